This is an optimization exercise on Yosys and OpenROAD, whose aim is small area, a short achievable clock period and few clock cycles per item, not a production implementation.
Function was checked by simulation only, so behaviour that the tests miss may differ from the original.
The runs stand in the order in which they began. Some may have run side by side, so a run need not build on the results above it, and the first need not be the original design.
The series may have gaps, and a smaller design here may also do less where the tests do not look.
Power figures rest on the tool's default switching activity, not on a simulated workload.

### design/flow/design.v
`timescale 1ns / 1ps
package gstb_pkg;
	localparam int unsigned MAX_SATS_DEF = 32;
	localparam int unsigned IN_TDATA_W  = 64;
	localparam int unsigned OUT_TDATA_W = 56;
	localparam int unsigned COUNT_W     = 6;
	localparam logic [1:0] CMD_VISIBLE = 2'd0;
	localparam logic [1:0] CMD_USED    = 2'd1;
	localparam logic [1:0] CMD_COMMIT  = 2'd2;
	localparam logic [7:0] CONST_GPS     = 8'd0;
	localparam logic [7:0] CONST_GALILEO = 8'd2;
	localparam logic [7:0] CONST_BEIDOU  = 8'd3;
	localparam logic [7:0] CONST_QZSS    = 8'd5;
	localparam logic [7:0] CONST_GLONASS = 8'd6;
	localparam logic [7:0] CONST_UNKNOWN = 8'd255;
	localparam logic [2:0] BAND_NONE = 3'd0;
	localparam logic [2:0] BAND_L1   = 3'd1;
	localparam logic [2:0] BAND_L2   = 3'd2;
	localparam logic [2:0] BAND_L5   = 3'd5;
	localparam logic signed [7:0] ELEV_NONE = -8'sd128;
	localparam logic signed [9:0] AZIM_NONE = -10'sd1;
	localparam int unsigned USED_KEY_W = 16;
	localparam int unsigned VIS_CELL_W = 46;
	localparam int unsigned VIS_CTRL_W = 18;
	typedef struct packed {
		logic [7:0] constellation;
		logic [7:0] sat;
	} used_key_t;
	typedef struct packed {
		logic [7:0]        constellation;
		logic [7:0]        sat;
		logic [6:0]        cn0;
		logic [2:0]        band;
		logic signed [7:0] elev;
		logic signed [9:0] azim;
		logic              healthy;
	} vis_entry_t;
	typedef struct packed {
		vis_entry_t entry;
		logic       used;
	} vis_cell_t;
	typedef struct packed {
		logic      shift;
		logic      mark;
		used_key_t mark_key;
	} vis_ctrl_t;
	typedef struct packed {
		logic [1:0]        cmd;
		logic [7:0]        talker_first;
		logic [7:0]        talker_second;
		logic [7:0]        signal_id;
		logic [7:0]        sat;
		logic signed [7:0] snr;
		logic [6:0]        elevation;
		logic [8:0]        azimuth;
		logic [3:0]        sys_code;
	} item_t;
	function automatic logic [7:0] talker_to_const(input logic [7:0] a, input logic [7:0] b);
		logic [7:0] c;
		c = CONST_UNKNOWN;
		if (a == "G") begin
			case (b)
				"P": c = CONST_GPS;
				"L": c = CONST_GLONASS;
				"A": c = CONST_GALILEO;
				"B": c = CONST_BEIDOU;
				"Q": c = CONST_QZSS;
				default: c = CONST_UNKNOWN;
			endcase
		end else if (a == "B" && b == "D") begin
			c = CONST_BEIDOU;
		end else if (a == "Q" && b == "Z") begin
			c = CONST_QZSS;
		end
		talker_to_const = c;
	endfunction
	function automatic logic [7:0] system_to_const(input logic [3:0] s);
		logic [7:0] c;
		case (s)
			4'd1: c = CONST_GPS;
			4'd2: c = CONST_GLONASS;
			4'd3: c = CONST_GALILEO;
			4'd4: c = CONST_BEIDOU;
			4'd5: c = CONST_QZSS;
			default: c = CONST_UNKNOWN;
		endcase
		system_to_const = c;
	endfunction
	function automatic logic [2:0] band_of(input logic [7:0] c, input logic [7:0] s);
		logic [2:0] b;
		b = BAND_NONE;
		case (c)
			CONST_GPS: begin
				if (s == 8'd0) b = BAND_L1;
				else if (s == 8'd3 || s == 8'd4) b = BAND_L2;
				else if (s == 8'd6 || s == 8'd7) b = BAND_L5;
			end
			CONST_GALILEO: begin
				if (s <= 8'd1) b = BAND_L1;
				else if (s >= 8'd3 && s <= 8'd6) b = BAND_L5;
			end
			CONST_BEIDOU: begin
				if (s <= 8'd1) b = BAND_L1;
				else if (s == 8'd2 || s == 8'd3) b = BAND_L2;
				else if (s == 8'd5 || s == 8'd7) b = BAND_L5;
			end
			CONST_QZSS: begin
				if (s <= 8'd1) b = BAND_L1;
				else if (s == 8'd4 || s == 8'd5) b = BAND_L2;
				else if (s == 8'd8 || s == 8'd9) b = BAND_L5;
			end
			CONST_GLONASS: begin
				if (s == 8'd0) b = BAND_L1;
				else if (s == 8'd2) b = BAND_L2;
			end
			default: b = BAND_NONE;
		endcase
		band_of = b;
	endfunction
endpackage
`timescale 1ns / 1ps
module gstb_used_cell (
	input  logic                clk,
	input  logic                wr_en,
	input  logic [gstb_pkg::USED_KEY_W-1:0] wr_key,
	input  logic                valid,
	input  logic [gstb_pkg::USED_KEY_W-1:0] probe,
	output logic                hit
);
	logic [gstb_pkg::USED_KEY_W-1:0] key_q;
	always_ff @(posedge clk) begin
		if (wr_en) begin
			key_q <= wr_key;
		end
	end
	assign hit = valid && (key_q == probe);
endmodule
`timescale 1ns / 1ps
module gstb_vis_cell (
	input  logic              clk,
	input  logic              wr_en,
	input  logic [gstb_pkg::VIS_CELL_W-1:0] wr_data,
	input  logic [gstb_pkg::VIS_CTRL_W-1:0] ctrl_bits,
	input  logic [gstb_pkg::VIS_CELL_W-1:0] nb_in,
	output logic [gstb_pkg::VIS_CELL_W-1:0] data
);
	gstb_pkg::vis_cell_t cell_q;
	gstb_pkg::vis_ctrl_t ctrl;
	logic      key_hit;
	assign ctrl = ctrl_bits;
	assign key_hit = (cell_q.entry.constellation == ctrl.mark_key.constellation) &&
		(cell_q.entry.sat == ctrl.mark_key.sat);
	always_ff @(posedge clk) begin
		if (wr_en) begin
			cell_q <= wr_data;
		end else if (ctrl.shift) begin
			cell_q <= nb_in;
		end else if (ctrl.mark && key_hit) begin
			cell_q.used <= 1'b1;
		end
	end
	assign data = cell_q;
endmodule
`timescale 1ns / 1ps
module gnss_satellite_table_builder_top #(
	parameter int unsigned MAX_SATS = gstb_pkg::MAX_SATS_DEF
) (
	input  logic                                clk,
	input  logic                                arst_n,
	input  logic                                s_tvalid,
	output logic                                s_tready,
	input  logic [gstb_pkg::IN_TDATA_W-1:0]     s_tdata,
	input  logic [1:0]                          s_tuser,
	output logic                                m_tvalid,
	input  logic                                m_tready,
	output logic [gstb_pkg::OUT_TDATA_W-1:0]    m_tdata,
	output logic                                m_tuser,
	output logic                                m_tlast
);
	localparam int unsigned FILL_W = $clog2(MAX_SATS + 1);
	typedef enum logic [2:0] {
		ST_IDLE  = 3'b001,
		ST_EXEC  = 3'b010,
		ST_DRAIN = 3'b100
	} state_t;
	state_t              state_q;
	gstb_pkg::item_t               item_q;
	logic [FILL_W-1:0]   vfill_q;
	logic [FILL_W-1:0]   ufill_q;
	logic [FILL_W-1:0]   rem_q;
	logic [FILL_W-1:0]   count_q;
	logic                m_tvalid_q;
	logic [gstb_pkg::OUT_TDATA_W-1:0] m_tdata_q;
	logic                m_tuser_q;
	logic                m_tlast_q;
	gstb_pkg::vis_entry_t          new_entry;
	logic                not_reported;
	logic [7:0]          used_const;
	gstb_pkg::used_key_t           probe_key;
	gstb_pkg::used_key_t           used_key;
	logic                is_exec;
	logic                vis_ok;
	logic                used_ok;
	logic                out_free;
	logic                load_marker;
	logic                load_entry;
	logic [MAX_SATS-1:0] used_hit;
	gstb_pkg::vis_ctrl_t           vctrl;
	logic [MAX_SATS*gstb_pkg::VIS_CELL_W-1:0] vcell;
	gstb_pkg::vis_cell_t           head;
	assign s_tready = (state_q == ST_IDLE);
	assign out_free = !m_tvalid_q || m_tready;
	assign is_exec  = (state_q == ST_EXEC);
	always_ff @(posedge clk) begin
		if (s_tvalid && s_tready) begin
			item_q.cmd           <= s_tuser;
			item_q.talker_first  <= s_tdata[7:0];
			item_q.talker_second <= s_tdata[15:8];
			item_q.signal_id     <= s_tdata[23:16];
			item_q.sat           <= s_tdata[31:24];
			item_q.snr           <= $signed(s_tdata[39:32]);
			item_q.elevation     <= s_tdata[46:40];
			item_q.azimuth       <= s_tdata[55:47];
			item_q.sys_code      <= s_tdata[59:56];
		end
	end
	always_comb begin
		not_reported            = (item_q.elevation == 7'd0) && (item_q.azimuth == 9'd0);
		new_entry.constellation = gstb_pkg::talker_to_const(item_q.talker_first, item_q.talker_second);
		new_entry.sat           = item_q.sat;
		new_entry.cn0           = item_q.snr[7] ? 7'd0 : item_q.snr[6:0];
		new_entry.band          = gstb_pkg::band_of(new_entry.constellation, item_q.signal_id);
		new_entry.elev          = not_reported ? gstb_pkg::ELEV_NONE : $signed({1'b0, item_q.elevation});
		new_entry.azim          = not_reported ? gstb_pkg::AZIM_NONE : $signed({1'b0, item_q.azimuth});
		new_entry.healthy       = !item_q.snr[7] && (item_q.snr != 8'sd0);
		used_const              = gstb_pkg::system_to_const(item_q.sys_code);
		probe_key.constellation = new_entry.constellation;
		probe_key.sat           = item_q.sat;
		used_key.constellation  = used_const;
		used_key.sat            = item_q.sat;
	end
	assign vis_ok = is_exec && (item_q.cmd == gstb_pkg::CMD_VISIBLE) && (item_q.sat != 8'd0) &&
		(vfill_q < FILL_W'(MAX_SATS));
	assign used_ok = is_exec && (item_q.cmd == gstb_pkg::CMD_USED) && (item_q.sat != 8'd0) &&
		(used_const != gstb_pkg::CONST_UNKNOWN) && (ufill_q < FILL_W'(MAX_SATS));
	assign load_marker = is_exec && (item_q.cmd == gstb_pkg::CMD_COMMIT) &&
		(vfill_q == '0) && out_free;
	assign load_entry  = (state_q == ST_DRAIN) && out_free;
	always_comb begin
		vctrl.shift    = load_entry;
		vctrl.mark     = used_ok;
		vctrl.mark_key = used_key;
	end
	for (genvar j = 0; j < MAX_SATS; j++) begin : g_used
		gstb_used_cell u_cell (
			.clk   (clk),
			.wr_en (used_ok && (ufill_q == FILL_W'(j))),
			.wr_key(used_key),
			.valid (ufill_q > FILL_W'(j)),
			.probe (probe_key),
			.hit   (used_hit[j])
		);
	end
	for (genvar i = 0; i < MAX_SATS; i++) begin : g_vis
		logic [gstb_pkg::VIS_CELL_W-1:0] wr_cell;
		logic [gstb_pkg::VIS_CELL_W-1:0] nb_cell;
		assign wr_cell = {new_entry, |used_hit};
		if (i == MAX_SATS - 1) begin : g_end
			assign nb_cell = vcell[i*gstb_pkg::VIS_CELL_W +: gstb_pkg::VIS_CELL_W];
		end else begin : g_mid
			assign nb_cell = vcell[(i+1)*gstb_pkg::VIS_CELL_W +: gstb_pkg::VIS_CELL_W];
		end
		gstb_vis_cell u_cell (
			.clk    (clk),
			.wr_en  (vis_ok && (vfill_q == FILL_W'(i))),
			.wr_data(wr_cell),
			.ctrl_bits(vctrl),
			.nb_in  (nb_cell),
			.data   (vcell[i*gstb_pkg::VIS_CELL_W +: gstb_pkg::VIS_CELL_W])
		);
	end
	assign head = vcell[gstb_pkg::VIS_CELL_W-1:0];
	always_ff @(posedge clk or negedge arst_n) begin
		if (!arst_n) begin
			state_q <= ST_IDLE;
			vfill_q <= '0;
			ufill_q <= '0;
			rem_q   <= '0;
			count_q <= '0;
		end else begin
			case (state_q)
				ST_IDLE: begin
					if (s_tvalid) begin
						state_q <= ST_EXEC;
					end
				end
				ST_EXEC: begin
					case (item_q.cmd)
						gstb_pkg::CMD_VISIBLE: begin
							if (vis_ok) vfill_q <= vfill_q + 1'b1;
							state_q <= ST_IDLE;
						end
						gstb_pkg::CMD_USED: begin
							if (used_ok) ufill_q <= ufill_q + 1'b1;
							state_q <= ST_IDLE;
						end
						gstb_pkg::CMD_COMMIT: begin
							if (vfill_q == '0) begin
								if (out_free) begin
									ufill_q <= '0;
									state_q <= ST_IDLE;
								end
							end else begin
								rem_q   <= vfill_q;
								count_q <= vfill_q;
								state_q <= ST_DRAIN;
							end
						end
						default: begin
							state_q <= ST_IDLE;
						end
					endcase
				end
				ST_DRAIN: begin
					if (out_free) begin
						rem_q <= rem_q - 1'b1;
						if (rem_q == FILL_W'(1)) begin
							vfill_q <= '0;
							ufill_q <= '0;
							state_q <= ST_IDLE;
						end
					end
				end
				default: begin
					state_q <= ST_IDLE;
				end
			endcase
		end
	end
	always_ff @(posedge clk or negedge arst_n) begin
		if (!arst_n) begin
			m_tvalid_q <= 1'b0;
		end else if (load_marker || load_entry) begin
			m_tvalid_q <= 1'b1;
		end else if (m_tready) begin
			m_tvalid_q <= 1'b0;
		end
	end
	always_ff @(posedge clk) begin
		if (load_entry) begin
			m_tdata_q <= {4'd0, gstb_pkg::COUNT_W'(count_q), head.entry.healthy, head.used,
				head.entry.azim, head.entry.elev, head.entry.band, head.entry.cn0,
				head.entry.sat, head.entry.constellation};
			m_tuser_q <= 1'b0;
			m_tlast_q <= (rem_q == FILL_W'(1));
		end else if (load_marker) begin
			m_tdata_q <= {4'd0, gstb_pkg::COUNT_W'(0), 1'b0, 1'b0, gstb_pkg::AZIM_NONE, gstb_pkg::ELEV_NONE,
				gstb_pkg::BAND_NONE, 7'd0, 8'd0, gstb_pkg::CONST_UNKNOWN};
			m_tuser_q <= 1'b1;
			m_tlast_q <= 1'b1;
		end
	end
	assign m_tvalid = m_tvalid_q;
	assign m_tdata  = m_tdata_q;
	assign m_tuser  = m_tuser_q;
	assign m_tlast  = m_tlast_q;
endmodule
### design/flow/constraint.sdc
create_clock -name core_clock -period 5.5 [get_ports {clk}]
set_input_delay 1.1000 -clock core_clock [delete_from_list [all_inputs] [get_ports {clk}]]
set_output_delay 1.1000 -clock core_clock [all_outputs]
set_load 0.01 [all_outputs]
### design/flow/config.mk
export PLATFORM = sky130hd
export DESIGN_NAME = gnss_satellite_table_builder_top
export DESIGN_NICKNAME = gnss_satellite_table_builder_top
export VERILOG_FILES = /design/flow/design.v
export SDC_FILE = /design/flow/constraint.sdc
export NUM_CORES = 4
export LEC_CHECK = 0
export CAP_MARGIN = 20
export CORE_MARGIN = 2
export CORE_UTILIZATION = 40
export SLEW_MARGIN = 20
### design/flow/run.sh
#!/bin/bash
# synth_recipe.tcl (not shown) runs the flow's synth.tcl, then flattens the netlist and writes it again
# the make line also repeats each setting of config.mk as NAME=value (left out here)
make -C /OpenROAD-flow-scripts/flow DESIGN_CONFIG=/design/flow/config.mk WORK_HOME=/design/flow/orfs CLKGATE_MAP_FILE= SYNTH_SCRIPT=/design/flow/synth_recipe.tcl finish
==> qor.txt, run 1 <==
status - timing/DRC/antenna clean
leakage dissipation - 33.3 nW
number of failing setup endpoints in the final timing report - 0
clock input transition at the sequential cells of the worst setup and hold paths - 0.06 ns
total iterations of the first detailed-routing run - 6
synth unique cells - 100
clock net sink count - 1,835
Synth async-reset ratio - 1.53%
number of nets in the layout - 7,356
antenna violations before repair - 3
initial core utilization - 40.2%
required time reported for the critical path endpoint - 6.17 ns
slew margin rel. - 22.7%
DRC violation count after routing - 0
layout-stage area growth over the synthesis result - 13.0%
n_diodes - 0
total count of max-transition violations in the final report - 0
number of vias per cell after detailed routing - 5.33
Die Span X - 460 um
TritonCTS clock tree - done
Root Driver - sky130_fd_sc_hd__clkbuf_16
final worst-path setup slack - 0.498 ns
library cell with the largest summed area after synthesis - sky130_fd_sc_hd__edfxtp_1
global-route wire length before repair - 321 mm
most numerous cell types in the synthesized netlist - sky130_fd_sc_hd__nand2_1 (2,185), sky130_fd_sc_hd__edfxtp_1 (1,806), sky130_fd_sc_hd__o21ai_0 (812)
cell area after synthesis - 83,000 sq um
number of setup buffers added after CTS - 0
critical path launch point type - flop
share of the clock period used by the worst path after layout - 90.9%
area share of the largest cell type after synthesis - 65.3%
number of max-capacitance violations reported - 0
average wire per cell in the routed design - 20.5 um
initial drt markers - 4,364
minimum clock period after layout - 5.00 ns
primary flip-flop cell chosen by synthesis mapping - sky130_fd_sc_hd__edfxtp_1
cts bufs inserted - 190
Arr. time, crit path - 5.67 ns
count of hold-fix buffers inserted at cts - 0
Post-Synthesis Mean Instance Area - 11.4 sq um
post-cts sizing count - 0
final weighted congestion of routability-driven global placement - 0.930
Gate Count Post-Synth - 7,289
number of flops mapped to enable cells by yosys - 1,806
actual transition at the worst max-transition pin - 1.16 ns
proportion of layout cells with a drive suffix above 1 - 8.83%
number of levels in the clock H-tree - 4
Hold Fails Final Rpt - 0
worst-case clock skew - 0.0460 ns
Seq cells post-synth - 1,835
post-detail-place hpwl - 139 mm
final-layout fill cell count - 18,500
sequential-to-total area share from yosys stat - 66.2%
type of the worst setup path - reg2reg
unrepaired setup endpoints after global routing - false
GR Util All Layers - 19.7%
vias in the first global route - 53,600
die extent in y - 460 um
endpoint kind of the worst setup timing path - flop
worst min-delay path category - reg2reg
sum of negative setup slack - 0 ns
Worst IR Drop VDD - 0.000321 V
die area - 211,000 sq um
vias post-DR - 54,000
ratio of total power to cell area - 354 nW/um^2
leading post-synthesis cells by cell area - sky130_fd_sc_hd__edfxtp_1 (65%), sky130_fd_sc_hd__nand2_1 (9.9%), sky130_fd_sc_hd__xnor2_1 (5.4%), sky130_fd_sc_hd__o21ai_0 (4.9%), sky130_fd_sc_hd__clkbuf_1 (2.1%)
Setup WS pre-CTS - 0.631 ns
floorplan row count - 167
most used standard cell by instance count after synthesis - sky130_fd_sc_hd__nand2_1
total length of routed wires - 207 mm
number of routed nets with antenna violations - 0
Core ar. - 207,000 sq um
maximum number of pins on one net before global-route repair - 80
clock tree buffer depth - 3
number of ports placed on the die boundary - 130
Synthesis Warnings - 3
clock latency on the worst-skew pair - 0.84 ns
overall overflow remaining after global route - 0
achievable clock frequency - 200 MHz
Crit Path Max Fanout - 29
count of buffers from port buffering - 121
[cells by family (layout without fill, tap and decap cells)]
family	after synthesis	in the layout	synth area share, %
and+or+nand+nor	3023	3023	15.5
other	1	4	0.00452
buffers and inverters	596	733	2.86
AOI/OAI and AO/OA	1083	1083	7.28
muxes	48	48	0.648
adders and majority gates	10	10	0.151
DFF	1835	1835	66.2
xor gates and xnor gates	693	693	7.31
[path summary, 6_finish.rpt]
kind                       startpoint                         end  slack (ns)  cells after the start
setup / recovery           item_q[45]  g_vis[28].u_cell.cell_q[0]        0.50                     10
setup reg to reg           item_q[45]  g_vis[28].u_cell.cell_q[0]        0.50                     10
max in group asynchronous      arst_n                  state_q[0]        4.43                      2
hold / removal             count_q[2]                  count_q[2]        0.48                      2
hold reg to reg            count_q[2]                  count_q[2]        0.48                      2
min in group asynchronous      arst_n                  ufill_q[2]        0.68                      2
[worst max-delay path, cell delays in order (launching register included)]
cell	delay (ns)
sky130_fd_sc_hd__edfxtp_1	0.53
sky130_fd_sc_hd__or4b_1	0.77
sky130_fd_sc_hd__a21o_1	0.30
sky130_fd_sc_hd__a22oi_2	0.50
sky130_fd_sc_hd__a21boi_4	0.53
sky130_fd_sc_hd__a211oi_1	0.17
sky130_fd_sc_hd__a2111oi_1	1.03
sky130_fd_sc_hd__a32o_1	0.28
sky130_fd_sc_hd__or4_4	0.44
sky130_fd_sc_hd__nor2_1	0.10
sky130_fd_sc_hd__a21oi_1	0.19
[cell type report]
type	count	area, sq um	share of cell area, %
flip-flops and latches	1835	55000	58.6
multi-input cells	4861	26100	27.8
clock buffers	238	5010	5.34
well taps	2704	3380	3.61
repair buffers	345	3180	3.39
clock inverters	107	1010	1.07
inverters	43	161	0.172
[layer usage]
metal	track usage, %	share of wire (%)
met5	0	0
met4	7.14	3.6
met3	3.00	5.3
met2	34.3	50
met1	24.7	41
[power breakdown]
group	switching [mW]	leakage [nW]	internal, mW
clock	5.48	2.93	7.09
sequential	0.443	16.5	16.1
combinational	2.84	13.9	1.26
total	8.76	33.3	24.4
[placed cells by master, fill, tap and decap left out, drive strengths merged, types with 9 or more instances in the layout]
cell type,n
o211ai,9
nand4,164
nor2b,14
nor2,221
a21o,10
clkdlybuf4s50,121
dfrtp,27
clkbuf,238
a21oi,99
clkinv,83
mux2,46
nand2b,21
o21ai,814
o221ai,11
or3,22
xor2,177
o2111ai,13
edfxtp,1806
a2111oi,17
ha,10
nand2,2187
a22o,9
a31oi,10
and3,48
and2,10
or4,18
bufinv,13
nor4,97
inv,52
nor3,69
buf,224
xnor2,516
nand3,99
[sequential cells by signal, summed over array words and instances, names as in the netlist]
register	flops
count_q	6
g_used.u_cell.key_q	384
g_vis.u_cell.cell_q	1312
item_q	62
m_tdata_q	47
m_tlast_q	1
m_tuser_q	1
m_tvalid_q	1
rem_q	6
state_q	3
ufill_q	6
vfill_q	6
[per-stage QoR]
stage	area (sq um)	power (mW)	cells	hold WS (ns)	utilization, %
after floorplan	83000	19.2	7292	0.438	-
after global placement	87700	20.8	9785	0.467	42.4
after detailed placement	87700	20.9	9788	0.468	42.5
after CTS	93800	33.5	10100	0.484	45.4
after global routing	93800	34.4	10100	0.507	45.4
final	93800	33.2	10100	0.477	45.4
Testbench counts, summed over its fixed seeds: cycles 42,635, items 16,018.
==> run 2, diff against run 1 <==
==> design/flow/design.v (replaced) <==
`timescale 1ns / 1ps
package gstb_pkg;
	localparam int unsigned MAX_SATS_DEF = 32;
	localparam int unsigned IN_TDATA_W  = 64;
	localparam int unsigned OUT_TDATA_W = 56;
	localparam int unsigned COUNT_W     = 6;
	localparam logic [1:0] CMD_VISIBLE = 2'd0;
	localparam logic [1:0] CMD_USED    = 2'd1;
	localparam logic [1:0] CMD_COMMIT  = 2'd2;
	localparam logic [7:0] CONST_GPS     = 8'd0;
	localparam logic [7:0] CONST_GALILEO = 8'd2;
	localparam logic [7:0] CONST_BEIDOU  = 8'd3;
	localparam logic [7:0] CONST_QZSS    = 8'd5;
	localparam logic [7:0] CONST_GLONASS = 8'd6;
	localparam logic [7:0] CONST_UNKNOWN = 8'd255;
	localparam logic [2:0] BAND_NONE = 3'd0;
	localparam logic [2:0] BAND_L1   = 3'd1;
	localparam logic [2:0] BAND_L2   = 3'd2;
	localparam logic [2:0] BAND_L5   = 3'd5;
	localparam logic signed [7:0] ELEV_NONE = -8'sd128;
	localparam logic signed [9:0] AZIM_NONE = -10'sd1;
	localparam int unsigned USED_KEY_W = 16;
	localparam int unsigned VIS_CELL_W = 46;
	localparam int unsigned VIS_CTRL_W = 18;
	typedef struct packed {
		logic [7:0] constellation;
		logic [7:0] sat;
	} used_key_t;
	typedef struct packed {
		logic [7:0]        constellation;
		logic [7:0]        sat;
		logic [6:0]        cn0;
		logic [2:0]        band;
		logic signed [7:0] elev;
		logic signed [9:0] azim;
		logic              healthy;
	} vis_entry_t;
	typedef struct packed {
		vis_entry_t entry;
		logic       used;
	} vis_cell_t;
	typedef struct packed {
		logic      shift;
		logic      mark;
		used_key_t mark_key;
	} vis_ctrl_t;
	typedef struct packed {
		logic [1:0]        cmd;
		logic [7:0]        talker_first;
		logic [7:0]        talker_second;
		logic [7:0]        signal_id;
		logic [7:0]        sat;
		logic signed [7:0] snr;
		logic [6:0]        elevation;
		logic [8:0]        azimuth;
		logic [3:0]        sys_code;
	} item_t;
	function automatic logic [7:0] talker_to_const(input logic [7:0] a, input logic [7:0] b);
		logic [7:0] c;
		c = CONST_UNKNOWN;
		if (a == "G") begin
			case (b)
				"P": c = CONST_GPS;
				"L": c = CONST_GLONASS;
				"A": c = CONST_GALILEO;
				"B": c = CONST_BEIDOU;
				"Q": c = CONST_QZSS;
				default: c = CONST_UNKNOWN;
			endcase
		end else if (a == "B" && b == "D") begin
			c = CONST_BEIDOU;
		end else if (a == "Q" && b == "Z") begin
			c = CONST_QZSS;
		end
		talker_to_const = c;
	endfunction
	function automatic logic [7:0] system_to_const(input logic [3:0] s);
		logic [7:0] c;
		case (s)
			4'd1: c = CONST_GPS;
			4'd2: c = CONST_GLONASS;
			4'd3: c = CONST_GALILEO;
			4'd4: c = CONST_BEIDOU;
			4'd5: c = CONST_QZSS;
			default: c = CONST_UNKNOWN;
		endcase
		system_to_const = c;
	endfunction
	function automatic logic [2:0] band_of(input logic [7:0] c, input logic [7:0] s);
		logic [2:0] b;
		b = BAND_NONE;
		case (c)
			CONST_GPS: begin
				if (s == 8'd0) b = BAND_L1;
				else if (s == 8'd3 || s == 8'd4) b = BAND_L2;
				else if (s == 8'd6 || s == 8'd7) b = BAND_L5;
			end
			CONST_GALILEO: begin
				if (s <= 8'd1) b = BAND_L1;
				else if (s >= 8'd3 && s <= 8'd6) b = BAND_L5;
			end
			CONST_BEIDOU: begin
				if (s <= 8'd1) b = BAND_L1;
				else if (s == 8'd2 || s == 8'd3) b = BAND_L2;
				else if (s == 8'd5 || s == 8'd7) b = BAND_L5;
			end
			CONST_QZSS: begin
				if (s <= 8'd1) b = BAND_L1;
				else if (s == 8'd4 || s == 8'd5) b = BAND_L2;
				else if (s == 8'd8 || s == 8'd9) b = BAND_L5;
			end
			CONST_GLONASS: begin
				if (s == 8'd0) b = BAND_L1;
				else if (s == 8'd2) b = BAND_L2;
			end
			default: b = BAND_NONE;
		endcase
		band_of = b;
	endfunction
endpackage
`timescale 1ns / 1ps
module gstb_used_cell (
	input  logic                clk,
	input  logic                wr_en,
	input  logic [gstb_pkg::USED_KEY_W-1:0] wr_key,
	input  logic                valid,
	input  logic [gstb_pkg::USED_KEY_W-1:0] probe,
	output logic                hit
);
	logic [gstb_pkg::USED_KEY_W-1:0] key_q;
	always_ff @(posedge clk) begin
		if (wr_en) begin
			key_q <= wr_key;
		end
	end
	assign hit = valid && (key_q == probe);
endmodule
`timescale 1ns / 1ps
module gstb_vis_cell (
	input  logic              clk,
	input  logic              wr_en,
	input  logic [gstb_pkg::VIS_CELL_W-1:0] wr_data,
	input  logic [gstb_pkg::VIS_CTRL_W-1:0] ctrl_bits,
	input  logic [gstb_pkg::VIS_CELL_W-1:0] nb_in,
	output logic [gstb_pkg::VIS_CELL_W-1:0] data
);
	gstb_pkg::vis_cell_t cell_q;
	gstb_pkg::vis_ctrl_t ctrl;
	logic      key_hit;
	assign ctrl = ctrl_bits;
	assign key_hit = (cell_q.entry.constellation == ctrl.mark_key.constellation) &&
		(cell_q.entry.sat == ctrl.mark_key.sat);
	always_ff @(posedge clk) begin
		if (wr_en) begin
			cell_q <= wr_data;
		end else if (ctrl.shift) begin
			cell_q <= nb_in;
		end else if (ctrl.mark && key_hit) begin
			cell_q.used <= 1'b1;
		end
	end
	assign data = cell_q;
endmodule
`timescale 1ns / 1ps
module gnss_satellite_table_builder_top #(
	parameter int unsigned MAX_SATS = gstb_pkg::MAX_SATS_DEF
) (
	input  logic                                clk,
	input  logic                                arst_n,
	input  logic                                s_tvalid,
	output logic                                s_tready,
	input  logic [gstb_pkg::IN_TDATA_W-1:0]     s_tdata,
	input  logic [1:0]                          s_tuser,
	output logic                                m_tvalid,
	input  logic                                m_tready,
	output logic [gstb_pkg::OUT_TDATA_W-1:0]    m_tdata,
	output logic                                m_tuser,
	output logic                                m_tlast
);
	localparam int unsigned PW = $clog2(MAX_SATS);    
	localparam int unsigned CW = PW + 1;              
	localparam int unsigned EW = 36;                  
	localparam int unsigned KW = 11;                  
	logic           rdy_q;
	logic           in_v_q;
	logic [1:0]     in_cmd_q;
	logic [59:0]    in_d_q;
	logic [EW-1:0]  vmem [MAX_SATS];
	logic [PW-1:0]  vhead_q, vtail_q;
	logic [CW-1:0]  vocc_q;
	logic [KW-1:0]  ukey [MAX_SATS];
	logic [1:0]     utag_q [MAX_SATS];
	logic [MAX_SATS-1:0] uval_q;
	logic [PW-1:0]  uwp_q;
	logic [CW-1:0]  cur_vcnt_q;
	logic [CW-1:0]  cur_ucnt_q;
	logic [1:0]     cur_tag_q;
	logic           rd_act_q;
	logic           rd_mark_q;
	logic [CW-1:0]  rd_rem_q;
	logic [CW-1:0]  rd_cnt_q;
	logic [1:0]     rd_tag_q;
	logic           pd_v_q;
	logic [CW-1:0]  pd_cnt_q;
	logic [1:0]     pd_tag_q;
	logic           h_v_q;
	logic [EW-1:0]  h_e_q;
	logic           h_mark_q;
	logic           h_last_q;
	logic [1:0]     h_tag_q;
	logic [CW-1:0]  h_cnt_q;
	logic           o_v_q;
	logic [2:0]     o_code_q;
	logic           o_unk_q;
	logic [7:0]     o_sat_q;
	logic [6:0]     o_cn0_q;
	logic [2:0]     o_band_q;
	logic [6:0]     o_el_q;
	logic [8:0]     o_az_q;
	logic           o_nr_q;
	logic           o_sol_q;
	logic           o_hl_q;
	logic [5:0]     o_cnt_q;
	logic           o_user_q;
	logic           o_last_q;
	logic [7:0] ta, tb, sig, sat, snr;
	logic [6:0] el;
	logic [8:0] az;
	logic [3:0] sys;
	logic [2:0] vcode;
	logic [1:0] vband;
	logic [2:0] ucode;
	logic       uknown;
	logic [6:0] cn0;
	assign ta  = in_d_q[7:0];
	assign tb  = in_d_q[15:8];
	assign sig = in_d_q[23:16];
	assign sat = in_d_q[31:24];
	assign snr = in_d_q[39:32];
	assign el  = in_d_q[46:40];
	assign az  = in_d_q[55:47];
	assign sys = in_d_q[59:56];
	always_comb begin
		vcode = 3'd7;
		if (ta == "G") begin
			case (tb)
				"P": vcode = 3'd0;
				"L": vcode = 3'd6;
				"A": vcode = 3'd2;
				"B": vcode = 3'd3;
				"Q": vcode = 3'd5;
				default: vcode = 3'd7;
			endcase
		end else if (ta == "B" && tb == "D") begin
			vcode = 3'd3;
		end else if (ta == "Q" && tb == "Z") begin
			vcode = 3'd5;
		end
	end
	always_comb begin
		vband = 2'd0;
		case (vcode)
			3'd0: begin
				if (sig == 8'd0) vband = 2'd1;
				else if (sig == 8'd3 || sig == 8'd4) vband = 2'd2;
				else if (sig == 8'd6 || sig == 8'd7) vband = 2'd3;
			end
			3'd2: begin
				if (sig <= 8'd1) vband = 2'd1;
				else if (sig >= 8'd3 && sig <= 8'd6) vband = 2'd3;
			end
			3'd3: begin
				if (sig <= 8'd1) vband = 2'd1;
				else if (sig == 8'd2 || sig == 8'd3) vband = 2'd2;
				else if (sig == 8'd5 || sig == 8'd7) vband = 2'd3;
			end
			3'd5: begin
				if (sig <= 8'd1) vband = 2'd1;
				else if (sig == 8'd4 || sig == 8'd5) vband = 2'd2;
				else if (sig == 8'd8 || sig == 8'd9) vband = 2'd3;
			end
			3'd6: begin
				if (sig == 8'd0) vband = 2'd1;
				else if (sig == 8'd2) vband = 2'd2;
			end
			default: vband = 2'd0;
		endcase
	end
	always_comb begin
		uknown = 1'b1;
		ucode  = 3'd7;
		case (sys)
			4'd1: ucode = 3'd0;
			4'd2: ucode = 3'd6;
			4'd3: ucode = 3'd2;
			4'd4: ucode = 3'd3;
			4'd5: ucode = 3'd5;
			default: uknown = 1'b0;
		endcase
	end
	assign cn0 = snr[7] ? 7'd0 : snr[6:0];
	logic is_vis, is_used, is_cmt;
	logic vstore, ustore;
	logic blocked, consume;
	logic vwr, uwr, cmt;
	assign is_vis  = in_v_q && (in_cmd_q == gstb_pkg::CMD_VISIBLE);
	assign is_used = in_v_q && (in_cmd_q == gstb_pkg::CMD_USED);
	assign is_cmt  = in_v_q && (in_cmd_q == gstb_pkg::CMD_COMMIT);
	assign vstore = (sat != 8'd0) && (cur_vcnt_q != CW'(MAX_SATS));
	assign ustore = (sat != 8'd0) && uknown && (cur_ucnt_q != CW'(MAX_SATS));
	assign blocked = (is_vis && vstore && vocc_q[PW]) ||
		(is_used && ustore && uval_q[uwp_q]) ||
		(is_cmt && rd_act_q && pd_v_q);
	assign consume = in_v_q && !blocked;
	assign vwr = consume && is_vis && vstore;
	assign uwr = consume && is_used && ustore;
	assign cmt = consume && is_cmt;
	logic       in_v_nx;
	logic [1:0] cmd_nx;
	logic       vis_ok_nx, used_ok_nx, cmt_ok_nx;
	logic [PW-1:0] uwp1;
	assign s_tready = rdy_q;
	assign in_v_nx = rdy_q ? s_tvalid : (in_v_q && !consume);
	assign cmd_nx  = rdy_q ? s_tuser : in_cmd_q;
	assign uwp1    = uwp_q + 1'b1;
	assign vis_ok_nx  = (vocc_q < CW'(MAX_SATS - 1));
	assign used_ok_nx = !uval_q[uwp1];
	assign cmt_ok_nx  = !pd_v_q && !(is_cmt && rd_act_q);
	always_ff @(posedge clk or negedge arst_n) begin
		if (!arst_n) begin
			rdy_q  <= 1'b1;
			in_v_q <= 1'b0;
		end else begin
			in_v_q <= in_v_nx;
			rdy_q  <= !in_v_nx ||
				(cmd_nx == gstb_pkg::CMD_VISIBLE && vis_ok_nx) ||
				(cmd_nx == gstb_pkg::CMD_USED && used_ok_nx) ||
				(cmd_nx == gstb_pkg::CMD_COMMIT && cmt_ok_nx) ||
				(cmd_nx == 2'd3);
		end
	end
	always_ff @(posedge clk) begin
		if (rdy_q) begin
			in_cmd_q <= s_tuser;
			in_d_q   <= s_tdata[59:0];
		end
	end
	logic h_adv, o_adv, rd_fire, rd_pop, rd_done;
	assign o_adv   = !o_v_q || m_tready;
	assign h_adv   = !h_v_q || o_adv;
	assign rd_fire = rd_act_q && h_adv;
	assign rd_pop  = rd_fire && !rd_mark_q;
	assign rd_done = rd_fire && (rd_mark_q || rd_rem_q == CW'(1));
	always_ff @(posedge clk) begin
		if (vwr) vmem[vtail_q] <= {vcode, sat, cn0, vband, el, az};
	end
	always_ff @(posedge clk) begin
		if (uwr) ukey[uwp_q] <= {ucode, sat};
	end
	logic free_ev;
	assign free_ev = o_adv && h_v_q && h_last_q;
	always_ff @(posedge clk or negedge arst_n) begin
		if (!arst_n) begin
			uval_q <= '0;
		end else begin
			for (int j = 0; j < MAX_SATS; j++) begin
				if (uwr && uwp_q == PW'(j)) uval_q[j] <= 1'b1;
				else if (free_ev && utag_q[j] == h_tag_q) uval_q[j] <= 1'b0;
			end
		end
	end
	always_ff @(posedge clk) begin
		for (int j = 0; j < MAX_SATS; j++) begin
			if (uwr && uwp_q == PW'(j)) utag_q[j] <= cur_tag_q;
		end
	end
	always_ff @(posedge clk or negedge arst_n) begin
		if (!arst_n) begin
			vhead_q    <= '0;
			vtail_q    <= '0;
			vocc_q     <= '0;
			uwp_q      <= '0;
			cur_vcnt_q <= '0;
			cur_ucnt_q <= '0;
			cur_tag_q  <= 2'd0;
			rd_act_q   <= 1'b0;
			pd_v_q     <= 1'b0;
		end else begin
			if (vwr) vtail_q <= vtail_q + 1'b1;
			if (rd_pop) vhead_q <= vhead_q + 1'b1;
			vocc_q <= vocc_q + CW'(vwr) - CW'(rd_pop);
			if (uwr) uwp_q <= uwp_q + 1'b1;
			if (cmt) begin
				cur_vcnt_q <= '0;
				cur_ucnt_q <= '0;
				cur_tag_q  <= cur_tag_q + 1'b1;
			end else begin
				if (vwr) cur_vcnt_q <= cur_vcnt_q + 1'b1;
				if (uwr) cur_ucnt_q <= cur_ucnt_q + 1'b1;
			end
			if (!rd_act_q || rd_done) begin
				rd_act_q <= pd_v_q || cmt;
				pd_v_q   <= pd_v_q && cmt;
			end else if (cmt) begin
				pd_v_q   <= 1'b1;
			end
		end
	end
	logic rd_load;
	logic pd_load;
	logic [CW-1:0] rd_src_cnt;
	logic [1:0]    rd_src_tag;
	assign rd_load    = (!rd_act_q || rd_done) && (pd_v_q || cmt);
	assign pd_load    = cmt && !((!rd_act_q || rd_done) && !pd_v_q);
	assign rd_src_cnt = pd_v_q ? pd_cnt_q : cur_vcnt_q;
	assign rd_src_tag = pd_v_q ? pd_tag_q : cur_tag_q;
	always_ff @(posedge clk) begin
		if (rd_load) begin
			rd_mark_q <= (rd_src_cnt == '0);
			rd_rem_q  <= rd_src_cnt;
			rd_cnt_q  <= rd_src_cnt;
			rd_tag_q  <= rd_src_tag;
		end else if (rd_pop) begin
			rd_rem_q  <= rd_rem_q - 1'b1;
		end
		if (pd_load) begin
			pd_cnt_q <= cur_vcnt_q;
			pd_tag_q <= cur_tag_q;
		end
	end
	always_ff @(posedge clk or negedge arst_n) begin
		if (!arst_n) begin
			h_v_q <= 1'b0;
		end else if (h_adv) begin
			h_v_q <= rd_act_q;
		end
	end
	always_ff @(posedge clk) begin
		if (rd_fire) begin
			h_e_q    <= rd_mark_q ? {3'd7, 33'd0} : vmem[vhead_q];
			h_mark_q <= rd_mark_q;
			h_last_q <= rd_mark_q || (rd_rem_q == CW'(1));
			h_tag_q  <= rd_tag_q;
			h_cnt_q  <= rd_cnt_q;
		end
	end
	logic [2:0] h_code;
	logic [7:0] h_sat;
	logic [6:0] h_cn0;
	logic [1:0] h_band;
	logic [6:0] h_el;
	logic [8:0] h_az;
	logic       h_nr;
	logic [MAX_SATS-1:0] hit;
	assign {h_code, h_sat, h_cn0, h_band, h_el, h_az} = h_e_q;
	assign h_nr = (h_el == 7'd0) && (h_az == 9'd0);
	for (genvar j = 0; j < MAX_SATS; j++) begin : g_hit
		assign hit[j] = uval_q[j] && (utag_q[j] == h_tag_q) && (ukey[j] == {h_code, h_sat});
	end
	always_ff @(posedge clk or negedge arst_n) begin
		if (!arst_n) begin
			o_v_q <= 1'b0;
		end else if (o_adv) begin
			o_v_q <= h_v_q;
		end
	end
	always_ff @(posedge clk) begin
		if (o_adv && h_v_q) begin
			o_code_q <= h_code;
			o_unk_q  <= (h_code == 3'd7);
			o_sat_q  <= h_sat;
			o_cn0_q  <= h_cn0;
			o_band_q <= {h_band == 2'd3, h_band == 2'd2, h_band[0]};
			o_el_q   <= h_el;
			o_az_q   <= h_az | {9{h_nr}};
			o_nr_q   <= h_nr;
			o_sol_q  <= |hit;
			o_hl_q   <= |h_cn0;
			o_cnt_q  <= 6'(h_cnt_q);
			o_user_q <= h_mark_q;
			o_last_q <= h_last_q;
		end
	end
	assign m_tvalid = o_v_q;
	assign m_tdata  = {4'd0, o_cnt_q, o_hl_q, o_sol_q, o_nr_q, o_az_q, o_nr_q, o_el_q,
		o_band_q, o_cn0_q, o_sat_q, {5{o_unk_q}}, o_code_q};
	assign m_tuser  = o_user_q;
	assign m_tlast  = o_last_q;
endmodule
--- a/design/flow/config.mk
+++ b/design/flow/config.mk
@@ -8,4 +8,5 @@
 export CAP_MARGIN = 20
 export CORE_MARGIN = 2
 export CORE_UTILIZATION = 40
+export SETUP_SLACK_MARGIN = 3.0
 export SLEW_MARGIN = 20
==> run 2 against run 1 <==
Compared with the run above: setup slack better by 2.1 ns; via count is 25% lower; first-iteration DRC count grew 22%; combinational power rose to 3.1 times the previous value; clock skew rose by 0.012 ns; design area grew 2.1%; still clean.
==> qor.txt, run 2 <==
status - timing/DRC/antenna clean
fraction of the mapped netlist area in compound gates - 1.18%
Fin Hold WS - 0.294 ns
GR Util All Layers - 23.2%
achievable clock frequency - 343 MHz
non-filler instance count after layout - 6,952
worst min-delay path category - in2async
clock net sink count - 1,821
clock input transition at the sequential cells of the worst setup and hold paths - 0.06 ns
cell internal power dissipation - 29.9 mW
area share of the largest cell type after synthesis - 72.8%
Post-Synthesis Mean Instance Area - 20.1 sq um
worst setup path startpoint - in_d_q[9]
worst-case clock skew - 0.0581 ns
number of vias per cell after detailed routing - 5.86
number of ports placed on the die boundary - 130
Worst IR Drop VDD - 0.000282 V
die area - 183,000 sq um
logic depth of the worst register-to-register path - 8
final weighted congestion of routability-driven global placement - 0.765
basic-gate share of the synthesized area counting and, or, nand and nor cells - 3.56%
primary flip-flop cell chosen by synthesis mapping - sky130_fd_sc_hd__edfxtp_1
Die Span X - 428 um
most numerous cell types in the synthesized netlist - sky130_fd_sc_hd__edfxtp_1 (1,746), sky130_fd_sc_hd__xnor2_1 (424), sky130_fd_sc_hd__mux4_2 (370)
number of routed nets with antenna violations - 0
post-synthesis mux area share - 12.6%
number of max-capacitance violations reported - 0
Crit Path Max Fanout - 16
Final Cell Area - 95,800 sq um
actual transition at the worst max-transition pin - 1.32 ns
cell area after synthesis - 72,000 sq um
Synth async-reset ratio - 4.01%
sequential-to-total area share from yosys stat - 75.4%
endpoint kind of the worst setup timing path - flop
utilization after layout - 53.6%
dpl cell area - 77,600 sq um
total count of max-transition violations in the final report - 0
RR Endpoint - vmem[3][17]
clock network fraction of design power - 29.5%
minimum clock period after layout - 2.91 ns
initial core utilization - 40.3%
Synthesis Warnings - 2
initial drt markers - 5,304
critical path launch point type - flop
leakage dissipation - 31.5 nW
ratio of total power to cell area - 450 nW/um^2
final worst-path setup slack - 2.59 ns
Arr. time, crit path - 3.61 ns
floorplan row count - 155
required time reported for the critical path endpoint - 6.19 ns
number of failing setup endpoints in the final timing report - 0
share of power burned in registers - 40.8%
sum of negative setup slack - 0 ns
overall overflow remaining after global route - 0
switching share of power - 30.8%
library cell with the largest summed area after synthesis - sky130_fd_sc_hd__edfxtp_1
clock latency on the worst-skew pair - 0.87 ns
maximum number of pins on one net before global-route repair - 76
proportion of layout cells with a drive suffix above 1 - 36.5%
main combinational cell family by area after synthesis - multiplexers
most common cell after layout, fill and taps aside - sky130_fd_sc_hd__edfxtp_1
leading post-synthesis cells by cell area - sky130_fd_sc_hd__edfxtp_1 (73%), sky130_fd_sc_hd__mux4_2 (12%), sky130_fd_sc_hd__xnor2_1 (5.2%), sky130_fd_sc_hd__dfrtp_1 (2.5%), sky130_fd_sc_hd__mux2i_1 (0.95%)
number of nets in the layout - 4,531
share of total power in combinational logic - 29.8%
met2 Track Usage GR - 38.0%
reg2reg start - in_d_q[9]
most frequent cells in the layout - sky130_fd_sc_hd__edfxtp_1 (1,746), sky130_fd_sc_hd__xnor2_1 (422), sky130_fd_sc_hd__mux4_2 (370)
Seq cells post-synth - 1,821
total length of routed wires - 233 mm
clock tree buffer depth - 3
number of levels in the clock H-tree - 4
TritonCTS clock tree - done
layout-stage area growth over the synthesis result - 33.0%
unrepaired setup endpoints after global routing - true
total iterations of the first detailed-routing run - 5
die extent in y - 428 um
slew margin rel. - 12.1%
Largest Register - vmem
Top Usage Layer GRT - met2
largest registers - vmem (1152), ukey (352), utag_q (64)
antenna violations before repair - 7
number of flops mapped to enable cells by yosys - 1,746
met3 Resource Use GR - 4.24%
instance count after placement with tap cells included - 5,982
xor-xnor portion of the synthesized cell area - 5.39%
most used standard cell by instance count after synthesis - sky130_fd_sc_hd__edfxtp_1
DRC violation count after routing - 0
R2R Setup Slk - 2.59 ns
type of the worst setup path - reg2reg
post-detail-place hpwl - 96.2 mm
global-route track usage on met1 - 30.5%
Setup WS pre-CTS - 1.51 ns
Sw Pwr - 13.3 mW
cts bufs inserted - 186
average wire per cell in the routed design - 33.4 um
vias in the first global route - 38,700
count of buffers from port buffering - 121
count of hold-fix buffers inserted at cts - 0
Root Driver - sky130_fd_sc_hd__clkbuf_16
Gate Count Post-Synth - 3,588
global-route wire length before repair - 300 mm
Core ar. - 179,000 sq um
synth unique cells - 68
share of the clock period used by the worst path after layout - 52.9%
Hold Fails Final Rpt - 0
flip-flop count of the largest register, all copies and words added - 1,152
Final Total Pwr - 43.1 mW
post-synthesis adder-cell area fraction - 0.476%
vias post-DR - 40,700
==> run 2: kinds of logic after synthesis <==
logic type	after synthesis
flops	1821
simple gates	487
xor+xnor	443
mux	443
buf+inv	236
compound gates	130
fa+ha+maj	27
other cells	1
==> run 2: per-layer routing <==
layer / part of all wire [%] / vias to the layer above
li1: - / 16200
met4: 5.6 / 4
met5: 0.010 / -
met3: 9.1 / 578
met2: 49 / 2420
met1: 37 / 21500
==> run 2: final cells by class <==
type / count / area [sq um]
inverter: 37 / 151
sequential: 1821 / 54300
multi-input combinational: 1540 / 18700
antenna: 5 / 12.5
clock inverter: 103 / 1180
fill: 13300 / 82800
timing repair buffer: 848 / 13500
tap: 2355 / 2950
timing repair inverter: 1 / 7.51
clock buffer: 242 / 4950
==> run 2: power by group through the flow <==
stage                     clock (mW)  sequential (mW)  combinational (mW)
after CTS                       12.8             17.6                12.2
after global placement             0             18.2                9.47
after floorplan                    0             17.4                6.88
after global routing            13.4             17.7                13.4
after detailed placement           0             18.2                9.52
final                           12.7             17.6                12.8
==> run 2: worst max-delay path by stage <==
stage | end | slack [ns] | depth (start not counted)
4_1_cts | s_tready | 2.58 | 1
2_1_floorplan | ukey[19][0] | 2.12 | 9
5_1_grt | vmem[8][17] | 2.50 | 8
3_3_place_gp | vocc_q[4] | 1.48 | 12
6_report | vmem[3][17] | 2.59 | 8
3_5_place_dp | vocc_q[4] | 1.51 | 12
==> run 2: repair_timing <==
item / in CTS / in global routing
setup buffers: 338 / 92
hold endpoints to repair: 0 / 0
endpoints found under the setup margin: 1842 / 1792
gates cloned: 124 / 64
gates resized for setup: 729 / 217
pin swaps: 108 / 89
==> run 2: worst max-delay path, stage by stage (launching register included) <==
cell,delay (ns)
sky130_fd_sc_hd__edfxtp_1,0.44
sky130_fd_sc_hd__or4b_1,0.53
sky130_fd_sc_hd__or4_4,0.51
sky130_fd_sc_hd__o41ai_4,0.10
sky130_fd_sc_hd__nand2_4,0.11
sky130_fd_sc_hd__or4_4,0.45
sky130_fd_sc_hd__a311oi_4,0.27
sky130_fd_sc_hd__buf_12,0.17
sky130_fd_sc_hd__buf_12,0.15
Testbench counts for the RTL of run 2, summed over its fixed seeds: cycles 16,416, items 16,018.
==> run 3, diff against run 2 <==
--- a/design/flow/config.mk
+++ b/design/flow/config.mk
@@ -8,5 +8,4 @@
 export CAP_MARGIN = 20
 export CORE_MARGIN = 2
 export CORE_UTILIZATION = 40
-export SETUP_SLACK_MARGIN = 3.0
 export SLEW_MARGIN = 20
==> run 3 against run 2 <==
Compared with the run above: largest cell class unchanged; synthesized cell count unchanged; flip-flop and latch count unchanged; clock power about the same; combinational power decreased by 28%; critical path depth increased by 1; still clean on timing, DRC and antenna.
==> qor.txt, run 3 <==
status - timing/DRC/antenna clean
DRC violation count after routing - 0
Synthesis Warnings - 2
worst setup path startpoint - cur_vcnt_q[0]
share of the clock period used by the worst path after layout - 66.5%
Setup WS pre-CTS - 1.61 ns
Post-Synthesis Mean Instance Area - 20.1 sq um
Gate Count Post-Synth - 3,588
die area - 183,000 sq um
maximum number of pins on one net before global-route repair - 76
clock net sink count - 1,821
final worst-path setup slack - 1.84 ns
Die Span X - 428 um
Root Driver - sky130_fd_sc_hd__clkbuf_16
cts bufs inserted - 184
most numerous cell types in the synthesized netlist - sky130_fd_sc_hd__edfxtp_1 (1,746), sky130_fd_sc_hd__xnor2_1 (424), sky130_fd_sc_hd__mux4_2 (370)
initial core utilization - 40.3%
total length of routed wires - 176 mm
leakage dissipation - 25.9 nW
GR Util All Layers - 19.2%
initial drt markers - 3,381
cell-by-cell listing of the critical path - inv_1, ha_1, nor4b_1, a21o_1, nor4_2, buf_4, nand2_1, nor2_4, buf_4
ratio of total power to cell area - 476 nW/um^2
CP max-delay cell - sky130_fd_sc_hd__nor2_4
primary flip-flop cell chosen by synthesis mapping - sky130_fd_sc_hd__edfxtp_1
clock input transition at the sequential cells of the worst setup and hold paths - 0.06 ns
number of setup buffers added after CTS - 0
number of max-capacitance violations reported - 0
worst min-delay path category - in2async
die extent in y - 428 um
R2R Setup Slk - 1.84 ns
largest stage delay on the critical path - 0.80 ns
layout-stage area growth over the synthesis result - 15.5%
total iterations of the first detailed-routing run - 5
number of nets in the layout - 3,951
clock latency on the worst-skew pair - 0.83 ns
sequential-to-total area share from yosys stat - 75.4%
number of failing setup endpoints in the final timing report - 0
slew margin rel. - 23.7%
largest registers - vmem (1152), ukey (352), utag_q (64)
number of vias per cell after detailed routing - 5.52
actual transition at the worst max-transition pin - 1.14 ns
type of the worst setup path - reg2reg
total count of max-transition violations in the final report - 0
flip-flop count of the largest register, all copies and words added - 1,152
Crit Path Max Fanout - 15
Hold Fails Final Rpt - 0
Core ar. - 179,000 sq um
number of levels in the clock H-tree - 4
leading post-synthesis cells by cell area - sky130_fd_sc_hd__edfxtp_1 (73%), sky130_fd_sc_hd__mux4_2 (12%), sky130_fd_sc_hd__xnor2_1 (5.2%), sky130_fd_sc_hd__dfrtp_1 (2.5%), sky130_fd_sc_hd__mux2i_1 (0.95%)
RR Endpoint - vmem[11][5]
post-cts sizing count - 0
Synth async-reset ratio - 4.01%
most frequent cells in the layout - sky130_fd_sc_hd__edfxtp_1 (1,746), sky130_fd_sc_hd__xnor2_1 (424), sky130_fd_sc_hd__mux4_2 (370)
vias in the first global route - 35,900
logic depth of the worst register-to-register path - 9
proportion of layout cells with a drive suffix above 1 - 21.2%
library cell with the largest summed area after synthesis - sky130_fd_sc_hd__edfxtp_1
reg2reg start - cur_vcnt_q[0]
Worst IR Drop VDD - 0.000303 V
post-detail-place hpwl - 99.3 mm
critical path launch point type - flop
Largest Register - vmem
required time reported for the critical path endpoint - 5.98 ns
sum of negative setup slack - 0 ns
antenna violations before repair - 2
number of routed nets with antenna violations - 0
average wire per cell in the routed design - 27.8 um
cell area after synthesis - 72,000 sq um
Arr. time, crit path - 4.14 ns
minimum clock period after layout - 3.66 ns
most used standard cell by instance count after synthesis - sky130_fd_sc_hd__edfxtp_1
Seq cells post-synth - 1,821
non-filler instance count after layout - 6,358
global-route wire length before repair - 256 mm
TritonCTS clock tree - done
vias post-DR - 35,100
cell repeated most along the worst path - sky130_fd_sc_hd__buf_4
synth unique cells - 68
final weighted congestion of routability-driven global placement - 0.785
most common cell after layout, fill and taps aside - sky130_fd_sc_hd__edfxtp_1
number of ports placed on the die boundary - 130
n_diodes - 0
number of flops mapped to enable cells by yosys - 1,746
instance count after placement with tap cells included - 6,024
count of buffers from port buffering - 121
count of hold-fix buffers inserted at cts - 0
area share of the largest cell type after synthesis - 72.8%
floorplan row count - 155
achievable clock frequency - 273 MHz
worst-case clock skew - 0.0355 ns
endpoint kind of the worst setup timing path - flop
unrepaired setup endpoints after global routing - false
overall overflow remaining after global route - 0
clock tree buffer depth - 3
-- run 3: cell counts after synthesis --
No cell type changed its count.
-- run 3: worst max-delay path by stage --
| stage | to | slack [ns] | cells after the start |
|---|---|---|---|
| after floorplan | vmem[30][0] | 0.93 | 6 |
| after global placement | vocc_q[4] | 1.66 | 12 |
| after detailed placement | vocc_q[5] | 1.61 | 12 |
| after CTS | vmem[11][5] | 1.78 | 9 |
| after global routing | vmem[11][5] | 1.67 | 9 |
| final | vmem[11][5] | 1.84 | 9 |
-- run 3: critical path, delay by kind of cell, from the launching register on --
kind            cells  cell delay, ns
fa+ha+maj           1            0.19
flops               1            0.46
compound gates      1            0.22
buf+inv             3            0.79
simple gates        4            1.62
-- run 3: area by class of cell --
class / instances / area (sq um)
tap: 2355 / 2950
sequential: 1821 / 54300
timing repair buffer: 277 / 2800
clock inverter: 95 / 1080
inverter: 37 / 139
fill: 14800 / 95400
clock buffer: 239 / 4870
multi-input combinational: 1534 / 17100
-- run 3: report_power, final --
part           internal (mW)  leakage, nW  switching, mW
logic                   4.45         6.14           4.78
registers               16.6         16.9           1.42
clock network           7.04         2.87           5.33
-- run 3: metrics by stage --
step / area (sq um) / power [mW] / utilization, % / hold slack, ns
after floorplan: 72000 / 24.0 / - / 0.400
after global placement: 77200 / 27.6 / 43.2 / 0.403
after detailed placement: 77200 / 27.7 / 43.2 / 0.405
after CTS: 83200 / 40.0 / 46.6 / 0.213
after global routing: 83200 / 41.1 / 46.6 / 0.259
final: 83200 / 39.6 / 46.6 / 0.256
-- run 3: cells by family (layout without fill, tap and decap cells) --
group           count (synthesis)  in the layout  synth area share [%]
other cells                     1              4               0.00521
buf+inv                       236            648                  1.40
mux                           443            443                  12.6
flops                        1821           1821                  75.4
compound gates                130            130                  1.18
simple gates                  487            487                  3.56
fa+ha+maj                      27             27                 0.476
xor+xnor                      443            443                  5.39
-- run 3: routing by layer --
| layer | vias up | GRT usage, % | routed length (um) |
|---|---|---|---|
| met4 | 2 | 5.09 | 3990 |
| met3 | 260 | 2.49 | 8770 |
| met2 | 1034 | 33.2 | 90400 |
| met1 | 18900 | 25.5 | 73300 |
| li1 | 14900 | - | - |
| met5 | - | 0 | 13 |
==> run 4, diff against run 3 <==
--- a/design/flow/design.v
+++ b/design/flow/design.v
@@ -181,65 +181,20 @@
 	localparam int unsigned CW = PW + 1;              
 	localparam int unsigned EW = 36;                  
 	localparam int unsigned KW = 11;                  
-	logic           rdy_q;
-	logic           in_v_q;
-	logic [1:0]     in_cmd_q;
-	logic [59:0]    in_d_q;
-	logic [EW-1:0]  vmem [MAX_SATS];
-	logic [PW-1:0]  vhead_q, vtail_q;
-	logic [CW-1:0]  vocc_q;
-	logic [KW-1:0]  ukey [MAX_SATS];
-	logic [1:0]     utag_q [MAX_SATS];
-	logic [MAX_SATS-1:0] uval_q;
-	logic [PW-1:0]  uwp_q;
-	logic [CW-1:0]  cur_vcnt_q;
-	logic [CW-1:0]  cur_ucnt_q;
-	logic [1:0]     cur_tag_q;
-	logic           rd_act_q;
-	logic           rd_mark_q;
-	logic [CW-1:0]  rd_rem_q;
-	logic [CW-1:0]  rd_cnt_q;
-	logic [1:0]     rd_tag_q;
-	logic           pd_v_q;
-	logic [CW-1:0]  pd_cnt_q;
-	logic [1:0]     pd_tag_q;
-	logic           h_v_q;
-	logic [EW-1:0]  h_e_q;
-	logic           h_mark_q;
-	logic           h_last_q;
-	logic [1:0]     h_tag_q;
-	logic [CW-1:0]  h_cnt_q;
-	logic           o_v_q;
-	logic [2:0]     o_code_q;
-	logic           o_unk_q;
-	logic [7:0]     o_sat_q;
-	logic [6:0]     o_cn0_q;
-	logic [2:0]     o_band_q;
-	logic [6:0]     o_el_q;
-	logic [8:0]     o_az_q;
-	logic           o_nr_q;
-	logic           o_sol_q;
-	logic           o_hl_q;
-	logic [5:0]     o_cnt_q;
-	logic           o_user_q;
-	logic           o_last_q;
 	logic [7:0] ta, tb, sig, sat, snr;
-	logic [6:0] el;
-	logic [8:0] az;
 	logic [3:0] sys;
 	logic [2:0] vcode;
 	logic [1:0] vband;
 	logic [2:0] ucode;
 	logic       uknown;
+	logic       satnz;
 	logic [6:0] cn0;
-	assign ta  = in_d_q[7:0];
-	assign tb  = in_d_q[15:8];
-	assign sig = in_d_q[23:16];
-	assign sat = in_d_q[31:24];
-	assign snr = in_d_q[39:32];
-	assign el  = in_d_q[46:40];
-	assign az  = in_d_q[55:47];
-	assign sys = in_d_q[59:56];
+	assign ta  = s_tdata[7:0];
+	assign tb  = s_tdata[15:8];
+	assign sig = s_tdata[23:16];
+	assign sat = s_tdata[31:24];
+	assign snr = s_tdata[39:32];
+	assign sys = s_tdata[59:56];
 	always_comb begin
 		vcode = 3'd7;
 		if (ta == "G") begin
@@ -298,37 +253,87 @@
 			default: uknown = 1'b0;
 		endcase
 	end
-	assign cn0 = snr[7] ? 7'd0 : snr[6:0];
+	assign satnz = (sat != 8'd0);
+	assign cn0   = snr[7] ? 7'd0 : snr[6:0];
+	logic           rdy_q;
+	logic           in_v_q;
+	logic           f_vis_q;        
+	logic           f_used_q;       
+	logic           f_cmt_q;        
+	logic [EW-1:0]  in_e_q;         
+	always_ff @(posedge clk) begin
+		if (rdy_q) begin
+			f_vis_q  <= (s_tuser == gstb_pkg::CMD_VISIBLE) && satnz;
+			f_used_q <= (s_tuser == gstb_pkg::CMD_USED) && satnz && uknown;
+			f_cmt_q  <= (s_tuser == gstb_pkg::CMD_COMMIT);
+			in_e_q   <= {s_tuser[0] ? ucode : vcode, sat, cn0, vband, s_tdata[46:40], s_tdata[55:47]};
+		end
+	end
+	logic [EW-1:0]  vmem [MAX_SATS];
+	logic [PW-1:0]  vhead_q, vtail_q;
+	logic [CW-1:0]  vocc_q;
+	logic [KW-1:0]  ukey [MAX_SATS];
+	logic [1:0]     utag_q [MAX_SATS];
+	logic [MAX_SATS-1:0] uval_q;
+	logic [PW-1:0]  uwp_q;
+	logic           ufull_q;        
+	logic [CW-1:0]  cur_vcnt_q;
+	logic [CW-1:0]  cur_ucnt_q;
+	logic [1:0]     cur_tag_q;
+	logic           rd_act_q;
+	logic           rd_mark_q;
+	logic [CW-1:0]  rd_rem_q;
+	logic [CW-1:0]  rd_cnt_q;
+	logic [1:0]     rd_tag_q;
+	logic           pd_v_q;
+	logic [CW-1:0]  pd_cnt_q;
+	logic [1:0]     pd_tag_q;
+	logic           h_v_q;
+	logic [EW-1:0]  h_e_q;
+	logic           h_mark_q;
+	logic           h_last_q;
+	logic [1:0]     h_tag_q;
+	logic [CW-1:0]  h_cnt_q;
+	logic           o_v_q;
+	logic [2:0]     o_code_q;
+	logic           o_unk_q;
+	logic [7:0]     o_sat_q;
+	logic [6:0]     o_cn0_q;
+	logic [2:0]     o_band_q;
+	logic [6:0]     o_el_q;
+	logic [8:0]     o_az_q;
+	logic           o_nr_q;
+	logic           o_sol_q;
+	logic           o_hl_q;
+	logic [5:0]     o_cnt_q;
+	logic           o_user_q;
+	logic           o_last_q;
 	logic is_vis, is_used, is_cmt;
-	logic vstore, ustore;
 	logic blocked, consume;
 	logic vwr, uwr, cmt;
-	assign is_vis  = in_v_q && (in_cmd_q == gstb_pkg::CMD_VISIBLE);
-	assign is_used = in_v_q && (in_cmd_q == gstb_pkg::CMD_USED);
-	assign is_cmt  = in_v_q && (in_cmd_q == gstb_pkg::CMD_COMMIT);
-	assign vstore = (sat != 8'd0) && (cur_vcnt_q != CW'(MAX_SATS));
-	assign ustore = (sat != 8'd0) && uknown && (cur_ucnt_q != CW'(MAX_SATS));
-	assign blocked = (is_vis && vstore && vocc_q[PW]) ||
-		(is_used && ustore && uval_q[uwp_q]) ||
+	assign is_vis  = in_v_q && f_vis_q && !cur_vcnt_q[PW];
+	assign is_used = in_v_q && f_used_q && !cur_ucnt_q[PW];
+	assign is_cmt  = in_v_q && f_cmt_q;
+	assign blocked = (is_vis && vocc_q[PW]) || (is_used && ufull_q) ||
 		(is_cmt && rd_act_q && pd_v_q);
 	assign consume = in_v_q && !blocked;
-	assign vwr = consume && is_vis && vstore;
-	assign uwr = consume && is_used && ustore;
-	assign cmt = consume && is_cmt;
+	assign vwr = is_vis && !vocc_q[PW];
+	assign uwr = is_used && !ufull_q;
+	assign cmt = is_cmt && !(rd_act_q && pd_v_q);
 	logic       in_v_nx;
 	logic [1:0] cmd_nx;
 	logic       vis_ok_nx, used_ok_nx, cmt_ok_nx;
 	logic [PW-1:0] uwp1;
 	assign s_tready = rdy_q;
 	assign in_v_nx = rdy_q ? s_tvalid : (in_v_q && !consume);
-	assign cmd_nx  = rdy_q ? s_tuser : in_cmd_q;
+	assign cmd_nx  = rdy_q ? s_tuser : {f_cmt_q, f_used_q};
 	assign uwp1    = uwp_q + 1'b1;
-	assign vis_ok_nx  = (vocc_q < CW'(MAX_SATS - 1));
+	assign vis_ok_nx  = !vocc_q[PW] && !((vocc_q[PW-1:0] == '1) && vwr);
 	assign used_ok_nx = !uval_q[uwp1];
 	assign cmt_ok_nx  = !pd_v_q && !(is_cmt && rd_act_q);
 	always_ff @(posedge clk or negedge arst_n) begin
 		if (!arst_n) begin
-			rdy_q  <= 1'b1;
+			rdy_q  <= 1'b0;
 			in_v_q <= 1'b0;
 		end else begin
 			in_v_q <= in_v_nx;
@@ -339,12 +344,6 @@
 				(cmd_nx == 2'd3);
 		end
 	end
-	always_ff @(posedge clk) begin
-		if (rdy_q) begin
-			in_cmd_q <= s_tuser;
-			in_d_q   <= s_tdata[59:0];
-		end
-	end
 	logic h_adv, o_adv, rd_fire, rd_pop, rd_done;
 	assign o_adv   = !o_v_q || m_tready;
 	assign h_adv   = !h_v_q || o_adv;
@@ -352,10 +351,10 @@
 	assign rd_pop  = rd_fire && !rd_mark_q;
 	assign rd_done = rd_fire && (rd_mark_q || rd_rem_q == CW'(1));
 	always_ff @(posedge clk) begin
-		if (vwr) vmem[vtail_q] <= {vcode, sat, cn0, vband, el, az};
+		if (vwr) vmem[vtail_q] <= in_e_q;
 	end
 	always_ff @(posedge clk) begin
-		if (uwr) ukey[uwp_q] <= {ucode, sat};
+		if (uwr) ukey[uwp_q] <= in_e_q[EW-1 -: KW];
 	end
 	logic free_ev;
 	assign free_ev = o_adv && h_v_q && h_last_q;
@@ -380,6 +379,7 @@
 			vtail_q    <= '0;
 			vocc_q     <= '0;
 			uwp_q      <= '0;
+			ufull_q    <= 1'b0;
 			cur_vcnt_q <= '0;
 			cur_ucnt_q <= '0;
 			cur_tag_q  <= 2'd0;
@@ -390,6 +390,7 @@
 			if (rd_pop) vhead_q <= vhead_q + 1'b1;
 			vocc_q <= vocc_q + CW'(vwr) - CW'(rd_pop);
 			if (uwr) uwp_q <= uwp_q + 1'b1;
+			ufull_q <= uwr ? uval_q[uwp1] : uval_q[uwp_q];
 			if (cmt) begin
 				cur_vcnt_q <= '0;
 				cur_ucnt_q <= '0;
@@ -435,9 +436,18 @@
 			h_v_q <= rd_act_q;
 		end
 	end
+	logic [MAX_SATS-1:0] vsel;
+	logic [EW-1:0]       vrd;
+	always_comb begin
+		vrd = '0;
+		for (int i = 0; i < MAX_SATS; i++) begin
+			vsel[i] = (vhead_q == PW'(i));
+			vrd = vrd | ({EW{vsel[i]}} & vmem[i]);
+		end
+	end
 	always_ff @(posedge clk) begin
 		if (rd_fire) begin
-			h_e_q    <= rd_mark_q ? {3'd7, 33'd0} : vmem[vhead_q];
+			h_e_q    <= rd_mark_q ? {3'd7, 33'd0} : vrd;
 			h_mark_q <= rd_mark_q;
 			h_last_q <= rd_mark_q || (rd_rem_q == CW'(1));
 			h_tag_q  <= rd_tag_q;
--- a/design/flow/config.mk
+++ b/design/flow/config.mk
@@ -7,5 +7,9 @@
 export LEC_CHECK = 0
 export CAP_MARGIN = 20
 export CORE_MARGIN = 2
-export CORE_UTILIZATION = 40
+export CORE_UTILIZATION = 65
+export CTS_CLUSTER_DIAMETER = 100
+export CTS_CLUSTER_SIZE = 30
+export PLACE_DENSITY = 0.75
+export SETUP_SLACK_MARGIN = 3.0
 export SLEW_MARGIN = 20
==> run 4 against run 3 <==
Compared with the run above: still clean; setup slack better by 0.89 ns; combinational power is 2.6% lower; power is 17% lower; sequential share of layout area is 4.1 points higher; via count is 17% higher; utilization is 27 points higher; critical path depth stayed put; area after synthesis is 4.9% lower; largest power group unchanged.
==> qor.txt, run 4 <==
status - timing/DRC/antenna clean
antenna violations before repair - 0
number of nets in the layout - 4,341
Final Cell Area - 77,400 sq um
final weighted congestion of routability-driven global placement - 0.844
number of failing setup endpoints in the final timing report - 0
Die Span X - 329 um
instance count after placement with tap cells included - 5,390
dpl cell area - 72,400 sq um
total iterations of the first detailed-routing run - 8
Root Driver - sky130_fd_sc_hd__clkbuf_16
GR Util All Layers - 37.2%
total count of max-transition violations in the final report - 0
utilization after layout - 73.7%
die extent in y - 329 um
number of flops mapped to enable cells by yosys - 1,725
most used standard cell by instance count after synthesis - sky130_fd_sc_hd__edfxtp_1
proportion of layout cells with a drive suffix above 1 - 15.1%
Largest Register - vmem
worst-case clock skew - 0.0478 ns
clock latency on the worst-skew pair - 0.73 ns
reg2reg start - vhead_q[1]
cell area after synthesis - 68,500 sq um
Gate Count Post-Synth - 3,948
floorplan row count - 119
clock tree buffer depth - 3
number of vias per cell after detailed routing - 7.26
sequential-to-total area share from yosys stat - 78.3%
clock input transition at the sequential cells of the worst setup and hold paths - 0.11 ns
TritonCTS clock tree - done
most numerous cell types in the synthesized netlist - sky130_fd_sc_hd__edfxtp_1 (1,725), sky130_fd_sc_hd__a22oi_1 (445), sky130_fd_sc_hd__xnor2_1 (435)
unrepaired setup endpoints after global routing - true
count of buffers from port buffering - 121
Arr. time, crit path - 3.21 ns
largest registers - vmem (1152), ukey (352), utag_q (64)
most common cell after layout, fill and taps aside - sky130_fd_sc_hd__edfxtp_1
post-detail-place hpwl - 105 mm
clock net sink count - 1,799
final worst-path setup slack - 2.73 ns
vias in the first global route - 38,800
vias post-DR - 41,100
Crit Path Max Fanout - 6
Seq cells post-synth - 1,799
final-layout fill cell count - 6,124
initial core utilization - 65.3%
R2R Setup Slk - 2.73 ns
capturing instance or port of the critical path - h_e_q[5]
synth unique cells - 64
achievable clock frequency - 361 MHz
initial drt markers - 7,760
non-filler instance count after layout - 5,662
total length of routed wires - 203 mm
leakage dissipation - 24.1 nW
Sequential Area - 53,700 sq um
minimum clock period after layout - 2.77 ns
Synthesis Warnings - 2
ratio of total power to cell area - 426 nW/um^2
Post-Synthesis Mean Instance Area - 17.4 sq um
overall overflow remaining after global route - 0
Fin Hold WS - 0.430 ns
flip-flop count of the largest register, all copies and words added - 1,152
cts bufs inserted - 70
die area - 108,000 sq um
Core ar. - 105,000 sq um
area share of the largest cell type after synthesis - 75.6%
global-route wire length before repair - 280 mm
share of the clock period used by the worst path after layout - 50.3%
number of ports placed on the die boundary - 130
worst min-delay path category - reg2reg
number of routed nets with antenna violations - 0
sum of negative setup slack - 0 ns
logic depth of the worst register-to-register path - 9
Worst Hold Depth - 0
slew margin rel. - 25.1%
Setup WS pre-CTS - 1.73 ns
library cell with the largest summed area after synthesis - sky130_fd_sc_hd__edfxtp_1
Synth async-reset ratio - 4.11%
maximum number of pins on one net before global-route repair - 65
DRC violation count after routing - 0
average wire per cell in the routed design - 35.9 um
worst setup path startpoint - vhead_q[1]
primary flip-flop cell chosen by synthesis mapping - sky130_fd_sc_hd__edfxtp_1
critical path launch point type - flop
Worst IR Drop VDD - 0.000439 V
most frequent cells in the layout - sky130_fd_sc_hd__edfxtp_1 (1,725), sky130_fd_sc_hd__a22oi_1 (440), sky130_fd_sc_hd__xnor2_1 (435)
actual transition at the worst max-transition pin - 1.12 ns
Final Total Pwr - 33.0 mW
number of levels in the clock H-tree - 3
layout-stage area growth over the synthesis result - 12.9%
required time reported for the critical path endpoint - 5.94 ns
leading post-synthesis cells by cell area - sky130_fd_sc_hd__edfxtp_1 (76%), sky130_fd_sc_hd__xnor2_1 (5.6%), sky130_fd_sc_hd__a22oi_1 (4.9%), sky130_fd_sc_hd__dfrtp_1 (2.7%), sky130_fd_sc_hd__nand4_1 (2.0%)
type of the worst setup path - reg2reg
number of max-capacitance violations reported - 0
endpoint kind of the worst setup timing path - flop
Hold Fails Final Rpt - 0
count of hold-fix buffers inserted at cts - 0
area occupied by multi-input gates - 15,100 sq um
RR Endpoint - h_e_q[5]
## run 4: worst min path at each step
stage,from,slack [ns],end
2_1_floorplan,rd_cnt_q[0],0.40,h_cnt_q[0]
3_3_place_gp,rd_tag_q[1],0.40,h_tag_q[1]
3_5_place_dp,rd_cnt_q[5],0.40,h_cnt_q[5]
4_1_cts,h_cnt_q[2],0.43,o_cnt_q[2]
5_1_grt,h_cnt_q[3],0.44,o_cnt_q[3]
6_report,rd_cnt_q[5],0.43,h_cnt_q[5]
## run 4: critical path, cell delays in order, from the launching register on
cell and delay [ns]:
sky130_fd_sc_hd__dfrtp_1 0.40, sky130_fd_sc_hd__buf_6 0.14, sky130_fd_sc_hd__ha_4 0.17, sky130_fd_sc_hd__and3_4 0.20
sky130_fd_sc_hd__ha_4 0.23, sky130_fd_sc_hd__buf_12 0.18, sky130_fd_sc_hd__a222oi_1 0.36, sky130_fd_sc_hd__nand4_1 0.31
sky130_fd_sc_hd__nor4_4 0.44, sky130_fd_sc_hd__nor2_2 0.06
## run 4: final cells by class
cell class	instances	area share (%)
Clock inverter	8	0.104
Timing Repair Buffer	439	6.07
Sequential cell	1799	69.4
Tap cell	1391	2.25
Clock buffer	91	2.45
Inverter	40	0.202
Multi-Input combinational cell	1893	19.5
Antenna cell	1	0.00323
## run 4: kinds of logic after synthesis
family          Yosys count  share of synthesized area, %
fa+ha+maj                29                         0.537
xor+xnor                447                          5.71
compound gates          676                          7.33
flops                  1799                          78.3
mux                      39                         0.938
simple gates            690                          5.50
buf+inv                 267                          1.68
other cells               1                       0.00547
## run 4: layer usage
metal	global-route usage [%]	vias to the layer above	share of wire, %
li1	-	16200	-
met1	52.6	20500	34
met2	55.5	3771	45
met3	9.91	627	16
met4	16.3	0	5.3
met5	0	-	0
## run 4: repair_timing
| item | CTS | global route |
|---|---|---|
| cloned | 10 | 4 |
| setup buffers | 126 | 30 |
| resized for setup | 343 | 105 |
| pin swaps | 88 | 85 |
| endpoints found under the setup margin | 1673 | 308 |
## run 4: report_power, final
part,internal [mW],switching [mW]
sequential,16.6,0.949
clock,2.48,3.94
combinational,3.43,5.55
Testbench counts for the RTL of run 4, summed over its fixed seeds: cycles 16,356, items 16,018.
==> run 5, diff against run 4 <==
--- a/design/flow/design.v
+++ b/design/flow/design.v
@@ -387,7 +387,7 @@
 			pd_v_q     <= 1'b0;
 		end else begin
 			if (vwr) vtail_q <= vtail_q + 1'b1;
-			if (rd_pop) vhead_q <= vhead_q + 1'b1;
+			vhead_q <= vhead_nx;
 			vocc_q <= vocc_q + CW'(vwr) - CW'(rd_pop);
 			if (uwr) uwp_q <= uwp_q + 1'b1;
 			ufull_q <= uwr ? uval_q[uwp1] : uval_q[uwp_q];
@@ -436,13 +436,19 @@
 			h_v_q <= rd_act_q;
 		end
 	end
-	logic [MAX_SATS-1:0] vsel;
+	logic [MAX_SATS-1:0] vsel_q;
+	logic [PW-1:0]       vhead_nx;
 	logic [EW-1:0]       vrd;
+	assign vhead_nx = rd_pop ? vhead_q + 1'b1 : vhead_q;
+	always_ff @(posedge clk) begin
+		for (int i = 0; i < MAX_SATS; i++) begin
+			vsel_q[i] <= (vhead_nx == PW'(i));
+		end
+	end
 	always_comb begin
 		vrd = '0;
 		for (int i = 0; i < MAX_SATS; i++) begin
-			vsel[i] = (vhead_q == PW'(i));
-			vrd = vrd | ({EW{vsel[i]}} & vmem[i]);
+			vrd = vrd | ({EW{vsel_q[i]}} & vmem[i]);
 		end
 	end
 	always_ff @(posedge clk) begin
==> run 5 against run 4 <==
Compared with the run above: count of clock-buffer cells in the layout is 2 higher; setup slack better by 0.074 ns; flip-flop and latch count is 32 higher; clock skew is 0.0058 ns higher; area after synthesis is 0.94% higher; sequential power is 5% higher; largest cell class unchanged; largest power group unchanged; highest routed layer is now met5.
==> qor.txt, run 5 <==
status - timing/DRC/antenna clean
most common cell after layout, fill and taps aside - sky130_fd_sc_hd__edfxtp_1
logic depth of the worst register-to-register path - 6
Gate Count Post-Synth - 3,976
area share of the largest cell type after synthesis - 74.9%
die area - 109,000 sq um
layout-stage area growth over the synthesis result - 9.64%
global-route wire length before repair - 275 mm
Setup WS pre-CTS - 1.63 ns
switching share of power - 32.2%
number of nets in the layout - 4,235
minimum clock period after layout - 2.69 ns
cell internal power dissipation - 22.6 mW
number of levels in the clock H-tree - 3
most numerous cell types in the synthesized netlist - sky130_fd_sc_hd__edfxtp_1 (1,725), sky130_fd_sc_hd__xnor2_1 (436), sky130_fd_sc_hd__a22oi_1 (277)
dpl cell area - 72,500 sq um
critical path launch point type - flop
number of flops mapped to enable cells by yosys - 1,725
reg2reg start - vsel_q[29]
RR Endpoint - h_e_q[10]
antenna violations before repair - 3
Crit Path Max Fanout - 14
Die Span X - 330 um
type of the worst setup path - reg2reg
Hold Fails Final Rpt - 0
clock input transition at the sequential cells of the worst setup and hold paths - 0.12 ns
clock latency on the worst-skew pair - 0.70 ns
post-detail-place hpwl - 105 mm
library cell with the largest summed area after synthesis - sky130_fd_sc_hd__edfxtp_1
cell area after synthesis - 69,200 sq um
required time reported for the critical path endpoint - 5.91 ns
leading post-synthesis cells by cell area - sky130_fd_sc_hd__edfxtp_1 (75%), sky130_fd_sc_hd__xnor2_1 (5.5%), sky130_fd_sc_hd__a22oi_1 (3.0%), sky130_fd_sc_hd__dfrtp_1 (2.7%), sky130_fd_sc_hd__nand4_1 (1.9%)
number of vias per cell after detailed routing - 7.22
Largest Register - vmem
cell-by-cell listing of the critical path - buf_4, a22o_1, a221oi_1, nand4_1, nor3_1, nor2_1
number of max-capacitance violations reported - 0
proportion of layout cells with a drive suffix above 1 - 11.3%
largest stage delay on the critical path - 0.72 ns
flip-flop count of the largest register, all copies and words added - 1,152
initial core utilization - 65.6%
initial drt markers - 6,196
number of failing setup endpoints in the final timing report - 0
synth unique cells - 66
Post-Synthesis Mean Instance Area - 17.4 sq um
worst min-delay path category - in2async
total count of max-transition violations in the final report - 0
floorplan row count - 119
clock tree buffer depth - 3
DRC violation count after routing - 0
CP max-delay cell - sky130_fd_sc_hd__nor3_1
Synth async-reset ratio - 4.04%
count of hold-fix buffers inserted at cts - 0
die extent in y - 330 um
Synthesis Warnings - 2
number of ports placed on the die boundary - 130
overall overflow remaining after global route - 0
most frequent cells in the layout - sky130_fd_sc_hd__edfxtp_1 (1,725), sky130_fd_sc_hd__xnor2_1 (436), sky130_fd_sc_hd__a22oi_1 (277)
share of the clock period used by the worst path after layout - 49.0%
Final Cell Area - 75,800 sq um
actual transition at the worst max-transition pin - 1.15 ns
largest registers - vmem (1152), ukey (352), utag_q (64)
worst-case clock skew - 0.0536 ns
final worst-path setup slack - 2.81 ns
R2R Setup Slk - 2.81 ns
final weighted congestion of routability-driven global placement - 0.839
primary flip-flop cell chosen by synthesis mapping - sky130_fd_sc_hd__edfxtp_1
count of buffers from port buffering - 121
clock net sink count - 1,831
Core ar. - 105,000 sq um
endpoint kind of the worst setup timing path - flop
vias post-DR - 40,100
most used standard cell by instance count after synthesis - sky130_fd_sc_hd__edfxtp_1
achievable clock frequency - 371 MHz
maximum number of pins on one net before global-route repair - 65
GR Util All Layers - 36.2%
cts bufs inserted - 71
ratio of total power to cell area - 439 nW/um^2
sum of negative setup slack - 0 ns
number of routed nets with antenna violations - 0
Arr. time, crit path - 3.11 ns
Fin Hold WS - 0.357 ns
Worst IR Drop VDD - 0.000359 V
total iterations of the first detailed-routing run - 17
Seq cells post-synth - 1,831
sequential-to-total area share from yosys stat - 78.5%
final-layout fill cell count - 6,446
Root Driver - sky130_fd_sc_hd__clkbuf_16
clock network fraction of design power - 19.3%
unrepaired setup endpoints after global routing - true
slew margin rel. - 23.0%
share of power burned in registers - 55.6%
share of total power in combinational logic - 25.1%
TritonCTS clock tree - done
total length of routed wires - 197 mm
Sw Pwr - 10.7 mW
average wire per cell in the routed design - 35.4 um
leakage dissipation - 23.4 nW
vias in the first global route - 38,500
run 5: cell count changes in the layout (fill, tap and decap cells not counted), sizes merged, moves of 22 or more:
| cell | previous run | this run |
|---|---|---|
| buf | 323 | 204 |
| nand3 | 43 | 12 |
| nor3 | 15 | 46 |
| a222oi | 67 | 3 |
| dfxtp | 0 | 32 |
| a22oi | 445 | 277 |
| a221oi | 15 | 148 |
| a22o | 14 | 148 |
| a21oi | 39 | 17 |
run 5: what timing repair did:
item / CTS / global route
pin swaps: 40 / 23
gates resized for setup: 265 / 49
setup endpoints to repair: 1644 / 371
gates cloned: 8 / 1
setup buffers: 59 / 15
run 5: worst max-delay path, delay by kind of cell (launching register included):
kind | cells | cell delay [ns]
DFF | 1 | 0.52
AOI/OAI and AO/OA | 2 | 0.54
buffers and inverters | 1 | 0.31
and+or+nand+nor | 3 | 1.02
run 5: area by class of cell:
cell class | count | area, sq um | share of cell area, %
multi-input combinational | 1881 | 14600 | 19.2
clock inverter | 6 | 75.1 | 0.0990
timing repair buffer | 316 | 3050 | 4.03
clock buffer | 93 | 1880 | 2.48
inverter | 41 | 154 | 0.203
sequential | 1831 | 54400 | 71.7
tap | 1391 | 1740 | 2.29
antenna | 3 | 7.51 | 0.00990
run 5: cells by family after synthesis:
group	after synthesis	synth area share, %
xor gates and xnor gates	450	5.71
DFF	1831	78.5
muxes	40	0.876
adders and majority gates	25	0.456
and+or+nand+nor	663	5.03
other	1	0.00542
AOI/OAI and AO/OA	691	7.78
buffers and inverters	275	1.65
run 5: per-stage QoR:
| stage | power (mW) | instances | utilization [%] |
|---|---|---|---|
| after global routing | 34.3 | 5559 | 71.9 |
| after global placement | 26.5 | 5377 | 68.7 |
| after floorplan | 23.0 | 3979 | - |
| final | 33.3 | 5562 | 71.9 |
| after CTS | 33.0 | 5543 | 71.6 |
| after detailed placement | 26.7 | 5377 | 68.7 |
run 5: worst max path at each step:
stage | start | end
detailed placement | cur_vcnt_q[5] | vmem[31][11]
floorplan | vtail_q[3] | vmem[7][0]
CTS | o_unk_q | m_tdata[7]
finish | vsel_q[29] | h_e_q[10]
global placement | cur_vcnt_q[5] | vmem[11][26]
global route | o_unk_q | m_tdata[7]
run 5: power groups by stage:
stage | Combinational [mW] | Sequential, mW | Clock [mW]
3_5_place_dp | 7.88 | 18.8 | 0
6_report | 8.38 | 18.5 | 6.42
3_3_place_gp | 7.74 | 18.7 | 0
4_1_cts | 8.14 | 18.4 | 6.41
5_1_grt | 8.84 | 18.6 | 6.83
2_1_floorplan | 4.95 | 18.1 | 0
run 5: per-layer routing:
metal / vias to the layer above / GRT usage, % / wire length [um]
met5: - / 0 / 79
met3: 701 / 7.55 / 26300
met4: 6 / 18.9 / 12600
met1: 20200 / 47.5 / 65300
li1: 16000 / - / -
met2: 3239 / 57.9 / 92800
Testbench counts for the RTL of run 5, summed over its fixed seeds: cycles 16,356, items 16,018.
==> run 6, diff against run 5 <==
--- a/design/flow/design.v
+++ b/design/flow/design.v
@@ -297,6 +297,7 @@
 	logic           o_v_q;
 	logic [2:0]     o_code_q;
 	logic           o_unk_q;
+	logic           o_unk2_q;       
 	logic [7:0]     o_sat_q;
 	logic [6:0]     o_cn0_q;
 	logic [2:0]     o_band_q;
@@ -356,15 +357,25 @@
 	always_ff @(posedge clk) begin
 		if (uwr) ukey[uwp_q] <= in_e_q[EW-1 -: KW];
 	end
-	logic free_ev;
-	assign free_ev = o_adv && h_v_q && h_last_q;
+	logic       free_q;
+	logic [1:0] free_tag_q;
+	always_ff @(posedge clk or negedge arst_n) begin
+		if (!arst_n) begin
+			free_q <= 1'b0;
+		end else begin
+			free_q <= o_adv && h_v_q && h_last_q;
+		end
+	end
+	always_ff @(posedge clk) begin
+		free_tag_q <= h_tag_q;
+	end
 	always_ff @(posedge clk or negedge arst_n) begin
 		if (!arst_n) begin
 			uval_q <= '0;
 		end else begin
 			for (int j = 0; j < MAX_SATS; j++) begin
 				if (uwr && uwp_q == PW'(j)) uval_q[j] <= 1'b1;
-				else if (free_ev && utag_q[j] == h_tag_q) uval_q[j] <= 1'b0;
+				else if (free_q && utag_q[j] == free_tag_q) uval_q[j] <= 1'b0;
 			end
 		end
 	end
@@ -481,6 +492,9 @@
 		end
 	end
 	always_ff @(posedge clk) begin
+		if (o_adv) o_unk2_q <= (h_code == 3'd7);
+	end
+	always_ff @(posedge clk) begin
 		if (o_adv && h_v_q) begin
 			o_code_q <= h_code;
 			o_unk_q  <= (h_code == 3'd7);
@@ -499,7 +513,7 @@
 	end
 	assign m_tvalid = o_v_q;
 	assign m_tdata  = {4'd0, o_cnt_q, o_hl_q, o_sol_q, o_nr_q, o_az_q, o_nr_q, o_el_q,
-		o_band_q, o_cn0_q, o_sat_q, {5{o_unk_q}}, o_code_q};
+		o_band_q, o_cn0_q, o_sat_q, {2{o_unk2_q}}, {3{o_unk_q}}, o_code_q};
 	assign m_tuser  = o_user_q;
 	assign m_tlast  = o_last_q;
 endmodule
--- a/design/flow/config.mk
+++ b/design/flow/config.mk
@@ -8,8 +8,8 @@
 export CAP_MARGIN = 20
 export CORE_MARGIN = 2
 export CORE_UTILIZATION = 65
-export CTS_CLUSTER_DIAMETER = 100
-export CTS_CLUSTER_SIZE = 30
+export CTS_CLUSTER_DIAMETER = 80
+export CTS_CLUSTER_SIZE = 25
 export PLACE_DENSITY = 0.75
 export SETUP_SLACK_MARGIN = 3.0
 export SLEW_MARGIN = 20
==> run 6 against run 5 <==
Compared with the run above: sequential power shrank 3%; synthesized cell count grew 1.3%; global-route usage is essentially flat; critical path depth shrank 1; critical endpoint is now h_e_q[11].
==> qor.txt, run 6 <==
slew margin rel. - 22.5%
initial core utilization - 65.5%
clock tree buffer depth - 3
number of nets in the layout - 4,345
actual transition at the worst max-transition pin - 1.16 ns
area occupied by multi-input gates - 15,100 sq um
count of buffers from port buffering - 121
achievable clock frequency - 384 MHz
xor-xnor portion of the synthesized cell area - 6.41%
area share of the largest cell type after synthesis - 74.1%
total length of routed wires - 201 mm
synth unique cells - 67
vias post-DR - 40,600
sequential-to-total area share from yosys stat - 77.7%
Crit Path Max Fanout - 26
number of routed nets with antenna violations - 0
vias in the first global route - 39,100
ratio of total power to cell area - 435 nW/um^2
status - timing/DRC/antenna clean
cts bufs inserted - 85
die extent in y - 332 um
most numerous cell types in the synthesized netlist - sky130_fd_sc_hd__edfxtp_1 (1,726), sky130_fd_sc_hd__xnor2_1 (499), sky130_fd_sc_hd__a22oi_1 (276)
instance count after placement with tap cells included - 5,462
sum of negative setup slack - 0 ns
Setup WS pre-CTS - 1.78 ns
overall overflow remaining after global route - 0
Largest Register - vmem
most common cell after layout, fill and taps aside - sky130_fd_sc_hd__edfxtp_1
clock latency on the worst-skew pair - 0.72 ns
layout-stage area growth over the synthesis result - 10.4%
final worst-path setup slack - 2.90 ns
TritonCTS clock tree - done
global-route wire length before repair - 281 mm
worst min-delay path category - reg2reg
number of max-capacitance violations reported - 0
Core ar. - 107,000 sq um
post-detail-place hpwl - 111 mm
fraction of the mapped netlist area in compound gates - 7.56%
floorplan row count - 120
primary flip-flop cell chosen by synthesis mapping - sky130_fd_sc_hd__edfxtp_1
number of levels in the clock H-tree - 3
worst-case clock skew - 0.0440 ns
Sequential Area - 54,500 sq um
utilization after layout - 72.2%
Root Driver - sky130_fd_sc_hd__clkbuf_16
number of flops mapped to enable cells by yosys - 1,726
cell area after synthesis - 70,000 sq um
flip-flop count of the largest register, all copies and words added - 1,152
most frequent cells in the layout - sky130_fd_sc_hd__edfxtp_1 (1,726), sky130_fd_sc_hd__xnor2_1 (498), sky130_fd_sc_hd__a22oi_1 (276)
share of the clock period used by the worst path after layout - 47.3%
post-synthesis mux area share - 0.896%
basic-gate share of the synthesized area counting and, or, nand and nor cells - 5.34%
GR Util All Layers - 36.2%
Worst IR Drop VDD - 0.000430 V
Synthesis Warnings - 2
minimum clock period after layout - 2.60 ns
Hold Fails Final Rpt - 0
final-layout fill cell count - 6,460
total count of max-transition violations in the final report - 0
unrepaired setup endpoints after global routing - true
main combinational cell family by area after synthesis - compound AO/OA/AOI/OAI gates
clock net sink count - 1,835
maximum number of pins on one net before global-route repair - 65
Post-Synthesis Mean Instance Area - 17.4 sq um
Seq cells post-synth - 1,835
non-filler instance count after layout - 5,708
Fin Hold WS - 0.428 ns
library cell with the largest summed area after synthesis - sky130_fd_sc_hd__edfxtp_1
Gate Count Post-Synth - 4,027
Synth async-reset ratio - 4.09%
largest registers - vmem (1152), ukey (352), utag_q (64)
initial drt markers - 6,055
average wire per cell in the routed design - 35.1 um
clock input transition at the sequential cells of the worst setup and hold paths - 0.10 ns
endpoint kind of the worst setup timing path - flop
Final Total Pwr - 33.6 mW
required time reported for the critical path endpoint - 5.94 ns
DRC violation count after routing - 0
number of failing setup endpoints in the final timing report - 0
Final Cell Area - 77,200 sq um
antenna violations before repair - 2
type of the worst setup path - reg2reg
total iterations of the first detailed-routing run - 6
most used standard cell by instance count after synthesis - sky130_fd_sc_hd__edfxtp_1
dpl cell area - 73,500 sq um
Arr. time, crit path - 3.04 ns
leading post-synthesis cells by cell area - sky130_fd_sc_hd__edfxtp_1 (74%), sky130_fd_sc_hd__xnor2_1 (6.2%), sky130_fd_sc_hd__a22oi_1 (3.0%), sky130_fd_sc_hd__dfrtp_1 (2.7%), sky130_fd_sc_hd__nand4_1 (1.9%)
number of ports placed on the die boundary - 130
critical path launch point type - flop
Die Span X - 332 um
leakage dissipation - 24.4 nW
proportion of layout cells with a drive suffix above 1 - 12.4%
die area - 110,000 sq um
number of vias per cell after detailed routing - 7.12
count of hold-fix buffers inserted at cts - 0
final weighted congestion of routability-driven global placement - 0.853
post-synthesis adder-cell area fraction - 0.436%
==> run 6: changes by cell type in the layout (fill, tap and decap cells not counted), sizes merged, moves of 21 or more <==
cell | previous run | this run
o21ai | 69 | 13
clkbuf | 98 | 140
and2 | 4 | 64
clkdlybuf4s15 | 14 | 35
nand3 | 12 | 50
dlygate4sd2 | 34 | 13
a21o | 3 | 37
buf | 204 | 250
xnor2 | 437 | 499
nor2 | 202 | 140
==> run 6: worst max-delay path, cell delays in order, from the launching register on <==
cell and delay [ns]:
sky130_fd_sc_hd__dfxtp_2 0.67, sky130_fd_sc_hd__buf_4 0.63, sky130_fd_sc_hd__a221oi_1 0.25, sky130_fd_sc_hd__nand4_1 0.22, sky130_fd_sc_hd__nor3_1 0.07, sky130_fd_sc_hd__nor2_1 0.49
==> run 6: worst paths after layout <==
path / from / endpoint / slack [ns] / depth (start not counted)
min: h_cnt_q[2] / o_cnt_q[2] / 0.43 / 0
min in group asynchronous: arst_n / uval_q[11] / 0.51 / 1
max in group asynchronous: arst_n / rdy_q / 4.02 / 2
min reg2reg: h_cnt_q[2] / o_cnt_q[2] / 0.43 / 0
max: vsel_q[6] / h_e_q[11] / 2.90 / 5
max reg2reg: vsel_q[6] / h_e_q[11] / 2.90 / 5
==> run 6: cell type report <==
| cell class | count | share of cell area (%) |
|---|---|---|
| clock inverters | 9 | 0.168 |
| diodes | 1 | 0.00324 |
| multi-input cells | 1928 | 19.5 |
| flip-flops and latches | 1835 | 70.5 |
| well taps | 1403 | 2.27 |
| clock buffers | 130 | 3.00 |
| inverters | 36 | 0.175 |
| repair buffers | 366 | 4.36 |
==> run 6: cells by family (layout without fill, tap and decap cells) <==
kind of cell | count (synthesis) | after routing
AOI/OAI and AO/OA | 661 | 661
muxes | 37 | 37
xor gates and xnor gates | 512 | 512
buffers and inverters | 270 | 541
DFF | 1835 | 1835
other | 1 | 5
and+or+nand+nor | 687 | 690
adders and majority gates | 24 | 24
==> run 6: metal layers <==
layer | global-route usage [%] | wire [um] | vias up
met4 | 20.1 | 13700 | 0
met2 | 58.5 | 95500 | 3149
met5 | 0 | 0 | -
met3 | 6.66 | 24400 | 687
met1 | 47.1 | 67100 | 20500
li1 | - | - | 16300
==> run 6: power by group <==
group	total (mW)	switching (mW)	internal (mW)
sequential	18.0	1.25	16.8
clock	7.12	4.14	2.98
combinational	8.45	5.31	3.14
total	33.6	10.7	22.9
==> run 6: what timing repair did <==
item                                     CTS  global route
endpoints found under the setup margin  1631           238
setup buffers                             99             4
gates cloned                               3             0
pin swaps                                 40            11
gates resized for setup                  203            65
Testbench counts for the RTL of run 6, summed over its fixed seeds: cycles 16,356, items 16,018.
==> run 7, diff against run 6 <==
--- a/design/flow/design.v
+++ b/design/flow/design.v
@@ -464,7 +464,7 @@
 	end
 	always_ff @(posedge clk) begin
 		if (rd_fire) begin
-			h_e_q    <= rd_mark_q ? {3'd7, 33'd0} : vrd;
+			h_e_q    <= vrd;
 			h_mark_q <= rd_mark_q;
 			h_last_q <= rd_mark_q || (rd_rem_q == CW'(1));
 			h_tag_q  <= rd_tag_q;
@@ -480,7 +480,7 @@
 	logic       h_nr;
 	logic [MAX_SATS-1:0] hit;
 	assign {h_code, h_sat, h_cn0, h_band, h_el, h_az} = h_e_q;
-	assign h_nr = (h_el == 7'd0) && (h_az == 9'd0);
+	assign h_nr = ((h_el == 7'd0) && (h_az == 9'd0)) || h_mark_q;
 	for (genvar j = 0; j < MAX_SATS; j++) begin : g_hit
 		assign hit[j] = uval_q[j] && (utag_q[j] == h_tag_q) && (ukey[j] == {h_code, h_sat});
 	end
@@ -491,21 +491,23 @@
 			o_v_q <= h_v_q;
 		end
 	end
+	logic h_unk;
+	assign h_unk = (h_code == 3'd7) || h_mark_q;
 	always_ff @(posedge clk) begin
-		if (o_adv) o_unk2_q <= (h_code == 3'd7);
+		if (o_adv) o_unk2_q <= h_unk;
 	end
 	always_ff @(posedge clk) begin
 		if (o_adv && h_v_q) begin
-			o_code_q <= h_code;
-			o_unk_q  <= (h_code == 3'd7);
-			o_sat_q  <= h_sat;
-			o_cn0_q  <= h_cn0;
-			o_band_q <= {h_band == 2'd3, h_band == 2'd2, h_band[0]};
-			o_el_q   <= h_el;
+			o_code_q <= h_code | {3{h_mark_q}};
+			o_unk_q  <= h_unk;
+			o_sat_q  <= h_mark_q ? 8'd0 : h_sat;
+			o_cn0_q  <= h_mark_q ? 7'd0 : h_cn0;
+			o_band_q <= h_mark_q ? 3'd0 : {h_band == 2'd3, h_band == 2'd2, h_band[0]};
+			o_el_q   <= h_mark_q ? 7'd0 : h_el;
 			o_az_q   <= h_az | {9{h_nr}};
 			o_nr_q   <= h_nr;
-			o_sol_q  <= |hit;
-			o_hl_q   <= |h_cn0;
+			o_sol_q  <= (|hit) && !h_mark_q;
+			o_hl_q   <= (|h_cn0) && !h_mark_q;
 			o_cnt_q  <= 6'(h_cnt_q);
 			o_user_q <= h_mark_q;
 			o_last_q <= h_last_q;
==> run 7 against run 6 <==
Compared with the run above: first-iteration DRC count grew 9.6%; combinational power grew 3.0%; synthesized cell count grew 0.87%; sequential share of layout area shrank 0.10 points; clock power is essentially flat; flip-flop and latch count is the same; critical endpoint is now s_tready; largest cell class unchanged; largest power group unchanged.
==> qor.txt, run 7 <==
status - timing/DRC/antenna clean
ratio of total power to cell area - 437 nW/um^2
worst min-delay path category - in2async
share of power burned in registers - 53.1%
area share of the largest cell type after synthesis - 74.0%
R2R Setup Slk - 3.02 ns
clock net sink count - 1,835
number of nets in the layout - 4,354
clock latency on the worst-skew pair - 0.72 ns
Met2 Routed Length - 96.9 mm
number of ports placed on the die boundary - 130
antenna violations before repair - 1
die extent in y - 332 um
achievable clock frequency - 400 MHz
largest registers - vmem (1152), ukey (352), utag_q (64)
cts bufs inserted - 84
share of total power in combinational logic - 25.8%
number of vias per cell after detailed routing - 7.12
total iterations of the first detailed-routing run - 6
synth unique cells - 65
leading post-synthesis cells by cell area - sky130_fd_sc_hd__edfxtp_1 (74%), sky130_fd_sc_hd__xnor2_1 (6.2%), sky130_fd_sc_hd__a22oi_1 (4.5%), sky130_fd_sc_hd__dfrtp_1 (2.7%), sky130_fd_sc_hd__nand4_1 (1.6%)
Gate Count Post-Synth - 4,062
Crit Path Max Fanout - 2
floorplan row count - 120
Arr. time, crit path - 1.40 ns
primary flip-flop cell chosen by synthesis mapping - sky130_fd_sc_hd__edfxtp_1
layout-stage area growth over the synthesis result - 10.3%
sum of negative setup slack - 0 ns
Root Driver - sky130_fd_sc_hd__clkbuf_16
vias in the first global route - 39,700
actual transition at the worst max-transition pin - 1.05 ns
clock input transition at the sequential cells of the worst setup and hold paths - 0.09 ns
number of routed nets with antenna violations - 0
Post-Synthesis Mean Instance Area - 17.3 sq um
worst-case clock skew - 0.0413 ns
slew margin rel. - 30.2%
Fin Hold WS - 0.368 ns
total count of max-transition violations in the final report - 0
most common cell after layout, fill and taps aside - sky130_fd_sc_hd__edfxtp_1
initial core utilization - 65.5%
post-detail-place hpwl - 102 mm
share of the clock period used by the worst path after layout - 45.4%
flip-flop count of the largest register, all copies and words added - 1,152
Top Metal Used - met5
DRC violation count after routing - 0
cell internal power dissipation - 23.1 mW
critical path launch point type - flop
proportion of layout cells with a drive suffix above 1 - 12.0%
Sw Pwr - 10.7 mW
logic depth of the worst register-to-register path - 5
Worst IR Drop VDD - 0.000340 V
most used standard cell by instance count after synthesis - sky130_fd_sc_hd__edfxtp_1
library cell with the largest summed area after synthesis - sky130_fd_sc_hd__edfxtp_1
GR Util All Layers - 35.8%
clock network fraction of design power - 21.1%
count of buffers from port buffering - 121
average wire per cell in the routed design - 35.0 um
final-layout fill cell count - 6,472
required time reported for the critical path endpoint - 4.40 ns
TritonCTS clock tree - done
most frequent cells in the layout - sky130_fd_sc_hd__edfxtp_1 (1,726), sky130_fd_sc_hd__xnor2_1 (497), sky130_fd_sc_hd__a22oi_1 (424)
total length of routed wires - 200 mm
vias post-DR - 40,600
sequential-to-total area share from yosys stat - 77.6%
Synthesis Warnings - 2
number of failing setup endpoints in the final timing report - 0
Largest Register - vmem
Hold Fails Final Rpt - 0
Die Span X - 332 um
switching share of power - 31.6%
maximum number of pins on one net before global-route repair - 65
Core ar. - 107,000 sq um
endpoint kind of the worst setup timing path - output port
most numerous cell types in the synthesized netlist - sky130_fd_sc_hd__edfxtp_1 (1,726), sky130_fd_sc_hd__xnor2_1 (498), sky130_fd_sc_hd__a22oi_1 (424)
final weighted congestion of routability-driven global placement - 0.820
clock tree buffer depth - 3
met1 wire length - 66.5 mm
type of the worst setup path - reg2out
number of levels in the clock H-tree - 3
number of max-capacitance violations reported - 0
cell area after synthesis - 70,100 sq um
unrepaired setup endpoints after global routing - true
overall overflow remaining after global route - 0
Synth async-reset ratio - 4.09%
die area - 110,000 sq um
initial drt markers - 6,634
minimum clock period after layout - 2.50 ns
global-route wire length before repair - 279 mm
Seq cells post-synth - 1,835
number of flops mapped to enable cells by yosys - 1,726
leakage dissipation - 24.4 nW
Final Total Pwr - 33.8 mW
met3 layer wire length in the routed design - 24.4 mm
## run 7: changes by cell type after synthesis, moves of 9 or more
| cell | previous run | this run |
|---|---|---|
| sky130_fd_sc_hd__a22o_1 | 148 | 77 |
| sky130_fd_sc_hd__and2_1 | 64 | 22 |
| sky130_fd_sc_hd__a22oi_1 | 276 | 424 |
| sky130_fd_sc_hd__nor3_1 | 45 | 24 |
| sky130_fd_sc_hd__nand4_1 | 214 | 182 |
| sky130_fd_sc_hd__a221oi_1 | 147 | 76 |
| sky130_fd_sc_hd__nor2b_1 | 12 | 32 |
| sky130_fd_sc_hd__nand3_1 | 50 | 117 |
| sky130_fd_sc_hd__nor2_1 | 137 | 128 |
| sky130_fd_sc_hd__or4_1 | 3 | 36 |
## run 7: worst paths after layout
path                            start            end
max                             rdy_q       s_tready
max reg2reg                  uwp_q[1]     ukey[1][3]
min in group core_clock    h_cnt_q[5]     o_cnt_q[5]
min reg2reg                h_cnt_q[5]     o_cnt_q[5]
min                            arst_n  cur_vcnt_q[3]
max in group asynchronous      arst_n       uwp_q[0]
## run 7: timing repair
action / CTS / global route
setup buffers: 82 / 14
hold buffers: 0 / 0
gates resized for setup: 220 / 82
setup endpoints to repair: 1607 / 211
hold endpoints to repair: 0 / 0
pin swaps: 52 / 16
cloned: 1 / 1
## run 7: final cells by class
cell class                 count  area [sq um]  share of cell area, %
clock buffer                 118          2270                   2.94
clock inverter                11           134                  0.173
multi-input combinational   1960         15300                   19.8
antenna                        3          7.51                0.00971
tap                         1403          1760                   2.27
sequential                  1835         54400                   70.4
inverter                      37           145                  0.188
timing repair buffer         343          3270                   4.23
## run 7: routing by layer
layer / up-vias / GRT usage (%)
li1: 16400 / -
met1: 20500 / 46.3
met2: 3044 / 59.4
met3: 714 / 6.27
met4: 2 / 17.7
met5: - / 0
## run 7: stage by stage
stage | setup WS [ns] | util [%] | cell area [sq um] | cells
2_1_floorplan | 2.44 | - | 70400 | 4065
3_3_place_gp | 1.77 | 68.6 | 73500 | 5479
3_5_place_dp | 1.72 | 68.7 | 73500 | 5480
4_1_cts | 2.97 | 71.9 | 77000 | 5692
5_1_grt | 2.93 | 72.2 | 77300 | 5707
6_report | 3.00 | 72.2 | 77300 | 5710
## run 7: power by group through the flow
stage                     Sequential, mW  Clock [mW]  Combinational (mW)
final                               17.9        7.13                8.70
after floorplan                     17.7           0                5.11
after global routing                18.0        7.58                9.11
after global placement              18.3           0                7.79
after CTS                           17.9        7.14                8.33
after detailed placement            18.3           0                7.99
## run 7: critical path: stages, from the launching register on
cell	delay [ns]
sky130_fd_sc_hd__dfrtp_2	0.44
sky130_fd_sc_hd__buf_12	0.15
sky130_fd_sc_hd__buf_6	0.12
## run 7: cells by family after synthesis
family / synth area share, %
multiplexers: 0.971
buffers and inverters: 1.60
XOR/XNOR: 6.44
adder cells (fa/ha/maj): 0.436
AND/OR/NAND/NOR: 5.71
AO/OA/AOI/OAI: 7.24
other: 0.00535
flip-flops: 77.6
Testbench counts for the RTL of run 7, summed over its fixed seeds: cycles 16,356, items 16,018.
==> run 8, diff against run 7 <==
--- a/design/flow/design.v
+++ b/design/flow/design.v
@@ -334,17 +334,18 @@
 	assign cmt_ok_nx  = !pd_v_q && !(is_cmt && rd_act_q);
 	always_ff @(posedge clk or negedge arst_n) begin
 		if (!arst_n) begin
-			rdy_q  <= 1'b0;
 			in_v_q <= 1'b0;
 		end else begin
 			in_v_q <= in_v_nx;
-			rdy_q  <= !in_v_nx ||
-				(cmd_nx == gstb_pkg::CMD_VISIBLE && vis_ok_nx) ||
-				(cmd_nx == gstb_pkg::CMD_USED && used_ok_nx) ||
-				(cmd_nx == gstb_pkg::CMD_COMMIT && cmt_ok_nx) ||
-				(cmd_nx == 2'd3);
 		end
 	end
+	always_ff @(posedge clk) begin
+		rdy_q <= !in_v_nx ||
+			(cmd_nx == gstb_pkg::CMD_VISIBLE && vis_ok_nx) ||
+			(cmd_nx == gstb_pkg::CMD_USED && used_ok_nx) ||
+			(cmd_nx == gstb_pkg::CMD_COMMIT && cmt_ok_nx) ||
+			(cmd_nx == 2'd3);
+	end
 	logic h_adv, o_adv, rd_fire, rd_pop, rd_done;
 	assign o_adv   = !o_v_q || m_tready;
 	assign h_adv   = !h_v_q || o_adv;
@@ -354,8 +355,18 @@
 	always_ff @(posedge clk) begin
 		if (vwr) vmem[vtail_q] <= in_e_q;
 	end
+	logic [MAX_SATS-1:0] usel_q;
+	logic [PW-1:0]       uwp_nx;
+	assign uwp_nx = uwr ? uwp1 : uwp_q;
+	always_ff @(posedge clk) begin
+		for (int j = 0; j < MAX_SATS; j++) begin
+			usel_q[j] <= (uwp_nx == PW'(j));
+		end
+	end
 	always_ff @(posedge clk) begin
-		if (uwr) ukey[uwp_q] <= in_e_q[EW-1 -: KW];
+		for (int j = 0; j < MAX_SATS; j++) begin
+			if (uwr && usel_q[j]) ukey[j] <= in_e_q[EW-1 -: KW];
+		end
 	end
 	logic       free_q;
 	logic [1:0] free_tag_q;
@@ -374,14 +385,14 @@
 			uval_q <= '0;
 		end else begin
 			for (int j = 0; j < MAX_SATS; j++) begin
-				if (uwr && uwp_q == PW'(j)) uval_q[j] <= 1'b1;
+				if (uwr && usel_q[j]) uval_q[j] <= 1'b1;
 				else if (free_q && utag_q[j] == free_tag_q) uval_q[j] <= 1'b0;
 			end
 		end
 	end
 	always_ff @(posedge clk) begin
 		for (int j = 0; j < MAX_SATS; j++) begin
-			if (uwr && uwp_q == PW'(j)) utag_q[j] <= cur_tag_q;
+			if (uwr && usel_q[j]) utag_q[j] <= cur_tag_q;
 		end
 	end
 	always_ff @(posedge clk or negedge arst_n) begin
@@ -400,7 +411,7 @@
 			if (vwr) vtail_q <= vtail_q + 1'b1;
 			vhead_q <= vhead_nx;
 			vocc_q <= vocc_q + CW'(vwr) - CW'(rd_pop);
-			if (uwr) uwp_q <= uwp_q + 1'b1;
+			uwp_q <= uwp_nx;
 			ufull_q <= uwr ? uval_q[uwp1] : uval_q[uwp_q];
 			if (cmt) begin
 				cur_vcnt_q <= '0;
==> run 8 against run 7 <==
Compared with the run above: sequential share of layout area is 0.68 points higher; global-route usage is 0.33 points higher; combinational power is 2% higher; setup slack worse by 0.047 ns; clock power is 0.6% higher; still clean on timing, DRC and antenna; register-to-register slack worse by 0.04 ns; first-iteration DRC count is 5.5% lower; flip-flop and latch count is 32 higher; wire length is 0.69% higher; cell count is 0.28% higher.
==> qor.txt, run 8 <==
cell-by-cell listing of the critical path - buf_2
worst min-delay path category - in2async
type of the worst setup path - reg2out
final-layout fill cell count - 6,434
layout-stage area growth over the synthesis result - 9.66%
required time reported for the critical path endpoint - 4.40 ns
Crit path max-delay family - flip-flops
DRC violation count after routing - 0
Gate Count Post-Synth - 4,098
average wire per cell in the routed design - 35.1 um
Hold Fails Final Rpt - 0
number of routed nets with antenna violations - 0
clock network fraction of design power - 21.0%
actual transition at the worst max-transition pin - 1.17 ns
die area - 111,000 sq um
critical path launch point type - flop
Buf+Inv Stages, Crit Path - 1
clock input transition at the sequential cells of the worst setup and hold paths - 0.11 ns
total length of routed wires - 201 mm
final weighted congestion of routability-driven global placement - 0.854
Fin Hold WS - 0.340 ns
number of failing setup endpoints in the final timing report - 0
slew margin rel. - 22.2%
global-route wire length before repair - 281 mm
primary flip-flop cell chosen by synthesis mapping - sky130_fd_sc_hd__edfxtp_1
most common cell after layout, fill and taps aside - sky130_fd_sc_hd__edfxtp_1
most used standard cell by instance count after synthesis - sky130_fd_sc_hd__edfxtp_1
most frequent cells in the layout - sky130_fd_sc_hd__edfxtp_1 (1,726), sky130_fd_sc_hd__xnor2_1 (498), sky130_fd_sc_hd__a22oi_1 (433)
sequential-to-total area share from yosys stat - 77.9%
switching share of power - 32.0%
vias post-DR - 40,700
initial drt markers - 6,271
Sw Pwr - 10.9 mW
achievable clock frequency - 393 MHz
post-detail-place hpwl - 105 mm
clock net sink count - 1,867
floorplan row count - 120
worst-case clock skew - 0.0375 ns
Sequential Area - 55,100 sq um
proportion of layout cells with a drive suffix above 1 - 11.3%
CP max-delay cell - sky130_fd_sc_hd__edfxtp_1
leading post-synthesis cells by cell area - sky130_fd_sc_hd__edfxtp_1 (73%), sky130_fd_sc_hd__xnor2_1 (6.2%), sky130_fd_sc_hd__a22oi_1 (4.6%), sky130_fd_sc_hd__dfrtp_1 (2.6%), sky130_fd_sc_hd__dfxtp_1 (1.9%)
Seq cells post-synth - 1,867
Synthesis Warnings - 3
Largest Register - vmem
library cell with the largest summed area after synthesis - sky130_fd_sc_hd__edfxtp_1
die extent in y - 334 um
initial core utilization - 65.8%
Worst IR Drop VDD - 0.000332 V
number of vias per cell after detailed routing - 7.11
number of flops mapped to enable cells by yosys - 1,726
sum of negative setup slack - 0 ns
count of hold-fix buffers inserted at cts - 0
largest registers - vmem (1152), ukey (352), utag_q (64)
share of power burned in registers - 53.0%
largest stage delay on the critical path - 0.53 ns
Arr. time, crit path - 1.45 ns
Post-Synthesis Mean Instance Area - 17.2 sq um
cell internal power dissipation - 23.2 mW
overall overflow remaining after global route - 0
Crit Path Max Fanout - 1
Die Span X - 334 um
antenna violations before repair - 5
share of the clock period used by the worst path after layout - 46.3%
GR Util All Layers - 36.1%
dpl cell area - 74,000 sq um
Synth async-reset ratio - 3.96%
total iterations of the first detailed-routing run - 6
count of buffers from port buffering - 121
Root Driver - sky130_fd_sc_hd__clkbuf_16
share of total power in combinational logic - 26.0%
area share of the largest cell type after synthesis - 73.4%
endpoint kind of the worst setup timing path - output port
Core ar. - 107,000 sq um
Final Cell Area - 77,500 sq um
number of nets in the layout - 4,366
clock tree buffer depth - 3
flip-flop count of the largest register, all copies and words added - 1,152
area occupied by multi-input gates - 15,100 sq um
minimum clock period after layout - 2.55 ns
vias in the first global route - 38,500
TritonCTS clock tree - done
maximum number of pins on one net before global-route repair - 65
Final Total Pwr - 34.2 mW
number of ports placed on the die boundary - 130
leakage dissipation - 24.5 nW
cts bufs inserted - 85
unrepaired setup endpoints after global routing - true
cell area after synthesis - 70,600 sq um
status - timing/DRC/antenna clean
number of max-capacitance violations reported - 0
total count of max-transition violations in the final report - 0
clock latency on the worst-skew pair - 0.73 ns
synth unique cells - 67
number of levels in the clock H-tree - 3
most numerous cell types in the synthesized netlist - sky130_fd_sc_hd__edfxtp_1 (1,726), sky130_fd_sc_hd__xnor2_1 (502), sky130_fd_sc_hd__a22oi_1 (433)
ratio of total power to cell area - 441 nW/um^2
[run 8: cell count changes after synthesis, sizes merged, moves of 6 or more]
cell,delta
nor4b,-6
and2,+12
mux2i,+16
dfxtp,+33
nor3,-15
nand3,+8
a22oi,+9
[run 8: layout make-up]
type                    count  share of cell area (%)
inverters                  34                   0.170
well taps                1403                    2.27
repair inverters            1                 0.00646
multi-input cells        1966                    19.4
clock inverters             7                   0.118
diodes                      2                 0.00646
repair buffers            323                    3.87
flip-flops and latches   1867                    71.1
clock buffers             123                    3.01
[run 8: path summary, 6_finish.rpt]
path / to / startpoint / depth (start not counted) / slack, ns
setup / recovery: m_tdata[42] / o_az_q[8] / 1 / 2.95
hold / removal: vtail_q[4] / arst_n / 1 / 0.34
setup reg to reg: h_e_q[22] / vsel_q[1] / 5 / 2.98
hold reg to reg: h_cnt_q[5] / rd_cnt_q[5] / 0 / 0.43
max in group asynchronous: uwp_q[1] / arst_n / 2 / 4.02
min in group core_clock: h_cnt_q[5] / rd_cnt_q[5] / 0 / 0.43
[run 8: kinds of logic (layout without fill, tap and decap cells)]
logic type / after synthesis / after routing / synth area share [%]
buffers and inverters: 270 / 488 / 1.59
flip-flops: 1867 / 1867 / 77.9
adder cells (fa/ha/maj): 19 / 19 / 0.344
AO/OA/AOI/OAI: 659 / 659 / 7.19
XOR/XNOR: 515 / 515 / 6.39
AND/OR/NAND/NOR: 715 / 717 / 5.57
multiplexers: 52 / 52 / 1.01
other: 1 / 6 / 0.00531
[run 8: metrics by stage]
step,util (%),std cells,worst slack (ns)
2_1_floorplan,-,4101,2.45
3_3_place_gp,68.9,5513,1.81
3_5_place_dp,68.9,5515,1.82
4_1_cts,72.1,5721,2.91
5_1_grt,72.1,5724,2.94
6_report,72.1,5726,2.95
[run 8: layer usage]
layer	up-vias	part of all wire (%)	global-route usage (%)	routed length, um
met5	-	0.0045	0	9
met4	2	5.3	16.0	10800
met3	628	13	7.67	25900
li1	16400	-	-	-
met1	20500	35	48.9	69900
met2	3143	47	57.3	94700
[run 8: timing repair]
item / 4_1_cts / 5_1_grt
gates resized for setup: 239 / 85
endpoints found under the setup margin: 1590 / 79
pin swaps: 43 / 15
setup buffers: 72 / 3
cloned: 4 / 0
[run 8: power by group through the flow]
stage                     clock network, mW  registers (mW)  logic, mW
after floorplan                           0            18.0       5.01
after global placement                    0            18.5       8.15
after detailed placement                  0            18.5       8.32
after CTS                              7.17            18.1       8.57
after global routing                   7.61            18.2       9.25
final                                  7.17            18.1       8.89
Testbench counts for the RTL of run 8, summed over its fixed seeds: cycles 16,356, items 16,018.

## re-timing with driven ports
The results above use ideal ports. As a check the final layouts listed here were re-extracted and re-timed, cells and wires unchanged.
Step 1, drivers: a clkbuf_16 drives clk and a buf_2 each remaining input, both assumed.
Step 2, shift: input delay + t, output delay - t, t = (earliest + latest rising clock arrival at the registers) / 2. This alone moves slack from input paths to output paths.
Slacks: ideal ports / drivers / drivers and shift; pairs: ideal ports / drivers.
| run | t (ns) | setup WS [ns] | pins driven straight from the clock port |
|---|---|---|---|
| run 1 | 0.906 | 0.498 / 0.498 / 0.498 | 1 |
| run 2 | 0.933 | 2.588 / 2.572 / 1.974 | 1 |
| run 3 | 0.887 | 1.842 / 1.842 / 1.606 | 1 |
| run 4 | 0.782 | 2.731 / 2.731 / 2.277 | 1 |
| run 5 | 0.755 | 2.806 / 2.806 / 2.356 | 1 |
| run 6 | 0.772 | 2.896 / 2.896 / 2.335 | 1 |
| run 7 | 0.782 | 3.001 / 2.920 / 2.341 | 1 |
| run 8 | 0.778 | 2.954 / 2.881 / 2.291 | 1 |
After both steps setup and hold are still met in every run listed. For run 8, which loses most, drivers alone change the setup slack by -0.073 ns; drivers and shift together by -0.663 ns.
